Context: an optimization exercise on an open-source flow, tuned for small area. The choices shown serve that exercise and are no tape-out recipe.
Where RTL was checked, it was by simulation tests only, not by an equivalence proof against the original.
Order is by start time. A run may have started before the one above it ended, and the first run may already hold edits.
Not every run is shown, and edits may drop behaviour that the tests do not exercise.
Function not checked in runs 1 and 2: the RTL went through the layout flow alone.
The clock cells of runs 5 to 8 and 10 come from the design's own scripts or RTL, not from TritonCTS.
The clock input has no modelled driver; a real chip could not lean on it and would need a root buffer or a full tree.
Power and IR drop assume default switching activity.

### flow/design.v
module dmx512_rx #(
  parameter int CLK_HZ = 2000000
) (
  input  logic       clk,
  input  logic       rst,
  input  logic       dmx_in,
  input  logic [9:0] read_addr,
  output logic [7:0] read_data,
  output logic [7:0] start_code,
  output logic [9:0] slot_count,
  output logic       packet_done,
  output logic       frame_err
);
  localparam int          CPU     = CLK_HZ / 1000000;
  localparam logic [12:0] T_BREAK = 13'(88 * CPU);
  localparam logic [12:0] T_MAB   = 13'(8 * CPU);
  localparam logic [12:0] T_BIT   = 13'(4 * CPU);
  localparam logic [12:0] T_HALF  = 13'(2 * CPU);
  localparam logic [12:0] T_PRE1  = T_HALF + 13'd9 * T_BIT;
  localparam logic [12:0] T_PRE2  = T_PRE1 + T_BIT;
  typedef enum logic [2:0] {IDLE, BREAK, MAB, START, DATA, STOP, INTERSLOT} state_t;
  state_t      state, state_next;
  logic [1:0]  sync;
  logic        rx;
  logic [12:0] timer, timer_next;
  logic [2:0]  bit_cnt, bit_next;
  logic [7:0]  shreg;
  logic [9:0]  slot_idx;
  logic        pending, commit, wr_ok;
  logic        shift_en, commit_set, ferr_set, done_brk, slot_clr;
  logic [8*513-1:0] mem;   
  assign rx = sync[1];
  always_ff @(posedge clk) begin
    if (rst) begin
      state   <= IDLE;
      timer   <= 13'd0;
      bit_cnt <= 3'd0;
    end else begin
      state   <= state_next;
      timer   <= timer_next;
      bit_cnt <= bit_next;
    end
  end
  always_comb begin
    state_next = state;
    timer_next = (timer == 13'h1FFF) ? timer : timer + 13'd1;
    bit_next   = bit_cnt;
    shift_en   = 1'b0;
    commit_set = 1'b0;
    ferr_set   = 1'b0;
    done_brk   = 1'b0;
    slot_clr   = 1'b0;
    unique case (state)
      IDLE: if (!rx) begin
        state_next = BREAK;
        timer_next = 13'd0;
      end
      BREAK: begin
        done_brk = (timer == T_BREAK) && pending;
        if (rx) begin
          state_next = (timer >= T_BREAK) ? MAB : IDLE;
          timer_next = 13'd0;
        end
      end
      MAB: if (!rx) begin
        state_next = (timer >= T_MAB) ? START : IDLE;
        slot_clr   = (timer >= T_MAB);
        timer_next = 13'd0;
      end
      START: if (timer == T_HALF) begin
        state_next = rx ? IDLE : DATA;
        timer_next = 13'd0;
        bit_next   = 3'd0;
      end
      DATA: if (timer == T_BIT - 13'd1) begin
        timer_next = 13'd0;
        shift_en   = 1'b1;
        bit_next   = bit_cnt + 3'd1;
        if (bit_cnt == 3'd7) begin
          state_next = STOP;
          bit_next   = 3'd0;
        end
      end
      STOP: if (timer == T_BIT - 13'd1) begin
        timer_next = 13'd0;
        if (!rx) begin
          ferr_set   = 1'b1;
          state_next = BREAK;
          timer_next = bit_cnt[0] ? T_PRE2 : T_PRE1;
        end else if (bit_cnt[0]) begin
          commit_set = 1'b1;
          state_next = (slot_idx == 10'd512) ? IDLE : INTERSLOT;
        end else begin
          bit_next = 3'd1;
        end
      end
      INTERSLOT: if (!rx) begin
        state_next = START;
        timer_next = 13'd0;
      end
      default: state_next = IDLE;
    endcase
  end
  assign wr_ok = 1'b1;
  always_ff @(posedge clk) begin
    if (rst) begin
      sync        <= 2'b11;
      shreg       <= 8'h00;
      slot_idx    <= 10'd0;
      pending     <= 1'b0;
      commit      <= 1'b0;
      start_code  <= 8'h00;
      slot_count  <= 10'd0;
      packet_done <= 1'b0;
      frame_err   <= 1'b0;
      read_data   <= 8'h00;
    end else begin
      sync        <= {sync[0], dmx_in};
      frame_err   <= ferr_set;
      commit      <= commit_set;
      packet_done <= 1'b0;
      if (shift_en) shreg <= {rx, shreg[7:1]};
      if (slot_clr) slot_idx <= 10'd0;
      if (done_brk) begin
        packet_done <= 1'b1;
        slot_count  <= slot_idx;
        pending     <= 1'b0;
      end
      if (commit) begin
        if (slot_idx == 10'd0) start_code <= shreg;
        slot_idx <= slot_idx + 10'd1;
        pending  <= 1'b1;
        if (slot_idx == 10'd512) begin
          packet_done <= 1'b1;
          slot_count  <= 10'd513;
          pending     <= 1'b0;
        end
      end
      if (read_addr != 10'd0 && read_addr <= 10'd512) read_data <= mem[8*read_addr +: 8];
      else read_data <= 8'h00;
    end
  end
  assign mem[7:0] = 8'h00;
  for (genvar c = 1; c <= 512; c++) begin : g_ch
    always_ff @(posedge clk) begin
      if (rst) mem[8*c +: 8] <= 8'h00;
      else if (commit && slot_idx == 10'(c) && wr_ok) mem[8*c +: 8] <= shreg;
    end
  end
endmodule
### flow/run.sh
#!/bin/bash
# synth_recipe.tcl (not shown) runs the flow's synth.tcl, then flattens the netlist and writes it again
# the make line also repeats each setting of config.mk as NAME=value (left out here)
make -C /OpenROAD-flow-scripts/flow DESIGN_CONFIG=/design/flow/config.mk WORK_HOME=/design/flow/orfs CLKGATE_MAP_FILE= SYNTH_SCRIPT=/design/flow/synth_recipe.tcl finish
### flow/config.mk
export PLATFORM = sky130hd
export DESIGN_NAME = dmx512_rx
export DESIGN_NICKNAME = dmx512_rx
export VERILOG_FILES = /design/flow/design.v
export SDC_FILE = /design/flow/constraint.sdc
export NUM_CORES = 8
export LEC_CHECK = 0
export CAP_MARGIN = 20
export CORE_MARGIN = 2
export CORE_UTILIZATION = 40
export SLEW_MARGIN = 20
export SYNTH_MEMORY_MAX_BITS = 8192
### flow/constraint.sdc
create_clock -name core_clock -period 500.0 [get_ports {clk}]
set_input_delay 100.0000 -clock core_clock [delete_from_list [all_inputs] [get_ports {clk}]]
set_output_delay 100.0000 -clock core_clock [all_outputs]
set_load 0.01 [all_outputs]
==> results of run 1 <==
-- stage by stage --
step | power [mW] | worst slack (ns) | instances
6_report | 0.700 | 393.40 | 27700
5_1_grt | 0.714 | 393.08 | 27600
4_1_cts | 0.699 | 393.45 | 27600
3_5_place_dp | 0.365 | 392.42 | 26800
3_3_place_gp | 0.366 | 392.45 | 26800
2_1_floorplan | 0.356 | 397.74 | 22000
-- final timing paths --
path	start	endpoint	slack, ns	depth (start not counted)
hold reg to reg	mem[2904]$_SDFFE_PP0P_	mem[2904]$_SDFFE_PP0P_	0.45	2
hold / removal	mem[2904]$_SDFFE_PP0P_	mem[2904]$_SDFFE_PP0P_	0.45	2
setup reg to reg	shreg[7]$_SDFFE_PP0P_	mem[3535]$_SDFFE_PP0P_	495.46	6
setup / recovery	read_addr[0]	read_data[3]$_SDFF_PP0_	393.40	15
-- logic make-up (layout without fill, tap and decap cells) --
family | after synthesis | count (layout) | synth area share (%)
AND/OR/NAND/NOR | 9910 | 9910 | 21.1
flip-flops | 4165 | 4165 | 46.6
adder cells (fa/ha/maj) | 8 | 8 | 0.0559
buffers and inverters | 1536 | 1206 | 3.93
AO/OA/AOI/OAI | 4999 | 4999 | 15.0
XOR/XNOR | 9 | 9 | 0.0440
multiplexers | 1377 | 1377 | 13.4
other | 0 | 54 | 0
-- layout make-up --
cell class                      count  area (µm²)
Inverter                           19        88.8
Antenna cell                       54         135
Fill cell                       43600      247000
Timing Repair Buffer              404        3410
Clock inverter                    168        2210
Multi-Input combinational cell  16300       89100
Clock buffer                      615       12500
Sequential cell                  4165       83400
Tap cell                         5928        7420
-- power groups by stage --
stage	combinational, mW	sequential (mW)	clock, mW
after floorplan	0.0167	0.339	0
after global placement	0.0260	0.340	0
after detailed placement	0.0260	0.340	0
after CTS	0.0260	0.332	0.341
after global routing	0.0272	0.332	0.354
final	0.0271	0.332	0.341
-- state kept, by name, summed over array words and instances (netlist names), 2 cells and up --
register and cells:
shreg 8, read_data 8, timer 13, bit_cnt 3, slot_idx 10, mem 4096, start_code 8, sync 2
slot_count 10, state 3
-- metal layers --
metal | GRT usage [%] | vias up | share of wire [%]
met2 | 44.7 | 9640 | 43
met1 | 40.3 | 78500 | 39
met3 | 7.33 | 1851 | 12
met4 | 17.5 | 36 | 6.0
met5 | 0.0531 | - | 0.034
li1 | - | 73200 | -
-- synthesized netlist by cell type, types with 20 or more instances --
master and n:
clkbuf_1 1184, o221ai_1 83, buf_6 56, a21oi_1 4292
buf_2 125, mux2i_1 549, nor2_1 718, nand3_1 44
a22oi_1 98, o21ai_0 110, o22ai_1 83, a22o_1 20
buf_1 58, a211oi_1 56, a221oi_1 79, buf_4 54
dfxtp_1 4165, buf_8 31, a31oi_1 33, nand2_1 8955
mux4_2 785, nor3_1 48, mux2_2 26, and2_1 23
-- worst max-delay path, cell delays in order --
cell and delay (ns):
buf_16 0.35, buf_4 0.69, buf_4 0.74, buf_4 0.82, buf_4 0.71, buf_4 0.67, mux4_1 0.63, mux2i_1 0.15
o21ai_0 0.17, a2111oi_0 0.64, buf_4 0.23, a311oi_2 0.10, a2111oi_1 0.87, buf_4 0.27, a311oi_1 0.06
==> impl_metrics.ini, run 1 <==
[status]
status = no timing/DRC/antenna violations

[hold_path]
hp-class = flop to flop

[cells_and_area]
stdcell_area_um2 = 198000
layout-drive-gt1-share_pct = 9.37
syn2layout_area_growth_pct = 10.8
final_common_cell = nand2_1
nets = 21300
fin_util_pct = 44.5
final_cell_mix = nand2_1, a21oi_1, dfxtp_1

[job]
drv_cap = 0

[pwr]
irDropWorstVdd_v = 0.00000300
power_density_nw_per_um2 = 3.53
switching_share_pct = 23.4
p_leak_nw = 61.3
seqPwrFrac_pct = 47.5
combPwrFrac_pct = 3.9
p_int_mw = 0.536
switchingPower_mw = 0.164
clkPwrFrac_pct = 48.7

[logic_synthesis]
yosys-top-cells-area = dfxtp_1, nand2_1, a21oi_1
syn-num-nets = 22000
netlist_area_um2 = 179000
ys_ff_latch = 4165
ys.flop_type = dfxtp_1
synth_top_area_cell = dfxtp_1
synth_top_area_share_pct = 46.6
ys_warn_count = 1
synthCells = 22000
synth_area_per_cell_um2 = 8.13
async_reset_ff_share_pct = 0
synth_cell_types = 80
synth_edf_count = 0
synth_seq_area_share_pct = 46.6

[sta]
slew_headroom_pct = 15.2
whs_ns = 0.450
final_max_slew_viol_count = 0
post-route-period-util_pct = 21.3
rsz0062_at_grt = no
fin_crit_ns = 106.60
hold_viol = 0
max_freq_ghz = 0.00938
clock_skew_ns = 0.0441
setup_violations = 0
tightest_slew_ns = 1.26
fin_tns_setup_ns = 0

[global_routing]
grt.total_usage_pct = 30.2
grt_pass1_wl_mm = 1030
grt_max_degree = 206
antenna_found_initial = 60
grt_pass1_vias = 150000
grt-ovfl-total = 0

[place]
io_buffers = 40
placed_cell_area_um2 = 183000
routabilityCongestion = 0.909
hpwl_mm = 430

[setup_path]
arrival_ns = 107.45
critPathLaunchType = primary input
cp.required_ns = 500.85
worst-path-max-fanout = 79
critPathKind = primary input to flop
end_kind = flop

[clock_tree]
clkTransAtPathRegs_ns = 0.06
cts_sinks = 4165
cts_buffer_depth = 4
ctsResizeCount = 0
htreeDepth = 5
cts_tree = done
post_cts_buffers = 0
cts-root-buf = clkbuf_16
numCtsBuffers = 422
clkLatencyLatePin_ns = 1.02
cts_hold_buf = 0

[floorplan]
die-width_um = 673
std_cell_rows = 245
ios = 41
start_util_pct = 40.2
dieArea_um2 = 453000
die_h_um = 673
core_area_um2 = 445000

[route]
dr.pass1.iters = 9
wl_per_cell_um = 25.8
vias_per_cell = 5.91
drc = 0
vias = 163000
postRouteAntennaNets = 0
drtIter0Drc = 22300
routed_wl_mm = 714
==> inputs of run 2 (changes only) <==
==> flow/design.v (replaced) <==
module dmx512_rx #(
  parameter int CLK_HZ = 2000000
) (
  input  logic       clk,
  input  logic       rst,
  input  logic       dmx_in,
  input  logic [9:0] read_addr,
  output logic [7:0] read_data,
  output logic [7:0] start_code,
  output logic [9:0] slot_count,
  output logic       packet_done,
  output logic       frame_err
);
  localparam logic [7:0] T_BREAK = 8'd177;
  localparam logic [7:0] T_MAB   = 8'd16;
  typedef enum logic [2:0] {IDLE, BREAK, MAB, FRAME, INTERSLOT} state_t;
  state_t      state, state_next;
  logic [1:0]  sync;
  logic        rx;
  logic [7:0]  timer, timer_next;
  logic [7:0]  shreg;
  logic [9:0]  slot_idx;
  logic        pending, commit;
  logic        shift_en, commit_set, ferr_set, done_brk, slot_clr;
  assign rx = sync[1];
  always_ff @(posedge clk) begin
    if (rst) begin
      state <= IDLE;
      timer <= 8'd0;
    end else begin
      state <= state_next;
      timer <= timer_next;
    end
  end
  wire       samp = (timer[2:0] == 3'd4);
  wire [3:0] bitn = timer[6:3];
  always_comb begin
    state_next = state;
    timer_next = timer + {7'd0, ~(timer[7] & timer[6])};   
    shift_en   = 1'b0;
    commit_set = 1'b0;
    ferr_set   = 1'b0;
    done_brk   = 1'b0;
    slot_clr   = 1'b0;
    unique case (state)
      IDLE: if (!rx) begin
        state_next = BREAK;
        timer_next = 8'd1;
      end
      BREAK: begin
        done_brk = (timer == T_BREAK) && pending;
        if (rx) begin
          state_next = (timer >= T_BREAK) ? MAB : IDLE;
          timer_next = 8'd0;
        end
      end
      MAB: if (!rx) begin
        state_next = (timer >= T_MAB) ? FRAME : IDLE;
        slot_clr   = (timer >= T_MAB);
        timer_next = 8'd0;
      end
      FRAME: if (samp) begin
        if (bitn == 4'd0) begin
          if (rx) begin
            state_next = IDLE;
            timer_next = 8'd0;
          end
        end else if (bitn <= 4'd8) begin
          shift_en = 1'b1;
        end else if (!rx) begin
          ferr_set   = 1'b1;
          state_next = BREAK;
        end else if (bitn[1]) begin
          commit_set = 1'b1;
          state_next = (slot_idx == 10'd512) ? IDLE : INTERSLOT;
        end
      end
      INTERSLOT: if (!rx) begin
        state_next = FRAME;
        timer_next = 8'd0;
      end
      default: state_next = IDLE;
    endcase
  end
  logic [9:0]  hwm;         
  logic        pend_v;
  logic [8:0]  pend_key;    
  logic [7:0]  pend_data;
  logic [5:0]  ph;          
  logic [8*512-1:0] st;     
  wire pend_wr = pend_v && (ph == pend_key[5:0]);
  always_ff @(posedge clk) begin
    if (rst) begin
      sync        <= 2'b11;
      shreg       <= 8'h00;
      slot_idx    <= 10'd0;
      pending     <= 1'b0;
      commit      <= 1'b0;
      start_code  <= 8'h00;
      slot_count  <= 10'd0;
      packet_done <= 1'b0;
      frame_err   <= 1'b0;
      hwm         <= 10'd0;
      pend_v      <= 1'b0;
      ph          <= 6'd0;
    end else begin
      sync        <= {sync[0], dmx_in};
      frame_err   <= ferr_set;
      commit      <= commit_set;
      packet_done <= 1'b0;
      ph          <= ph + 6'd1;
      if (shift_en) shreg <= {rx, shreg[7:1]};
      if (slot_clr) slot_idx <= 10'd0;
      if (done_brk) begin
        packet_done <= 1'b1;
        slot_count  <= slot_idx;
        pending     <= 1'b0;
      end
      if (pend_wr) pend_v <= 1'b0;
      if (commit) begin
        if (slot_idx == 10'd0) start_code <= shreg;
        else begin
          pend_v <= 1'b1;
          if (slot_idx > hwm) hwm <= slot_idx;
        end
        slot_idx <= slot_idx + 10'd1;
        pending  <= 1'b1;
        if (slot_idx == 10'd512) begin
          packet_done <= 1'b1;
          slot_count  <= 10'd513;
          pending     <= 1'b0;
        end
      end
    end
  end
  always_ff @(posedge clk) begin
    if (commit) begin
      pend_key  <= slot_idx[8:0];
      pend_data <= shreg;
    end
  end
  for (genvar r = 0; r < 8; r++) begin : g_ring
    wire we = pend_wr && (pend_key[8:6] == 3'(r));
    always_ff @(posedge clk) begin
      st[8*(64*r) +: 8*63] <= st[8*(64*r+1) +: 8*63];
      st[8*(64*r+63) +: 8]  <= we ? pend_data : st[8*(64*r) +: 8];
    end
  end
  wire [5:0] rpos  = read_addr[5:0] - ph;
  wire       rhit  = pend_v && (read_addr[8:0] == pend_key);
  wire       rok   = (read_addr != 10'd0) && (read_addr <= hwm);
  logic [63:0] psel;
  logic [7:0]  gsel;
  logic [7:0]  rring;
  always_comb begin
    for (int p = 0; p < 64; p++) psel[p] = (rpos == 6'(p));
    for (int r = 0; r < 8; r++)  gsel[r] = (read_addr[8:6] == 3'(r));
  end
  for (genvar b = 0; b < 8; b++) begin : g_rb
    logic [7:0] ro;
    for (genvar r = 0; r < 8; r++) begin : g_rr
      logic [63:0] d;
      logic [21:0] y;
      for (genvar p = 0; p < 64; p++) begin : g_d
        assign d[p] = st[8*(64*r+p) + b];
      end
      for (genvar g = 0; g < 21; g++) begin : g_leaf
        dmx512_rx_aoi3 u_aoi (.d(d[3*g +: 3]), .s(psel[3*g +: 3]), .y(y[g]));
      end
      assign y[21] = ~(d[63] & psel[63]);
      assign ro[r] = ~&y;
    end
    assign rring[b] = |(ro & gsel);
  end
  always_ff @(posedge clk) begin
    if (rst || !rok) read_data <= 8'h00;
    else             read_data <= rhit ? pend_data : rring;
  end
endmodule
module dmx512_rx_aoi3 (
  input  logic [2:0] d,
  input  logic [2:0] s,
  output logic       y
);
  assign y = ~|(d & s);
endmodule
--- a/flow/config.mk
+++ b/flow/config.mk
@@ -7,6 +7,9 @@
 export LEC_CHECK = 0
 export CAP_MARGIN = 20
 export CORE_MARGIN = 2
-export CORE_UTILIZATION = 40
+export CORE_UTILIZATION = 70
+export CTS_CLUSTER_DIAMETER = 80
+export CTS_CLUSTER_SIZE = 30
 export SLEW_MARGIN = 20
+export SYNTH_HIERARCHICAL = 1
 export SYNTH_MEMORY_MAX_BITS = 8192
==> impl_metrics.ini, run 2 <==
[pwr]
seqPwrFrac_pct = 67.1
irDropWorstVdd_v = 0.00000385
switchingPower_mw = 0.103
switching_share_pct = 20.7
power_mw = 0.498
p_leak_nw = 41.4
combPwrFrac_pct = 2.0
power_density_nw_per_um2 = 4.38
clkPwrFrac_pct = 30.9
p_int_mw = 0.395

[logic_synthesis]
synthTopCellsByCount = dfxtp_1, a222oi_1, nand4_1
ys_warn_count = 7
synth.area.mux_share_pct = 1.03
synth_compound_area_share_pct = 13.7
synth_comb_area_leader = compound AO/OA/AOI/OAI gates
ys.flop_type = dfxtp_1
synth_fa_ha_area_share_pct = 0.377
synth.most_common_cell = dfxtp_1
synth_cell_types = 58
synth_area_per_cell_um2 = 15.7
synth-xor-area-share_pct = 0.283
synthCells = 6692
netlist_area_um2 = 105000
yosys-top-cells-area = dfxtp_1, a222oi_1, nand4_1
synth-simple-area-share_pct = 4.16
synth_top_area_share_pct = 79.7
synth_edf_count = 17
syn-num-nets = 6736
ys_ff_latch = 4191
synth_top_area_cell = dfxtp_1
async_reset_ff_share_pct = 0
synth_seq_area_share_pct = 80.2

[floorplan]
die-width_um = 391
std_cell_rows = 142
dieArea_um2 = 153000
core_area_um2 = 149000
start_util_pct = 70.3
ios = 41
die_h_um = 391

[clock_tree]
post_cts_buffers = 0
cts-root-buf = clkbuf_16
ctsResizeCount = 0
cts_sinks = 4191
clkTransAtPathRegs_ns = 0.11
cts_tree = done
clkLatencyLatePin_ns = 0.85
cts_hold_buf = 0
numCtsBuffers = 158
cts_buffer_depth = 3
htreeDepth = 4

[global_routing]
grt-ovfl-total = 0
grt.total_usage_pct = 39.2
grt_max_degree = 65
antenna_found_initial = 15
grt_pass1_vias = 64100
grt_pass1_wl_mm = 437

[place]
io_buffers = 40
place_ws_ns = 393.41
dp_cells = 8788
routabilityCongestion = 0.901
hpwl_mm = 184

[cells_and_area]
nets = 7052
top_register = st
multi_input_area_um2 = 21000
syn2layout_area_growth_pct = 8.38
final-seq-area_um2 = 84100
num-fill-cells = 9294
final_common_cell = dfxtp_1
layout-drive-gt1-share_pct = 6.73
final_cell_mix = dfxtp_1, a222oi_1, nand4_1
final_cell_count_no_fill = 8988
largest_reg_flops = 4096

[route]
drc = 0
vias_per_cell = 7.25
dr.pass1.iters = 13
routed_wl_mm = 305
vias = 65100
postRouteAntennaNets = 0
wl_per_cell_um = 34.0
drtIter0Drc = 12600

[setup_path]
critPathKind = primary input to flop
cp_slowest_stage_delay_ns = 1.10
end_kind = flop
path_buf_inv = 5
crit_family = simple AND/OR/NAND/NOR gates
arrival_ns = 106.71
cp.required_ns = 500.67
worstPathCellList = clkdlybuf4s50_1, inv_1, ha_1, inv_1, fa_1, xnor2_1, nor2_1, nand2_1, nor2_4, buf_4, buf_4, a222oi_1, nand4_1, or4_1, a2111oi_0, o22ai_1, nor4_1, a211oi_1
rrSetupSlack_ns = 493.27
worst-path-max-fanout = 23
critPathLaunchType = primary input
slowest_stage = a2111oi_0

[sta]
slew_headroom_pct = 13.6
max_freq_ghz = 0.00943
final_max_slew_viol_count = 0
post-route-period-util_pct = 21.2
fin_crit_ns = 106.04
rsz0062_at_grt = no
hold_viol = 0
setup_violations = 0
tightest_slew_ns = 1.26
fin_tns_setup_ns = 0
fin_ws_ns = 393.96
whs_ns = 0.338
clock_skew_ns = 0.0351

[hold_path]
hp-class = flop to flop

[job]
drv_cap = 0

[status]
status = no timing/DRC/antenna violations
[run 2: cell types whose count changed in the layout (fill, tap and decap cells not counted), moves of 99 or more]
cell       previous run  this run
a222oi_1              3      1344
mux4_2              785         0
nand2_1            8919        41
a21oi_1            4292        72
clkbuf_8            100         1
clkbuf_16           433       163
mux2i_1             549        36
nand4_1              15       267
buf_4               345       139
nor2_1              686       128
[run 2: Yosys stat by module (local to each module, per instance)]
module | cells | cell area, µm²
dmx512_rx_aoi3 | 1 | 10.0
dmx512_rx | 5348 | 91400
[run 2: metal layers]
metal	wire length [µm]	global-route usage (%)	part of all wire, %	vias up
met5	208	0	0.068	-
met4	14200	17.0	4.7	14
met3	40100	10.7	13	784
met2	132000	58.0	43	4184
met1	119000	54.6	39	32400
li1	-	-	-	27700
[run 2: area by class of cell]
class                      count  share of cell area, %
antenna                       18                 0.0396
clock inverter                10                 0.0969
inverter                      26                 0.0859
timing repair buffer         197                   1.58
tap                         1944                   2.14
sequential                  4191                   74.0
clock buffer                 168                   3.61
multi-input combinational   2434                   18.5
[run 2: kinds of logic after synthesis]
| family | count (synthesis) |
|---|---|
| AND/OR/NAND/NOR | 775 |
| buffers and inverters | 67 |
| flip-flops | 4191 |
| AO/OA/AOI/OAI | 1495 |
| multiplexers | 100 |
| adder cells (fa/ha/maj) | 31 |
| XOR/XNOR | 33 |
[run 2: path summary, 6_finish.rpt]
path,endpoint,cells past startpoint,start
max reg2reg,read_data[5]$_SDFF_PP0_,16,ph[0]$_SDFF_PP0_
max,read_data[5]$_SDFF_PP0_,18,read_addr[0]
min,st[638]$_DFF_P_,0,st[646]$_DFF_P_
min reg2reg,st[638]$_DFF_P_,0,st[646]$_DFF_P_
[run 2: power by group through the flow]
stage | clock network [mW] | logic (mW) | registers, mW
after floorplan | 0 | 0.00361 | 0.342
after global placement | 0 | 0.00905 | 0.342
after detailed placement | 0 | 0.00919 | 0.342
after CTS | 0.155 | 0.00922 | 0.334
after global routing | 0.166 | 0.00967 | 0.334
final | 0.154 | 0.00982 | 0.334
[run 2: metrics by stage]
| step | util, % | area, µm² |
|---|---|---|
| after floorplan | - | 105000 |
| after global placement | 73.2 | 109000 |
| after detailed placement | 73.2 | 109000 |
| after CTS | 76.1 | 114000 |
| after global routing | 76.1 | 114000 |
| final | 76.2 | 114000 |
[run 2: worst reg2reg max path: stages, from the launching register on]
cell,delay (ns)
dfxtp_1,0.46
ha_1,0.23
inv_1,0.06
fa_1,0.48
xnor2_1,0.87
nor2_1,0.17
nand2_1,0.36
nor2_4,0.06
buf_4,0.25
buf_4,0.34
a222oi_1,0.33
nand4_1,0.14
or4_1,0.58
a2111oi_0,1.10
o22ai_1,0.21
nor4_1,0.72
a211oi_1,0.19
==> inputs of run 3 (changes only) <==
--- a/flow/design.v
+++ b/flow/design.v
@@ -82,17 +82,16 @@
       default: state_next = IDLE;
     endcase
   end
-  logic [9:0]  hwm;         
+  logic        clr;         
   logic        pend_v;
-  logic [8:0]  pend_key;    
   logic [7:0]  pend_data;
   logic [5:0]  ph;          
   logic [8*512-1:0] st;     
-  wire pend_wr = pend_v && (ph == pend_key[5:0]);
+  wire [8:0] pend_ch = slot_idx[8:0] - 9'd1;
+  wire       pend_wr = pend_v && (ph == slot_idx[5:0]);
   always_ff @(posedge clk) begin
     if (rst) begin
       sync        <= 2'b11;
-      shreg       <= 8'h00;
       slot_idx    <= 10'd0;
       pending     <= 1'b0;
       commit      <= 1'b0;
@@ -100,7 +99,7 @@
       slot_count  <= 10'd0;
       packet_done <= 1'b0;
       frame_err   <= 1'b0;
-      hwm         <= 10'd0;
+      clr         <= 1'b1;
       pend_v      <= 1'b0;
       ph          <= 6'd0;
     end else begin
@@ -109,7 +108,7 @@
       commit      <= commit_set;
       packet_done <= 1'b0;
       ph          <= ph + 6'd1;
-      if (shift_en) shreg <= {rx, shreg[7:1]};
+      if (ph == 6'd63) clr <= 1'b0;
       if (slot_clr) slot_idx <= 10'd0;
       if (done_brk) begin
         packet_done <= 1'b1;
@@ -119,10 +118,7 @@
       if (pend_wr) pend_v <= 1'b0;
       if (commit) begin
         if (slot_idx == 10'd0) start_code <= shreg;
-        else begin
-          pend_v <= 1'b1;
-          if (slot_idx > hwm) hwm <= slot_idx;
-        end
+        else                   pend_v <= 1'b1;
         slot_idx <= slot_idx + 10'd1;
         pending  <= 1'b1;
         if (slot_idx == 10'd512) begin
@@ -134,21 +130,21 @@
     end
   end
   always_ff @(posedge clk) begin
-    if (commit) begin
-      pend_key  <= slot_idx[8:0];
-      pend_data <= shreg;
-    end
+    if (shift_en) shreg <= {rx, shreg[7:1]};
+    if (commit) pend_data <= shreg;
   end
+  wire [7:0] wdata = clr ? 8'h00 : pend_data;
   for (genvar r = 0; r < 8; r++) begin : g_ring
-    wire we = pend_wr && (pend_key[8:6] == 3'(r));
+    wire we = clr || (pend_wr && (pend_ch[8:6] == 3'(r)));
     always_ff @(posedge clk) begin
-      st[8*(64*r) +: 8*63] <= st[8*(64*r+1) +: 8*63];
-      st[8*(64*r+63) +: 8]  <= we ? pend_data : st[8*(64*r) +: 8];
+      st[8*(64*r) +: 8*62]  <= st[8*(64*r+1) +: 8*62];
+      st[8*(64*r+62) +: 8]  <= we ? wdata : st[8*(64*r+63) +: 8];
+      st[8*(64*r+63) +: 8]  <= st[8*(64*r) +: 8];
     end
   end
   wire [5:0] rpos  = read_addr[5:0] - ph;
-  wire       rhit  = pend_v && (read_addr[8:0] == pend_key);
-  wire       rok   = (read_addr != 10'd0) && (read_addr <= hwm);
+  wire       rhit  = pend_v && (read_addr[8:0] == pend_ch);
+  wire       rok   = (read_addr != 10'd0) && (read_addr <= 10'd512) && !clr;
   logic [63:0] psel;
   logic [7:0]  gsel;
   logic [7:0]  rring;
==> impl_metrics.ini, run 3 <==
[sta]
clock_skew_ns = 0.0289
hold_viol = 0
fin_crit_ns = 105.71
tightest_slew_ns = 1.24
rsz0062_at_grt = no
setup_violations = 0
final_max_slew_viol_count = 0
fin_tns_setup_ns = 0
max_freq_ghz = 0.00946
post-route-period-util_pct = 21.1
slew_headroom_pct = 17.3

[setup_path]
rrSetupSlack_ns = 493.53
path_buf_inv = 5
setup.worst_path.start = read_addr[0]
crit_family = simple AND/OR/NAND/NOR gates
cp_slowest_stage_delay_ns = 0.81
critPathLaunchType = primary input
critPathKind = primary input to flop
crit_end = read_data[6]$_SDFF_PP0_
slowest_stage = xor2_1
r2r_start = ph[0]$_SDFF_PP0_
cp.required_ns = 500.69
worst-path-max-fanout = 40
worstPathCellList = clkdlybuf4s50_1, inv_1, ha_1, inv_1, fa_1, xor2_1, nor2_1, nand2_1, nor2_4, buf_4, buf_4, a222oi_1, nand4_1, nor4_1, nand4_1, a21oi_1, nor2_1, or4_1, nor4_1, a21oi_1
timing.rr.end = read_data[6]$_SDFF_PP0_
arrival_ns = 106.40
r2r_cells = 18
end_kind = flop
critical_path_depth = 20

[route]
vias = 65500
drtIter0Drc = 12600
postRouteAntennaNets = 0
dr.pass1.iters = 14
routed_wl_mm = 310
drc = 0
vias_per_cell = 7.30
wl_per_cell_um = 34.6

[global_routing]
grt.total_usage_pct = 39.9
antenna_found_initial = 17
grt-ovfl-total = 0
grt_pass1_wl_mm = 440
grt_max_degree = 67
grt_pass1_vias = 63900

[clock_tree]
cts_hold_buf = 0
cts-root-buf = clkbuf_16
numCtsBuffers = 157
ctsResizeCount = 0
cts_buffer_depth = 3
cts_sinks = 4173
clkTransAtPathRegs_ns = 0.11
cts_tree = done
clkLatencyLatePin_ns = 0.82
htreeDepth = 4
post_cts_buffers = 0

[cells_and_area]
largest_registers = st x4096, slot_count x10, slot_idx x10
syn2layout_area_growth_pct = 8.30
largest_reg_flops = 4096
stdcell_area_um2 = 113000
num-fill-cells = 9185
top_register = st
multi_input_area_um2 = 20700
layout-drive-gt1-share_pct = 5.97
final-seq-area_um2 = 83700
final_common_cell = dfxtp_1
nets = 7025
final_cell_mix = dfxtp_1, a222oi_1, nand4_1

[status]
status = no timing/DRC/antenna violations

[logic_synthesis]
synthCells = 6703
syn-num-nets = 6727
netlist_area_um2 = 104000
yosys-top-cells-area = dfxtp_1, a222oi_1, nand4_1
ys_ff_latch = 4173
synthTopCellsByCount = dfxtp_1, a222oi_1, nand4_1
synth_cell_types = 57
synth.most_common_cell = dfxtp_1
synth_top_area_share_pct = 79.8
ys_warn_count = 7
ys.flop_type = dfxtp_1
async_reset_ff_share_pct = 0
synth_top_area_cell = dfxtp_1
synth_seq_area_share_pct = 80.3
synth_edf_count = 16
synth_area_per_cell_um2 = 15.6

[place]
hpwl_mm = 186
placed_cell_area_um2 = 109000
io_buffers = 40
routabilityCongestion = 0.925

[floorplan]
die-width_um = 390
std_cell_rows = 141
die_h_um = 390
dieArea_um2 = 152000
ios = 41
core_area_um2 = 148000
start_util_pct = 70.5

[pwr]
irDropWorstVdd_v = 0.00000387
power_density_nw_per_um2 = 4.40
p_leak_nw = 40.7

[job]
drv_cap = 0

[hold_path]
hp-class = flop to flop
-- run 3: changes by cell type after synthesis, moves of 7 or more --
cell / change
clkbuf_1: +10
ha_1: -20
dfxtp_1: -17
nor2_1: +62
a21oi_1: +7
mux2i_1: +43
mux2_2: -64
inv_1: -11
o22ai_1: -9
-- run 3: layout make-up --
| type | instances | area share (%) |
|---|---|---|
| antenna | 11 | 0.0244 |
| clock buffer | 168 | 3.63 |
| inverter | 15 | 0.0499 |
| sequential | 4173 | 74.2 |
| clock inverter | 12 | 0.136 |
| tap | 1930 | 2.14 |
| timing repair buffer | 196 | 1.53 |
| multi-input combinational | 2458 | 18.3 |
-- run 3: kinds of logic after synthesis --
kind of cell / after synthesis / share of synthesized area [%]
flops: 4173 / 80.3
compound gates: 1482 / 13.7
simple gates: 848 / 4.46
mux: 79 / 0.759
buf+inv: 72 / 0.292
xor+xnor: 38 / 0.327
fa+ha+maj: 11 / 0.139
-- run 3: worst min path at each step --
stage                                 from                to  cells past startpoint
after floorplan            st[512]$_DFF_P_  st[1016]$_DFF_P_                      0
after global placement    st[1097]$_DFF_P_  st[1089]$_DFF_P_                      0
after detailed placement  st[1439]$_DFF_P_  st[1431]$_DFF_P_                      0
after CTS                 st[1956]$_DFF_P_  st[1948]$_DFF_P_                      0
after global routing      st[2543]$_DFF_P_  st[2535]$_DFF_P_                      0
final                     st[1428]$_DFF_P_  st[1420]$_DFF_P_                      0
-- run 3: modules after synthesis (local to each module, per instance) --
module | flip-flops and latches | area, µm²
dmx512_rx_aoi3 | 0 | 10.0
dmx512_rx | 4173 | 90800
-- run 3: per-stage QoR --
step	utilization (%)	hold slack (ns)	power, mW	setup WS (ns)	cells
2_1_floorplan	-	0.330	0.344	392.80	6703
3_3_place_gp	73.5	0.332	0.349	393.83	8772
3_5_place_dp	73.5	0.334	0.349	393.78	8772
4_1_cts	76.3	0.341	0.497	394.62	8952
5_1_grt	76.3	0.346	0.508	394.24	8952
6_report	76.4	0.337	0.497	394.29	8963
-- run 3: report_power, final --
part | internal, mW | switching, mW | leakage (nW)
combinational | 0.00142 | 0.00849 | 4.99
sequential | 0.332 | 0.0000998 | 33.6
clock | 0.0604 | 0.0941 | 2.09
total | 0.394 | 0.103 | 40.7
-- run 3: per-layer routing --
layer,track usage [%],up-vias,wire length [µm]
met3,10.5,833,41400
met4,18.0,16,15400
met2,59.9,4387,135000
li1,-,27600,-
met5,0,-,112
met1,54.6,32600,118000
==> inputs of run 4 (changes only) <==
==> flow/flow/run.sh (new file) <==
#!/bin/bash
set -uo pipefail
export CTS_ARGS="-sink_clustering_enable -repair_clock_nets -dont_use_dummy_load -sink_clustering_size 30 -sink_clustering_max_diameter 80"
export BUFFER_PORTS_ARGS="-buffer_cell sky130_fd_sc_hd__buf_1"
bash standard.sh > standard.log 2>&1
==> flow/standard.sh (new file) <==
#!/bin/bash
# synth_recipe.tcl (not shown) runs the flow's synth.tcl, then flattens the netlist and writes it again
# the make line also repeats each setting of config.mk as NAME=value (left out here)
make -C /OpenROAD-flow-scripts/flow DESIGN_CONFIG=/design/flow/config.mk WORK_HOME=/design/flow/orfs CLKGATE_MAP_FILE= SYNTH_SCRIPT=/design/flow/synth_recipe.tcl "${@:-finish}"
--- a/flow/config.mk
+++ b/flow/config.mk
@@ -7,7 +7,7 @@
 export LEC_CHECK = 0
 export CAP_MARGIN = 20
 export CORE_MARGIN = 2
-export CORE_UTILIZATION = 70
+export CORE_UTILIZATION = 80
 export CTS_CLUSTER_DIAMETER = 80
 export CTS_CLUSTER_SIZE = 30
 export SLEW_MARGIN = 20
removed: flow/run.sh
==> impl_metrics.ini, run 4 <==
[status]
status = no timing/DRC/antenna violations

[pwr]
switching_share_pct = 20.7
clkPwrFrac_pct = 30.6
combPwrFrac_pct = 2.0
p_int_mw = 0.391
irDropWorstVdd_v = 0.00000394
switchingPower_mw = 0.102
seqPwrFrac_pct = 67.5
p_leak_nw = 40.5
power_density_nw_per_um2 = 4.40
power_mw = 0.493

[route]
drtIter0Drc = 14900
top_layer = met5
wl_per_cell_um = 36.8
drc = 0
vias_per_cell = 7.71
wl_met1_mm = 111
dr.pass1.iters = 17
postRouteAntennaNets = 0
wl_met2_mm = 139
vias = 67700
routed_wl_mm = 323
wl_met3_mm = 48.4

[place]
hpwl_mm = 200
io_buffers = 40
placed_cell_area_um2 = 108000
routabilityCongestion = 0.944

[logic_synthesis]
syn-num-nets = 6727
yosys-top-cells-area = dfxtp_1, a222oi_1, nand4_1
synth_edf_count = 16
ys.flop_type = dfxtp_1
synthTopCellsByCount = dfxtp_1, a222oi_1, nand4_1
synth.most_common_cell = dfxtp_1
ys_ff_latch = 4173
async_reset_ff_share_pct = 0
synth_seq_area_share_pct = 80.3
synthCells = 6703
synth_top_area_cell = dfxtp_1
synth_area_per_cell_um2 = 15.6
ys_warn_count = 7
synth_cell_types = 57
netlist_area_um2 = 104000
synth_top_area_share_pct = 79.8

[floorplan]
std_cell_rows = 132
start_util_pct = 80.5
die-width_um = 365
dieArea_um2 = 133000
ios = 41
die_h_um = 365
core_area_um2 = 129000

[cells_and_area]
largest_reg_flops = 4096
largest_registers = st x4096, slot_count x10, slot_idx x10
top_register = st
final_cell_mix = dfxtp_1, a222oi_1, nand4_1
syn2layout_area_growth_pct = 7.58
stdcell_area_um2 = 112000
layout-drive-gt1-share_pct = 5.99
nets = 7042
final_common_cell = dfxtp_1

[sta]
final_max_slew_viol_count = 0
slew_headroom_pct = 18.9
post-route-period-util_pct = 21.1
max_freq_ghz = 0.00946
fin_crit_ns = 105.73
fin_tns_setup_ns = 0
clock_skew_ns = 0.0651
tightest_slew_ns = 1.22
hold_viol = 0
rsz0062_at_grt = no
setup_violations = 0
whs_ns = 0.304

[clock_tree]
cts_hold_buf = 0
cts_tree = done
clkTransAtPathRegs_ns = 0.10
post_cts_buffers = 0
cts-root-buf = clkbuf_16
htreeDepth = 4
cts_sinks = 4173
clkLatencyLatePin_ns = 0.85
cts_buffer_depth = 3
numCtsBuffers = 158
ctsResizeCount = 0

[setup_path]
critPathLaunchType = primary input
worstPathCellList = buf_1, inv_1, ha_1, inv_1, fa_1, xor2_1, nor2_1, nand2_1, nor2_4, buf_4, buf_4, a222oi_1, nand4_1, or4_1, a2111oi_0, o21ai_0, nor3_1, and3_1, nor2_1
slowest_stage = a2111oi_0
arrival_ns = 106.44
r2r_start = ph[0]$_SDFF_PP0_
cp.required_ns = 500.72
critPathKind = primary input to flop
end_kind = flop
setup.worst_path.start = read_addr[0]
worst-path-max-fanout = 35
cp_slowest_stage_delay_ns = 0.83

[global_routing]
grt-ovfl-total = 0
grt_pass1_wl_mm = 459
grt.total_usage_pct = 47.8
grt_max_degree = 42
antenna_found_initial = 23
grt_pass1_vias = 67500

[hold_path]
hp-class = flop to flop
min_from = st[1153]$_DFF_P_

[job]
drv_cap = 0
==> run 4: worst paths after layout <==
kind                                   to  slack, ns  cells after the start
setup reg to reg  read_data[5]$_SDFF_PP0_     493.18                     17
hold / removal           st[1145]$_DFF_P_       0.30                      0
setup / recovery  read_data[5]$_SDFF_PP0_     394.27                     19
hold reg to reg          st[1145]$_DFF_P_       0.30                      0
==> run 4: logic make-up (layout without fill, tap and decap cells) <==
logic type | count (synthesis) | count (layout) | share of synthesized area, %
multiplexers | 79 | 79 | 0.759
AND/OR/NAND/NOR | 848 | 848 | 4.46
AO/OA/AOI/OAI | 1482 | 1482 | 13.7
adder cells (fa/ha/maj) | 11 | 11 | 0.139
buffers and inverters | 72 | 385 | 0.292
flip-flops | 4173 | 4173 | 80.3
other | 0 | 22 | 0
XOR/XNOR | 38 | 38 | 0.327
==> run 4: Yosys stat by module (local to each module, per instance) <==
module          cell area [µm²]  flip-flops and latches
dmx512_rx_aoi3             10.0                       0
dmx512_rx                 90800                    4173
==> run 4: layer usage <==
layer,vias up,GRT usage [%]
li1,27700,-
met5,-,0
met4,28,32.0
met3,1397,16.1
met1,33000,60.3
met2,5606,70.2
==> run 4: layout make-up <==
class                      count  area, µm²
antenna                       22       55.1
clock buffer                 158       3950
fill                        5998      17300
inverter                      15       56.3
multi-input combinational   2458      20700
sequential                  4173      83700
tap                         1742       2180
timing repair buffer         212       1480
==> run 4: power groups by stage <==
stage               sequential [mW]  clock, mW  combinational (mW)
floorplan                     0.340          0             0.00337
global placement              0.340          0             0.00868
detailed placement            0.340          0             0.00883
CTS                           0.333      0.150             0.00887
global route                  0.333      0.161             0.00926
finish                        0.333      0.151             0.00962
==> run 4: critical path, delay by kind of cell <==
family	cells	cell delay, ns
compound gates	3	1.45
xor+xnor	1	0.76
fa+ha+maj	2	0.73
buf+inv	5	1.00
simple gates	8	2.42
==> run 4: metrics by stage <==
stage                     setup WS, ns  std cells  utilization, %
after floorplan                 392.80       6703               -
after global placement          393.82       8598            83.5
after detailed placement        393.83       8598            83.5
after CTS                       394.73       8756            86.6
after global routing            394.41       8758            86.6
final                           394.27       8780            86.6
==> inputs of run 5 (changes only) <==
==> flow/flow/run.sh (replaced) <==
#!/bin/bash
set -euo pipefail
export BUFFER_PORTS_ARGS="-buffer_cell sky130_fd_sc_hd__buf_1"
bash standard.sh synth floorplan place > std_place.log 2>&1
bash standard.sh run RUN_SCRIPT="$PWD/flow/cts_custom.tcl" RUN_LOG_NAME_STEM=4_1_cts_custom > cts_custom.log 2>&1
test -f orfs/results/${FLOW_PLATFORM}/dmx512_rx/base/4_1_cts.odb
bash standard.sh > std_finish.log 2>&1
==> flow/flow/cts_custom.tcl (new file) <==
# Clock tree built here instead of by TritonCTS, loaded by flow/run.sh through
# ORFS's "make run" at the CTS step. Flip-flops are split into compact groups by
# recursive bisection of their placement; each group is driven by an inverter,
# groups of those by a second inverter level, and those by clkbuf_16 buffers
# under one root clkbuf_16 on the clock port, so every flip-flop sees the clock
# through two inversions and the same number of stages. The rest of the step
# (legalisation, timing repair, outputs) follows ORFS's cts.tcl.
source $::env(SCRIPTS_DIR)/load.tcl
erase_non_stage_variables cts
load_design 3_place.odb 3_place.sdc
set_dont_use $::env(DONT_USE_CELLS)

# Custom clock tree: recursive-bisection clusters; root buf -> top bufs -> mid invs -> leaf invs -> flops
proc ctree_bisect {items maxn} {
  set n [llength $items]
  if {$n <= $maxn} { return [list $items] }
  set k [expr {int(ceil(double($n)/$maxn))}]
  set k1 [expr {$k/2}]
  set n1 [expr {int(round(double($n)*$k1/$k))}]
  set xs {}; set ys {}
  foreach it $items { lappend xs [lindex $it 1]; lappend ys [lindex $it 2] }
  set xs [lsort -integer $xs]; set ys [lsort -integer $ys]
  set dx [expr {[lindex $xs end]-[lindex $xs 0]}]
  set dy [expr {[lindex $ys end]-[lindex $ys 0]}]
  set idx [expr {$dx >= $dy ? 1 : 2}]
  set s [lsort -integer -index $idx $items]
  return [concat [ctree_bisect [lrange $s 0 [expr {$n1-1}]] $maxn] [ctree_bisect [lrange $s $n1 end] $maxn]]
}
proc ctree_center {items} {
  set sx 0; set sy 0
  foreach it $items { set sx [expr {$sx+[lindex $it 1]}]; set sy [expr {$sy+[lindex $it 2]}] }
  set n [llength $items]
  return [list [expr {$sx/$n}] [expr {$sy/$n}]]
}
# items: {iterm x y}; builds one level, returns new items {input-iterm x y} of the drivers
proc ctree_level {items maxn cell tag} {
  set block [ord::get_db_block]
  set m [[ord::get_db] findMaster $cell]
  set w [$m getWidth]; set h [$m getHeight]
  set out {}
  set i 0
  foreach cl [ctree_bisect $items $maxn] {
    lassign [ctree_center $cl] cx cy
    set inst [odb::dbInst_create $block $m "ctree_${tag}_$i"]
    $inst setLocation [expr {$cx - $w/2}] [expr {$cy - $h/2}]
    $inst setPlacementStatus PLACED
    set net [odb::dbNet_create $block "ctree_${tag}_net_$i"]
    $net setSigType CLOCK
    foreach it $cl { set t [lindex $it 0]; $t disconnect; $t connect $net }
    foreach t [$inst getITerms] {
      set mt [$t getMTerm]
      if {[$mt getSigType] != "SIGNAL"} { continue }
      if {[$mt getIoType] == "OUTPUT"} { $t connect $net } else { set in $t }
    }
    lappend out [list $in $cx $cy]
    incr i
  }
  return $out
}
proc ctree_build {nleaf leafcell nmid midcell ntop topcell rootcell} {
  set block [ord::get_db_block]
  set clk [$block findNet clk]
  set items {}
  foreach it [$clk getITerms] {
    set bb [[$it getInst] getBBox]
    lappend items [list $it [expr {([$bb xMin]+[$bb xMax])/2}] [expr {([$bb yMin]+[$bb yMax])/2}]]
  }
  puts "ctree: [llength $items] sinks"
  set l1 [ctree_level $items $nleaf $leafcell leaf]
  puts "ctree: [llength $l1] leaf drivers"
  set l2 [ctree_level $l1 $nmid $midcell mid]
  puts "ctree: [llength $l2] mid drivers"
  set l3 [ctree_level $l2 $ntop $topcell top]
  puts "ctree: [llength $l3] top drivers"
  set l4 [ctree_level $l3 1000 $rootcell root]
  foreach it $l4 { [lindex $it 0] connect $clk }
}

ctree_build 22 sky130_fd_sc_hd__inv_8 8 sky130_fd_sc_hd__inv_16 6 sky130_fd_sc_hd__clkbuf_16 sky130_fd_sc_hd__clkbuf_16
set_propagated_clock [all_clocks]

set_placement_padding -global \
  -left $::env(CELL_PAD_IN_SITES_DETAIL_PLACEMENT) \
  -right $::env(CELL_PAD_IN_SITES_DETAIL_PLACEMENT)
detailed_placement
estimate_parasitics -placement
report_clock_skew
repair_timing_helper
detailed_placement
check_placement -verbose
estimate_parasitics -placement
report_clock_skew
report_check_types -max_slew -max_capacitance
orfs_write_db $::env(RESULTS_DIR)/4_1_cts.odb
orfs_write_sdc $::env(RESULTS_DIR)/4_cts.sdc
==> impl_metrics.ini, run 5 <==
[floorplan]
die-width_um = 365
std_cell_rows = 132
start_util_pct = 80.5
die_h_um = 365
core_area_um2 = 129000
ios = 41
dieArea_um2 = 133000

[cells_and_area]
final_cell_mix = dfxtp_1, a222oi_1, nand4_1
largest_reg_flops = 4096
largest_registers = st x4096, slot_count x10, slot_idx x10
final_cell_count_no_fill = 8833
layout-drive-gt1-share_pct = 6.78
final_common_cell = dfxtp_1
syn2layout_area_growth_pct = 6.40
top_register = st
fin_util_pct = 85.7
nets = 7102
stdcell_area_um2 = 111000

[place]
hpwl_mm = 200
placed_cell_area_um2 = 108000
dp_cells = 8598
routabilityCongestion = 0.944
io_buffers = 40

[hold_path]
hp-class = flop to flop

[logic_synthesis]
synth_top_area_cell = dfxtp_1
synth_area_per_cell_um2 = 15.6
yosys-top-cells-area = dfxtp_1, a222oi_1, nand4_1
ys_warn_count = 7
synth_seq_area_share_pct = 80.3
async_reset_ff_share_pct = 0
synth_top_area_share_pct = 79.8
synthCells = 6703
synth.most_common_cell = dfxtp_1
netlist_area_um2 = 104000
syn-num-nets = 6727
synthTopCellsByCount = dfxtp_1, a222oi_1, nand4_1
ys.flop_type = dfxtp_1
synth_cell_types = 57
ys_ff_latch = 4173
synth_edf_count = 16

[sta]
clock_skew_ns = 0.0372
post-route-period-util_pct = 21.1
rsz0062_at_grt = no
final_max_slew_viol_count = 0
setup_violations = 0
max_freq_ghz = 0.00947
fin_crit_ns = 105.63
slew_headroom_pct = 13.3
fin_tns_setup_ns = 0
hold_viol = 0
tightest_slew_ns = 1.30

[pwr]
irDropWorstVdd_v = 0.00000409
p_leak_nw = 40.0
power_density_nw_per_um2 = 4.27

[setup_path]
arrival_ns = 106.33
worst-path-max-fanout = 35
cp.required_ns = 500.70
cp_slowest_stage_delay_ns = 0.79
slowest_stage = a2111oi_0
worstPathCellList = buf_1, inv_1, ha_1, inv_1, fa_1, xor2_1, nor2_1, nand2_1, nor2_4, buf_4, buf_4, a222oi_1, nand4_1, or4_1, a2111oi_0, o21ai_0, nor3_1, and3_1, nor2_1
critPathKind = primary input to flop
rrSetupSlack_ns = 493.22
critPathLaunchType = primary input
end_kind = flop

[global_routing]
antenna_found_initial = 15
grt-ovfl-total = 0
grt_pass1_vias = 66100
grt_max_degree = 42
grt_pass1_wl_mm = 444
grt.total_usage_pct = 45.9

[route]
dr.pass1.iters = 17
routed_wl_mm = 314
postRouteAntennaNets = 0
drc = 0
wl_per_cell_um = 35.6
vias = 67000
vias_per_cell = 7.58
drtIter0Drc = 13500

[job]
drv_cap = 0

[clock_tree]
clkTransAtPathRegs_ns = 0.11
clkLatencyLatePin_ns = 0.84

[status]
status = no timing/DRC/antenna violations
[run 5: cell counts after synthesis]
No cell type changed its count.
[run 5: modules after synthesis, one instance, submodules excluded]
| module | cells | flip-flops and latches | area [µm²] | copies in the design |
|---|---|---|---|---|
| dmx512_rx | 5359 | 4173 | 90800 | 1 |
| dmx512_rx_aoi3 | 1 | 0 | 10.0 | 1344 |
[run 5: worst max-delay path, delay by kind of cell]
kind,cells,cell delay (ns)
buffers and inverters,5,1.02
AO/OA/AOI/OAI,3,1.42
adder cells (fa/ha/maj),2,0.71
AND/OR/NAND/NOR,8,2.38
XOR/XNOR,1,0.74
[run 5: final timing paths]
kind	startpoint	end	depth (start not counted)
hold / removal	st[1371]$_DFF_P_	st[1363]$_DFF_P_	0
setup / recovery	read_addr[0]	read_data[5]$_SDFF_PP0_	19
setup reg to reg	ph[0]$_SDFF_PP0_	read_data[5]$_SDFF_PP0_	17
hold reg to reg	st[1371]$_DFF_P_	st[1363]$_DFF_P_	0
[run 5: area by class of cell]
class                   instances  area (µm²)
multi-input cells            2458       20700
well taps                    1742        2180
flip-flops and latches       4173       83700
diodes                         15        37.5
repair buffers                211        1470
inverters                     229        2680
plain buffers                   5         125
fillers                      6322       18600
[run 5: power by group]
part,leakage [nW],switching (mW),internal (mW)
logic,4.96,0.00826,0.00134
registers,33.6,0.0000980,0.332
clock network,1.45,0.113,0.0182
total,40.0,0.122,0.352
[run 5: cells by family after synthesis]
logic type      after synthesis  synth area share, %
xor+xnor                     38                0.327
compound gates             1482                 13.7
buf+inv                      72                0.292
mux                          79                0.759
simple gates                848                 4.46
flops                      4173                 80.3
fa+ha+maj                    11                0.139
[run 5: metrics by stage]
step / hold slack [ns] / total power, mW / setup slack (ns)
after floorplan: 0.330 / 0.344 / 392.80
final: 0.341 / 0.473 / 394.37
after detailed placement: 0.335 / 0.349 / 393.83
after global placement: 0.331 / 0.349 / 393.82
after global routing: 0.340 / 0.484 / 394.31
[run 5: metal layers]
layer	vias up	routed length, µm	global-route usage (%)	part of all wire [%]
met4	8	23000	29.2	7.3
met5	-	45	0	0.014
met1	32700	110000	59.0	35
li1	27800	-	-	-
met2	5209	135000	67.8	43
met3	1217	46400	14.8	15
==> inputs of run 6 (changes only) <==
--- a/flow/design.v
+++ b/flow/design.v
@@ -87,8 +87,7 @@
   logic [7:0]  pend_data;
   logic [5:0]  ph;          
   logic [8*512-1:0] st;     
-  wire [8:0] pend_ch = slot_idx[8:0] - 9'd1;
-  wire       pend_wr = pend_v && (ph == slot_idx[5:0]);
+  wire pend_wr = pend_v && (ph == slot_idx[5:0]);
   always_ff @(posedge clk) begin
     if (rst) begin
       sync        <= 2'b11;
@@ -110,6 +109,7 @@
       ph          <= ph + 6'd1;
       if (ph == 6'd63) clr <= 1'b0;
       if (slot_clr) slot_idx <= 10'd0;
+      if (pend_wr || (commit && slot_idx == 10'd0)) slot_idx <= slot_idx + 10'd1;
       if (done_brk) begin
         packet_done <= 1'b1;
         slot_count  <= slot_idx;
@@ -119,7 +119,6 @@
       if (commit) begin
         if (slot_idx == 10'd0) start_code <= shreg;
         else                   pend_v <= 1'b1;
-        slot_idx <= slot_idx + 10'd1;
         pending  <= 1'b1;
         if (slot_idx == 10'd512) begin
           packet_done <= 1'b1;
@@ -135,15 +134,14 @@
   end
   wire [7:0] wdata = clr ? 8'h00 : pend_data;
   for (genvar r = 0; r < 8; r++) begin : g_ring
-    wire we = clr || (pend_wr && (pend_ch[8:6] == 3'(r)));
+    wire we = clr || (pend_wr && (slot_idx[8:6] == 3'(r)));
     always_ff @(posedge clk) begin
-      st[8*(64*r) +: 8*62]  <= st[8*(64*r+1) +: 8*62];
-      st[8*(64*r+62) +: 8]  <= we ? wdata : st[8*(64*r+63) +: 8];
-      st[8*(64*r+63) +: 8]  <= st[8*(64*r) +: 8];
+      st[8*(64*r) +: 8*63]  <= st[8*(64*r+1) +: 8*63];
+      st[8*(64*r+63) +: 8]  <= we ? wdata : st[8*(64*r) +: 8];
     end
   end
   wire [5:0] rpos  = read_addr[5:0] - ph;
-  wire       rhit  = pend_v && (read_addr[8:0] == pend_ch);
+  wire       rhit  = pend_v && (read_addr[8:0] == slot_idx[8:0]);
   wire       rok   = (read_addr != 10'd0) && (read_addr <= 10'd512) && !clr;
   logic [63:0] psel;
   logic [7:0]  gsel;
--- a/flow/flow/cts_custom.tcl
+++ b/flow/flow/cts_custom.tcl
@@ -76,7 +76,7 @@
   foreach it $l4 { [lindex $it 0] connect $clk }
 }
 
-ctree_build 22 sky130_fd_sc_hd__inv_8 8 sky130_fd_sc_hd__inv_16 6 sky130_fd_sc_hd__clkbuf_16 sky130_fd_sc_hd__clkbuf_16
+ctree_build 22 sky130_fd_sc_hd__inv_8 12 sky130_fd_sc_hd__inv_16 4 sky130_fd_sc_hd__clkbuf_16 sky130_fd_sc_hd__clkbuf_16
 set_propagated_clock [all_clocks]
 
 set_placement_padding -global \
==> impl_metrics.ini, run 6 <==
[global_routing]
grt.total_usage_pct = 46.2
antenna_found_initial = 20
grt_pass1_wl_mm = 446
grt_max_degree = 65
grt_pass1_vias = 66300
grt-ovfl-total = 0

[cells_and_area]
num-fill-cells = 6216
syn2layout_area_growth_pct = 6.42
top_register = st
layout-drive-gt1-share_pct = 6.65
largest_registers = st x4096, slot_count x10, slot_idx x10
nets = 7074
final_cell_mix = dfxtp_1, a222oi_1, nand4_1
largest_reg_flops = 4096
final_common_cell = dfxtp_1

[pwr]
irDropWorstVdd_v = 0.00000372
switching_share_pct = 25.4
combPwrFrac_pct = 2.1
switchingPower_mw = 0.120
p_leak_nw = 40.0
p_int_mw = 0.351
clkPwrFrac_pct = 27.2
power_density_nw_per_um2 = 4.25
seqPwrFrac_pct = 70.7

[logic_synthesis]
synth_top_area_share_pct = 79.9
synth_cell_types = 56
synth_seq_area_share_pct = 80.4
synthTopCellsByCount = dfxtp_1, a222oi_1, nand4_1
synth_edf_count = 16
syn-num-nets = 6711
ys.flop_type = dfxtp_1
synthCells = 6687
ys_warn_count = 7
synth_top_area_cell = dfxtp_1
netlist_area_um2 = 104000
async_reset_ff_share_pct = 0
synth_area_per_cell_um2 = 15.6
synth.most_common_cell = dfxtp_1
ys_ff_latch = 4173
yosys-top-cells-area = dfxtp_1, a222oi_1, nand4_1

[place]
routabilityCongestion = 0.963
io_buffers = 40
place_ws_ns = 393.48
hpwl_mm = 195

[setup_path]
slowest_stage = nor4_2
critPathKind = primary input to flop
critical_path_depth = 19
critPathLaunchType = primary input
cp.required_ns = 500.62
arrival_ns = 106.92
crit_family = simple AND/OR/NAND/NOR gates
cp_slowest_stage_delay_ns = 0.99
end_kind = flop
path_buf_inv = 6
worstPathCellList = buf_1, inv_1, ha_1, inv_1, fa_1, xnor2_1, nor2_1, nand2_1, nor2_4, buf_4, buf_4, buf_4, a222oi_1, nand4_1, or4_1, a2111oi_0, o22ai_1, nor4_2, a21oi_1
cpMostUsedCell = buf_4
worst-path-max-fanout = 25
r2r_cells = 17

[sta]
fin_ws_ns = 393.71
tightest_slew_ns = 1.35
final_max_slew_viol_count = 0
post-route-period-util_pct = 21.3
hold_viol = 0
setup_violations = 0
clock_skew_ns = 0.0284
fin_tns_setup_ns = 0
max_freq_ghz = 0.00941
fin_crit_ns = 106.30
slew_headroom_pct = 9.67
rsz0062_at_grt = no

[clock_tree]
clkTransAtPathRegs_ns = 0.12
clkLatencyLatePin_ns = 0.80

[floorplan]
dieArea_um2 = 133000
die_h_um = 365
core_area_um2 = 129000
start_util_pct = 80.5
std_cell_rows = 132
die-width_um = 365
ios = 41

[status]
status = no timing/DRC/antenna violations

[hold_path]
hp-class = flop to flop
hold_depth = 0

[route]
postRouteAntennaNets = 0
drc = 0
vias = 67700
routed_wl_mm = 316
wl_per_cell_um = 35.8
drtIter0Drc = 14200
vias_per_cell = 7.68
dr.pass1.iters = 13

[job]
drv_cap = 0
run 6: cell count changes after synthesis, moves of 7 or more:
cell,previous run,this run
clkbuf_1,38,50
a21oi_1,79,94
nand2_1,44,68
buf_1,9,2
nor2_1,246,193
o21ai_0,19,38
nor4_1,77,64
mux2i_1,79,64
o22ai_1,2,20
run 6: final cells by class:
type	count	area, µm²	share of cell area, %
Timing Repair Buffer	215	1640	1.48
Tap cell	1742	2180	1.97
Multi-Input combinational cell	2437	20600	18.6
Sequential cell	4173	83700	75.6
Buffer	5	125	0.113
Antenna cell	21	52.6	0.0474
Inverter	218	2500	2.26
run 6: cell families after synthesis:
| group | Yosys count | share of synthesized area, % |
|---|---|---|
| muxes | 64 | 0.615 |
| and+or+nand+nor | 801 | 4.25 |
| xor gates and xnor gates | 31 | 0.261 |
| buffers and inverters | 77 | 0.305 |
| AOI/OAI and AO/OA | 1530 | 14.0 |
| DFF | 4173 | 80.4 |
| adders and majority gates | 11 | 0.139 |
run 6: through the flow:
| step | instances | util [%] | hold slack, ns | area (µm²) | power (mW) |
|---|---|---|---|---|---|
| after floorplan | 6687 | - | 0.327 | 104000 | 0.343 |
| after global placement | 8576 | 83.6 | 0.331 | 108000 | 0.349 |
| after detailed placement | 8577 | 83.6 | 0.334 | 108000 | 0.349 |
| after global routing | 8795 | 85.6 | 0.345 | 111000 | 0.481 |
| final | 8811 | 85.7 | 0.345 | 111000 | 0.471 |
run 6: power by group through the flow:
stage               combinational [mW]  sequential [mW]  clock (mW)
floorplan                      0.00329            0.340           0
global placement               0.00886            0.340           0
detailed placement             0.00906            0.340           0
global route                   0.00938            0.333       0.138
finish                         0.00987            0.333       0.128
run 6: path summary, 6_finish.rpt:
kind / startpoint / end / slack, ns
worst max-delay path: read_addr[0] / read_data[5]$_SDFF_PP0_ / 393.71
worst min-delay path: st[2163]$_DFF_P_ / st[2155]$_DFF_P_ / 0.35
worst max register to register: ph[0]$_SDFF_PP0_ / read_data[5]$_SDFF_PP0_ / 492.64
worst min register to register: st[2163]$_DFF_P_ / st[2155]$_DFF_P_ / 0.35
run 6: modules after synthesis (local to each module, per instance):
module,copies in the design,cells,area [µm²]
dmx512_rx_aoi3,1344,1,10.0
dmx512_rx,1,5343,90600
run 6: per-layer routing:
metal / GRT usage [%] / up-vias / part of all wire [%]
li1: - / 27800 / -
met1: 60.2 / 32900 / 35
met2: 67.1 / 5551 / 42
met3: 15.0 / 1410 / 15
met4: 29.2 / 24 / 7.4
met5: 0.980 / - / 0.10
==> inputs of run 7 (changes only) <==
--- a/flow/design.v
+++ b/flow/design.v
@@ -154,15 +154,21 @@
     logic [7:0] ro;
     for (genvar r = 0; r < 8; r++) begin : g_rr
       logic [63:0] d;
-      logic [21:0] y;
+      logic [20:0] y;
       for (genvar p = 0; p < 64; p++) begin : g_d
         assign d[p] = st[8*(64*r+p) + b];
       end
       for (genvar g = 0; g < 21; g++) begin : g_leaf
         dmx512_rx_aoi3 u_aoi (.d(d[3*g +: 3]), .s(psel[3*g +: 3]), .y(y[g]));
       end
-      assign y[21] = ~(d[63] & psel[63]);
-      assign ro[r] = ~&y;
+      logic [5:0] n;
+      dmx512_rx_or4n u_o0 (.y(y[3:0]),   .o(n[0]));
+      dmx512_rx_or4n u_o1 (.y(y[7:4]),   .o(n[1]));
+      dmx512_rx_or3n u_o2 (.y(y[10:8]),  .o(n[2]));
+      dmx512_rx_or4n u_o3 (.y(y[14:11]), .o(n[3]));
+      dmx512_rx_or4n u_o4 (.y(y[18:15]), .o(n[4]));
+      dmx512_rx_orl  u_o5 (.y(y[20:19]), .d(d[63]), .s(psel[63]), .o(n[5]));
+      assign ro[r] = |n;
     end
     assign rring[b] = |(ro & gsel);
   end
@@ -178,3 +184,22 @@
 );
   assign y = ~|(d & s);
 endmodule
+module dmx512_rx_or4n (
+  input  logic [3:0] y,
+  output logic       o
+);
+  assign o = ~&y;
+endmodule
+module dmx512_rx_or3n (
+  input  logic [2:0] y,
+  output logic       o
+);
+  assign o = ~&y;
+endmodule
+module dmx512_rx_orl (
+  input  logic [1:0] y,
+  input  logic       d, s,
+  output logic       o
+);
+  assign o = ~&y | (d & s);
+endmodule
==> flow/flow/run.sh (replaced) <==
#!/bin/bash
set -euo pipefail
export BUFFER_PORTS_ARGS="-buffer_cell sky130_fd_sc_hd__buf_1"
R=orfs/results/${FLOW_PLATFORM}/dmx512_rx/base
bash standard.sh synth floorplan > std_floorplan.log 2>&1
bash standard.sh run RUN_SCRIPT="$PWD/flow/place_array.tcl" RUN_LOG_NAME_STEM=2_5_place_array > place_array.log 2>&1
grep -q "place_array: placed" place_array.log
bash standard.sh place > std_place.log 2>&1
bash standard.sh run RUN_SCRIPT="$PWD/flow/cts_custom.tcl" RUN_LOG_NAME_STEM=4_1_cts_custom > cts_custom.log 2>&1
test -f $R/4_1_cts.odb
bash standard.sh > std_finish.log 2>&1
--- a/flow/flow/cts_custom.tcl
+++ b/flow/flow/cts_custom.tcl
@@ -46,7 +46,15 @@
     $inst setPlacementStatus PLACED
     set net [odb::dbNet_create $block "ctree_${tag}_net_$i"]
     $net setSigType CLOCK
-    foreach it $cl { set t [lindex $it 0]; $t disconnect; $t connect $net }
+    foreach it $cl {
+      set t [lindex $it 0]
+      set ti [$t getInst]
+      set dt [$ti isDoNotTouch]
+      $ti setDoNotTouch 0
+      $t disconnect
+      $t connect $net
+      $ti setDoNotTouch $dt
+    }
     foreach t [$inst getITerms] {
       set mt [$t getMTerm]
       if {[$mt getSigType] != "SIGNAL"} { continue }
==> flow/flow/place_array.tcl (new file) <==
# Places the channel store as a regular array before global placement, loaded
# by flow/run.sh through ORFS's "make run" after the floorplan. Each of the 64
# rings-of-one-bit (ring r, bit b: flip-flops st[8*(64*r+p)+b], p = 0..63) gets
# two adjacent rows: row A holds positions 0..32 left to right, row B positions
# 33..63 right to left, so the ring's shift path and its wrap-around stay short.
# After every fourth leaf group one stretch is left free; it takes the gate
# that ORs those leaves (placed here too) and other logic that global placement
# puts there. The floorplan
# (config.mk's DIE_AREA and CORE_AREA) gives 14 such stretches per row.
# Each tap-free stretch of a row (59 sites between the standard tap cells) holds
# three neighbouring positions and the AND-OR-invert read leaf that reads them,
# so every leaf of one read position sits at the same x in every ring and its
# select line runs straight up the array. The flip-flops and leaves are placed
# FIRM (the flip-flops also do-not-touch, so they keep their size); global
# placement puts every other cell around them.
source $::env(SCRIPTS_DIR)/load.tcl
load_design 2_floorplan.odb 2_floorplan.sdc

set block [ord::get_db_block]
set rows [$block getRows]
set taps {}
foreach inst [$block getInsts] {
  if {[string match *tapvpwrvgnd* [[$inst getMaster] getName]]} {
    set bb [$inst getBBox]
    dict lappend taps [$bb yMin] [list [$bb xMin] [$bb xMax]]
  }
}
# Full tap-free stretches (>= 59 sites) of a row, left to right: {x0 x1}
proc arr_segments {row} {
  global taps
  set bb [$row getBBox]
  set sw [[$row getSite] getWidth]
  set cuts [lsort -integer -index 0 [dict get $taps [$bb yMin]]]
  set segs {}
  set x [$bb xMin]
  foreach c [concat $cuts [list [list [$bb xMax] [$bb xMax]]]] {
    lassign $c t0 t1
    if {$t0 - $x >= 59 * $sw} { lappend segs [list $x $t0] }
    set x $t1
  }
  return $segs
}
set st {}
foreach inst [$block getInsts] {
  if {[regexp {^st\\\[([0-9]+)\\\]} [$inst getName] -> k]} { dict set st $k $inst }
}
if {[dict size $st] != 4096} { error "place_array: found [dict size $st] store flip-flops" }
# The read leaf of a flip-flop: the a222oi on its Q net
proc arr_leaf {inst} {
  set q [[$inst findITerm Q] getNet]
  foreach it [$q getITerms] {
    set li [$it getInst]
    if {[[$li getMaster] getName] eq "sky130_fd_sc_hd__a222oi_1"} { return $li }
  }
  return ""
}
proc arr_put {inst x row} {
  $inst setOrient [$row getOrient]
  $inst setLocation $x [[$row getBBox] yMin]
  $inst setPlacementStatus FIRM
}
set nrows [llength $rows]
if {$nrows < 129} { error "place_array: only $nrows rows" }
set placed 0
for {set r 0} {$r < 8} {incr r} {
  for {set b 0} {$b < 8} {incr b} {
    set c [expr {8*$r + $b}]
    set rowA [lindex $rows [expr {1 + 2*$c}]]
    set rowB [lindex $rows [expr {2 + 2*$c}]]
    set segA [arr_segments $rowA]
    set segB [arr_segments $rowB]
    if {[llength $segA] < 14 || [llength $segB] < 14} { error "place_array: too few segments in rows of chain $c" }
    set leaves {}
    for {set g 0} {$g < 22} {incr g} {
      # row A, left to right: g0-g3, free, g4-g7, free, g8-g10, free;
      # row B, right to left: g11-g14, free, g15-g18, free, g19-g21, free
      set sa {0 1 2 3 5 6 7 8 10 11 12}
      set sb {13 12 11 10 8 7 6 5 3 2 1}
      if {$g <= 10} {
        set row $rowA; set s [lindex $sa $g]
      } else {
        set row $rowB; set s [lindex $sb [expr {$g - 11}]]
      }
      if {$row eq $rowA} { lassign [lindex $segA $s] x0 x1 } else { lassign [lindex $segB $s] x0 x1 }
      set x $x0
      set ps {}
      for {set p [expr {3*$g}]} {$p < 3*$g + 3 && $p < 64} {incr p} { lappend ps $p }
      if {$g > 10} { set ps [lreverse $ps] }
      set leaf ""
      foreach p $ps {
        set f [dict get $st [expr {8*(64*$r + $p) + $b}]]
        arr_put $f $x $row
        $f setDoNotTouch 1
        set x [expr {$x + [[$f getMaster] getWidth]}]
        incr placed
        if {$p < 63 && $leaf eq ""} { set leaf [arr_leaf $f] }
      }
      if {$leaf ne ""} {
        arr_put $leaf $x $row
        incr placed
        dict set leaves $g $leaf
      }
    }
    # First-level OR gate of each quad of leaves, in the free stretch beside it
    foreach {g hrow hs} {0 A 4  4 A 9  8 A 13  11 B 9  15 B 4  19 B 0} {
      set y [[[dict get $leaves $g] findITerm Y] getNet]
      set gate ""
      foreach it [$y getITerms] { if {[$it isInputSignal]} { set gate [$it getInst] } }
      if {$gate eq ""} { error "place_array: no OR gate on leaf $g of chain $c" }
      if {$hrow eq "A"} {
        lassign [lindex $segA $hs] x0 x1
        arr_put $gate $x0 $rowA
      } else {
        lassign [lindex $segB $hs] x0 x1
        arr_put $gate [expr {$x1 - [[$gate getMaster] getWidth]}] $rowB
      }
      incr placed
    }
  }
}
puts "place_array: placed $placed instances"
orfs_write_db $::env(RESULTS_DIR)/2_floorplan.odb
--- a/flow/config.mk
+++ b/flow/config.mk
@@ -6,10 +6,10 @@
 export NUM_CORES = 8
 export LEC_CHECK = 0
 export CAP_MARGIN = 20
-export CORE_MARGIN = 2
-export CORE_UTILIZATION = 80
+export CORE_AREA = 2.3 2.72 403.42 372.64
 export CTS_CLUSTER_DIAMETER = 80
 export CTS_CLUSTER_SIZE = 30
+export DIE_AREA = 0 0 405.72 375.36
 export SLEW_MARGIN = 20
 export SYNTH_HIERARCHICAL = 1
 export SYNTH_MEMORY_MAX_BITS = 8192
==> impl_metrics.ini, run 7 <==
[route]
vias = 58600
drtIter0Drc = 17000
dr.pass1.iters = 16
wl_per_cell_um = 34.7
postRouteAntennaNets = 0
routed_wl_mm = 315
vias_per_cell = 6.45
drc = 0

[setup_path]
critPathLaunchType = primary input
worstPathCellList = buf_1, ha_1, nor2b_1, o21a_1, o2111ai_1, and3_4, nor2_4, buf_4, a222oi_1, nand4_1, nor4_1, a311oi_1, o41ai_1, and4_1, a21oi_1
arrival_ns = 106.22
cp.required_ns = 500.65
critPathKind = primary input to flop
worst-path-max-fanout = 64
cp_slowest_stage_delay_ns = 1.16
slowest_stage = nor4_1
end_kind = flop

[logic_synthesis]
synthCells = 6810
synth_seq_area_share_pct = 79.9
synth_area_per_cell_um2 = 15.4
async_reset_ff_share_pct = 0
synth_edf_count = 16
synth_top_area_share_pct = 79.5
ys_ff_latch = 4173
synth_top_area_cell = dfxtp_1
ys.flop_type = dfxtp_1
syn-num-nets = 6834
yosys-top-cells-area = dfxtp_1, a222oi_1, nand4_1
netlist_area_um2 = 105000
ys_warn_count = 7
synthTopCellsByCount = dfxtp_1, a222oi_1, nand4_1
synth.most_common_cell = dfxtp_1
synth_cell_types = 77

[pwr]
irDropWorstVdd_v = 0.00000374
clkPwrFrac_pct = 27.3
combPwrFrac_pct = 1.5
p_int_mw = 0.351
seqPwrFrac_pct = 71.2
power_density_nw_per_um2 = 4.22
p_leak_nw = 40.1
switching_share_pct = 24.9
switchingPower_mw = 0.116

[job]
drv_cap = 0

[cells_and_area]
final_cell_count_no_fill = 9090
largest_reg_flops = 4096
multi_input_area_um2 = 21200
num-fill-cells = 7417
largest_registers = st x4096, slot_count x10, slot_idx x10
nets = 7102
layout-drive-gt1-share_pct = 5.57
fin_util_pct = 74.7
stdcell_area_um2 = 111000
top_register = st
final_common_cell = dfxtp_1
syn2layout_area_growth_pct = 5.82
final-seq-area_um2 = 83700
final_cell_mix = dfxtp_1, a222oi_1, nand4_1

[sta]
setup_violations = 0
fin_ws_ns = 394.43
slew_headroom_pct = 11.0
final_max_slew_viol_count = 0
max_freq_ghz = 0.00947
tightest_slew_ns = 1.32
post-route-period-util_pct = 21.1
rsz0062_at_grt = no
fin_crit_ns = 105.57
hold_viol = 0
fin_tns_setup_ns = 0
clock_skew_ns = 0.0472

[global_routing]
grt_max_degree = 67
grt-ovfl-total = 0
grt_pass1_vias = 53800
antenna_found_initial = 11
grt.total_usage_pct = 39.3
grt_pass1_wl_mm = 408

[clock_tree]
clkTransAtPathRegs_ns = 0.11
clkLatencyLatePin_ns = 0.81

[place]
hpwl_mm = 255
placed_cell_area_um2 = 108000
io_buffers = 40
place_ws_ns = 394.48
dp_cells = 8866
routabilityCongestion = 1.00

[floorplan]
std_cell_rows = 136
die_h_um = 375
die-width_um = 406
core_area_um2 = 148000
start_util_pct = 70.6
dieArea_um2 = 152000
ios = 41

[status]
status = no timing/DRC/antenna violations

[hold_path]
hp-class = flop to flop
-- run 7: cell count changes after synthesis, moves of 11 or more --
cell / delta
o21ai_0: -27
o22ai_1: -14
and4_1: -45
a31oi_1: +11
clkbuf_1: -11
nand2_1: +58
nand3_1: +116
a21oi_1: -47
nor3_1: +22
-- run 7: kinds of logic after synthesis --
logic type                 synth area share (%)
xor gates and xnor gates                  0.343
and+or+nand+nor                            4.96
adders and majority gates                 0.139
muxes                                     0.623
AOI/OAI and AO/OA                          13.7
DFF                                        79.9
buffers and inverters                     0.343
-- run 7: Yosys stat by module, one instance, submodules excluded --
module          cells  flops+latches  copies in the design  cell area, µm²
dmx512_rx_aoi3      1              0                  1344            10.0
dmx512_rx        5018           4173                     1           88800
dmx512_rx_or4n      1              0                   256            6.26
dmx512_rx_or3n      1              0                    64            5.00
dmx512_rx_orl       2              0                    64            8.76
-- run 7: power groups by stage --
stage	registers (mW)	clock network [mW]	logic (mW)
floorplan	0.340	0	0.00381
global placement	0.340	0	0.00651
detailed placement	0.340	0	0.00651
global route	0.333	0.135	0.00717
finish	0.333	0.128	0.00685
-- run 7: worst paths after layout --
path	end	start	slack, ns	cells past startpoint
setup / recovery	read_data[6]$_SDFF_PP0_	read_addr[1]	394.43	15
hold / removal	st[3153]$_DFF_P_	st[3161]$_DFF_P_	0.32	0
setup reg to reg	read_data[6]$_SDFF_PP0_	ph[1]$_SDFF_PP0_	493.21	15
hold reg to reg	st[3153]$_DFF_P_	st[3161]$_DFF_P_	0.32	0
-- run 7: critical path, delay by kind of cell --
kind,cells,cell delay [ns]
AND/OR/NAND/NOR,6,3.20
AO/OA/AOI/OAI,6,2.04
buffers and inverters,2,0.59
adder cells (fa/ha/maj),1,0.28
-- run 7: cell type report --
cell class	instances	area share, %
flip-flops and latches	4173	75.5
repair buffers	119	0.672
inverters	225	2.28
diodes	13	0.0294
well taps	2001	2.26
multi-input cells	2554	19.1
plain buffers	5	0.113
-- run 7: routing by layer --
layer	vias up	global-route usage, %	routed length (µm)
met2	6338	26.0	70200
met1	23900	64.6	140000
li1	28000	-	-
met4	54	5.23	4640
met3	301	43.6	96000
met5	-	19.4	3990
-- run 7: per-stage QoR --
stage	total power, mW	hold slack [ns]
final	0.467	0.325
after global routing	0.475	0.344
after detailed placement	0.347	0.341
after global placement	0.347	0.341
after floorplan	0.344	0.330
==> inputs of run 8 (changes only) <==
--- a/flow/design.v
+++ b/flow/design.v
@@ -144,33 +144,33 @@
   wire       rhit  = pend_v && (read_addr[8:0] == slot_idx[8:0]);
   wire       rok   = (read_addr != 10'd0) && (read_addr <= 10'd512) && !clr;
   logic [63:0] psel;
-  logic [7:0]  gsel;
+  logic [7:0]  gsel_n;
   logic [7:0]  rring;
   always_comb begin
-    for (int p = 0; p < 64; p++) psel[p] = (rpos == 6'(p));
-    for (int r = 0; r < 8; r++)  gsel[r] = (read_addr[8:6] == 3'(r));
+    for (int p = 0; p < 64; p++) psel[p]   = (rpos == 6'(p));
+    for (int r = 0; r < 8; r++)  gsel_n[r] = (read_addr[8:6] != 3'(r));
   end
   for (genvar b = 0; b < 8; b++) begin : g_rb
-    logic [7:0] ro;
+    logic [7:0] t;
     for (genvar r = 0; r < 8; r++) begin : g_rr
       logic [63:0] d;
       logic [20:0] y;
+      logic [4:0]  k;
       for (genvar p = 0; p < 64; p++) begin : g_d
         assign d[p] = st[8*(64*r+p) + b];
       end
       for (genvar g = 0; g < 21; g++) begin : g_leaf
         dmx512_rx_aoi3 u_aoi (.d(d[3*g +: 3]), .s(psel[3*g +: 3]), .y(y[g]));
       end
-      logic [5:0] n;
-      dmx512_rx_or4n u_o0 (.y(y[3:0]),   .o(n[0]));
-      dmx512_rx_or4n u_o1 (.y(y[7:4]),   .o(n[1]));
-      dmx512_rx_or3n u_o2 (.y(y[10:8]),  .o(n[2]));
-      dmx512_rx_or4n u_o3 (.y(y[14:11]), .o(n[3]));
-      dmx512_rx_or4n u_o4 (.y(y[18:15]), .o(n[4]));
-      dmx512_rx_orl  u_o5 (.y(y[20:19]), .d(d[63]), .s(psel[63]), .o(n[5]));
-      assign ro[r] = |n;
-    end
-    assign rring[b] = |(ro & gsel);
+      for (genvar q = 0; q < 5; q++) begin : g_k
+        dmx512_rx_or4n u_k (.y(y[4*q +: 4]), .o(k[q]));
+      end
+      logic m0, m1;
+      dmx512_rx_nor4 u_m0 (.a(k[3:0]), .y(m0));
+      dmx512_rx_a21oi u_m1 (.a1(d[63]), .a2(psel[63]), .b1(k[4]), .y(m1));
+      dmx512_rx_a31oi u_t (.a1(m0), .a2(m1), .a3(y[20]), .b1(gsel_n[r]), .y(t[r]));
+    end
+    assign rring[b] = |t;
   end
   always_ff @(posedge clk) begin
     if (rst || !rok) read_data <= 8'h00;
@@ -190,16 +190,21 @@
 );
   assign o = ~&y;
 endmodule
-module dmx512_rx_or3n (
-  input  logic [2:0] y,
-  output logic       o
-);
-  assign o = ~&y;
-endmodule
-module dmx512_rx_orl (
-  input  logic [1:0] y,
-  input  logic       d, s,
-  output logic       o
-);
-  assign o = ~&y | (d & s);
-endmodule
+module dmx512_rx_nor4 (
+  input  logic [3:0] a,
+  output logic       y
+);
+  assign y = ~|a;
+endmodule
+module dmx512_rx_a21oi (
+  input  logic a1, a2, b1,
+  output logic y
+);
+  assign y = ~((a1 & a2) | b1);
+endmodule
+module dmx512_rx_a31oi (
+  input  logic a1, a2, a3, b1,
+  output logic y
+);
+  assign y = ~((a1 & a2 & a3) | b1);
+endmodule
--- a/flow/flow/cts_custom.tcl
+++ b/flow/flow/cts_custom.tcl
@@ -4,7 +4,8 @@
 # groups of those by a second inverter level, and those by clkbuf_16 buffers
 # under one root clkbuf_16 on the clock port, so every flip-flop sees the clock
 # through two inversions and the same number of stages. The rest of the step
-# (legalisation, timing repair, outputs) follows ORFS's cts.tcl.
+# (legalisation, timing repair, outputs) follows ORFS's cts.tcl, with one
+# addition: over-sized logic cells are downsized (ds_run below).
 source $::env(SCRIPTS_DIR)/load.tcl
 erase_non_stage_variables cts
 load_design 3_place.odb 3_place.sdc
@@ -84,6 +85,51 @@
   foreach it $l4 { [lindex $it 0] connect $clk }
 }
 
+# Downsizing: logic cells that placement's repair left larger than needed go
+# back to the smallest size of their kind whose output slew stays under the
+# given limit (0.75 ns here; the library's limit is 1.5 ns).
+proc ds_slew {inst} {
+  set mx 0
+  foreach it [$inst getITerms] {
+    if {![$it isOutputSignal]} continue
+    set pin [get_pins -of_objects [get_cells [$inst getName]] -filter "direction==output"]
+    foreach p $pin { foreach prop {slew_max_rise slew_max_fall} { set s [get_property $p $prop]; if {$s > $mx} {set mx $s} } }
+  }
+  return $mx
+}
+proc ds_run {slew_lim} {
+  set db [ord::get_db]
+  set fam [dict create]
+  foreach lib [$db getLibs] {
+    foreach m [$lib getMasters] {
+      if {[regexp {^(sky130_fd_sc_hd__[a-z0-9]+)_([0-9]+)$} [$m getName] -> f s]} { dict lappend fam $f [list $s $m] }
+    }
+  }
+  set n 0; set saved 0
+  foreach inst [[ord::get_db_block] getInsts] {
+    set mn [[$inst getMaster] getName]
+    if {![regexp {^(sky130_fd_sc_hd__[a-z0-9]+)_([0-9]+)$} $mn -> f s]} continue
+    if {$s <= 1} continue
+    if {[regexp {clkbuf|clkinv|clkdly|dly|tap|fill|decap|diode|conb|dfxtp|edfxtp} $f]} continue
+    if {[$inst isDoNotTouch]} continue
+    if {[string match ctree_* [$inst getName]]} continue
+    set orig [$inst getMaster]
+    set oa [expr {[$orig getWidth]*[$orig getHeight]}]
+    foreach c [lsort -integer -index 0 [dict get $fam $f]] {
+      lassign $c cs cm
+      if {$cs >= $s} break
+      if {[$cm getWidth] * [$cm getHeight] >= $oa} continue
+      if {[catch {replace_cell [$inst getName] [$cm getName]}]} continue
+      if {[ds_slew $inst] <= $slew_lim} {
+        incr n; set saved [expr {$saved + $oa - [$cm getWidth]*[$cm getHeight]}]
+        break
+      }
+      replace_cell [$inst getName] [$orig getName]
+    }
+  }
+  puts "downsize: $n cells, [expr {$saved/1e6}] um2"
+}
+
 ctree_build 22 sky130_fd_sc_hd__inv_8 12 sky130_fd_sc_hd__inv_16 4 sky130_fd_sc_hd__clkbuf_16 sky130_fd_sc_hd__clkbuf_16
 set_propagated_clock [all_clocks]
 
@@ -94,6 +140,8 @@
 estimate_parasitics -placement
 report_clock_skew
 repair_timing_helper
+estimate_parasitics -placement
+ds_run 0.75
 detailed_placement
 check_placement -verbose
 estimate_parasitics -placement
--- a/flow/flow/place_array.tcl
+++ b/flow/flow/place_array.tcl
@@ -3,9 +3,9 @@
 # rings-of-one-bit (ring r, bit b: flip-flops st[8*(64*r+p)+b], p = 0..63) gets
 # two adjacent rows: row A holds positions 0..32 left to right, row B positions
 # 33..63 right to left, so the ring's shift path and its wrap-around stay short.
-# After every fourth leaf group one stretch is left free; it takes the gate
-# that ORs those leaves (placed here too) and other logic that global placement
-# puts there. The floorplan
+# After (about) every fourth leaf group one stretch is left free; it takes the
+# NAND of the four leaves beside it (placed here too) and other logic that
+# global placement puts there. The floorplan
 # (config.mk's DIE_AREA and CORE_AREA) gives 14 such stretches per row.
 # Each tap-free stretch of a row (59 sites between the standard tap cells) holds
 # three neighbouring positions and the AND-OR-invert read leaf that reads them,
@@ -54,6 +54,12 @@
   }
   return ""
 }
+# The (single) cell that an output pin drives
+proc arr_load {iterm} {
+  set load ""
+  foreach it [[$iterm getNet] getITerms] { if {[$it isInputSignal]} { set load [$it getInst] } }
+  return $load
+}
 proc arr_put {inst x row} {
   $inst setOrient [$row getOrient]
   $inst setLocation $x [[$row getBBox] yMin]
@@ -73,9 +79,9 @@
     set leaves {}
     for {set g 0} {$g < 22} {incr g} {
       # row A, left to right: g0-g3, free, g4-g7, free, g8-g10, free;
-      # row B, right to left: g11-g14, free, g15-g18, free, g19-g21, free
+      # row B, right to left: g11-g15, free, g16-g19, free, g20-g21, free
       set sa {0 1 2 3 5 6 7 8 10 11 12}
-      set sb {13 12 11 10 8 7 6 5 3 2 1}
+      set sb {13 12 11 10 9 7 6 5 4 2 1}
       if {$g <= 10} {
         set row $rowA; set s [lindex $sa $g]
       } else {
@@ -101,20 +107,24 @@
         dict set leaves $g $leaf
       }
     }
-    # First-level OR gate of each quad of leaves, in the free stretch beside it
-    foreach {g hrow hs} {0 A 4  4 A 9  8 A 13  11 B 9  15 B 4  19 B 0} {
-      set y [[[dict get $leaves $g] findITerm Y] getNet]
-      set gate ""
-      foreach it [$y getITerms] { if {[$it isInputSignal]} { set gate [$it getInst] } }
-      if {$gate eq ""} { error "place_array: no OR gate on leaf $g of chain $c" }
+    # The NAND of each quad of leaves (leaves 4q..4q+3), in the free stretch
+    # beside it; after the last one, the gate that also takes the last entry
+    foreach {g hrow hs} {0 A 4  4 A 9  8 A 13  12 B 8  16 B 3} {
+      set gate [arr_load [[dict get $leaves $g] findITerm Y]]
+      if {$gate eq ""} { error "place_array: no NAND on leaf $g of chain $c" }
+      set gates [list $gate]
+      if {$g == 16} {
+        set m1 [arr_load [$gate findITerm Y]]
+        if {$m1 eq ""} { error "place_array: no gate after leaf 16 of chain $c" }
+        lappend gates $m1
+      }
       if {$hrow eq "A"} {
-        lassign [lindex $segA $hs] x0 x1
-        arr_put $gate $x0 $rowA
+        lassign [lindex $segA $hs] x x1
+        foreach gi $gates { arr_put $gi $x $rowA; set x [expr {$x + [[$gi getMaster] getWidth]}]; incr placed }
       } else {
-        lassign [lindex $segB $hs] x0 x1
-        arr_put $gate [expr {$x1 - [[$gate getMaster] getWidth]}] $rowB
+        lassign [lindex $segB $hs] x0 x
+        foreach gi $gates { set x [expr {$x - [[$gi getMaster] getWidth]}]; arr_put $gi $x $rowB; incr placed }
       }
-      incr placed
     }
   }
 }
==> impl_metrics.ini, run 8 <==
[status]
status = no timing/DRC/antenna violations

[cells_and_area]
final_common_cell = dfxtp_1
largest_registers = st x4096, slot_count x10, slot_idx x10
layout-drive-gt1-share_pct = 5.16
top_register = st
fin_util_pct = 74.1
final_cell_mix = dfxtp_1, a222oi_1, nand4_1
stdcell_area_um2 = 110000
syn2layout_area_growth_pct = 5.04
nets = 6960
final_cell_count_no_fill = 8938
largest_reg_flops = 4096
num-fill-cells = 7679

[logic_synthesis]
synth_top_area_share_pct = 79.5
async_reset_ff_share_pct = 0
synth_top_area_cell = dfxtp_1
ys_ff_latch = 4173
netlist_area_um2 = 105000
ys_warn_count = 7
ys.flop_type = dfxtp_1
synthTopCellsByCount = dfxtp_1, a222oi_1, nand4_1
synth.most_common_cell = dfxtp_1
synth_edf_count = 16
synth_cell_types = 68
synth_seq_area_share_pct = 80.0
yosys-top-cells-area = dfxtp_1, a222oi_1, nand4_1
synthCells = 6642
synth_area_per_cell_um2 = 15.8
syn-num-nets = 6666

[hold_path]
min_from = st[3513]$_DFF_P_
hp-class = flop to flop

[sta]
tightest_slew_ns = 1.37
fin_ws_ns = 393.98
hold_viol = 0
fin_crit_ns = 106.02
fin_tns_setup_ns = 0
max_freq_ghz = 0.00943
setup_violations = 0
rsz0062_at_grt = no
final_max_slew_viol_count = 0
post-route-period-util_pct = 21.2
clock_skew_ns = 0.0517
slew_headroom_pct = 8.81

[setup_path]
setup.worst_path.start = read_addr[0]
critPathKind = primary input to flop
slowest_stage = nor4_1
crit_family = simple AND/OR/NAND/NOR gates
end_kind = flop
path_buf_inv = 5
r2r_start = ph[0]$_SDFF_PP0_
cp_slowest_stage_delay_ns = 1.09
worst-path-max-fanout = 64
arrival_ns = 106.69
critPathLaunchType = primary input
cp.required_ns = 500.67
worstPathCellList = buf_1, inv_1, ha_1, inv_1, fa_1, a21o_1, a21oi_1, xor2_1, buf_2, nand3_1, nor2_1, buf_4, a222oi_1, nand4_1, nor4_2, a31oi_1, nor4_1, nand3_1, o211a_1

[place]
routabilityCongestion = 0.978
io_buffers = 40
hpwl_mm = 242
dp_cells = 8714
place_ws_ns = 393.62
placed_cell_area_um2 = 108000

[floorplan]
core_area_um2 = 148000
dieArea_um2 = 152000
die-width_um = 406
die_h_um = 375
start_util_pct = 70.5
ios = 41
std_cell_rows = 136

[clock_tree]
clkLatencyLatePin_ns = 0.81
clkTransAtPathRegs_ns = 0.11

[route]
vias_per_cell = 6.30
dr.pass1.iters = 15
routed_wl_mm = 299
vias = 56300
drtIter0Drc = 17100
postRouteAntennaNets = 0
drc = 0
wl_per_cell_um = 33.4

[global_routing]
grt_max_degree = 67
antenna_found_initial = 9
grt-ovfl-total = 0
grt_pass1_wl_mm = 391
grt_pass1_vias = 48800
grt.total_usage_pct = 37.4

[pwr]
power_density_nw_per_um2 = 4.24
p_leak_nw = 39.4
irDropWorstVdd_v = 0.00000333

[job]
drv_cap = 0
-- run 8: metal layers --
metal	routed length (µm)	vias to the layer above	track usage, %
met1	142000	22900	65.2
met2	64500	5465	24.2
met4	4380	50	5.13
met3	85200	281	37.4
li1	-	27600	-
met5	2600	-	10.5
-- run 8: modules after synthesis (local to each module, per instance) --
module	cells inside	cell area, µm²	times used	flip-flops and latches
dmx512_rx_or4n	1	6.26	320	0
dmx512_rx_a21oi	1	8.76	64	0
dmx512_rx	4786	87400	1	4173
dmx512_rx_nor4	1	12.5	64	0
dmx512_rx_a31oi	1	6.26	64	0
dmx512_rx_aoi3	1	10.0	1344	0
-- run 8: report_power, final --
| part | internal (mW) | leakage [nW] | switching (mW) |
|---|---|---|---|
| clock | 0.0170 | 1.37 | 0.110 |
| sequential | 0.333 | 33.6 | 0.000109 |
| combinational | 0.000970 | 4.45 | 0.00498 |
-- run 8: worst paths after layout --
check / to / slack, ns / depth (start not counted)
setup / recovery: read_data[5]$_SDFF_PP0_ / 393.98 / 19
hold / removal: st[3505]$_DFF_P_ / 0.33 / 0
setup reg to reg: read_data[5]$_SDFF_PP0_ / 492.70 / 17
hold reg to reg: st[3505]$_DFF_P_ / 0.33 / 0
-- run 8: per-stage QoR --
step / total power [mW] / hold WS [ns]
after floorplan: 0.344 / 0.330
after global placement: 0.346 / 0.341
after detailed placement: 0.346 / 0.341
after global routing: 0.474 / 0.337
final: 0.466 / 0.328
-- run 8: logic make-up (layout without fill, tap and decap cells) --
logic type	count (synthesis)	count (layout)	synth area share (%)
simple gates	749	749	4.43
compound gates	1544	1544	14.3
xor+xnor	33	33	0.312
fa+ha+maj	11	11	0.139
buf+inv	67	359	0.264
mux	65	65	0.623
flops	4173	4173	80.0
other cells	0	3	0
-- run 8: area by class of cell --
cell class	count	area (µm²)	area share [%]
flip-flops and latches	4173	83700	76.1
multi-input cells	2402	20300	18.4
inverters	222	2520	2.29
well taps	2001	2500	2.28
repair buffers	132	798	0.726
plain buffers	5	125	0.114
diodes	3	7.51	0.00683
-- run 8: worst register-to-register path, delay by kind of cell, from the launching register on --
family / cells / cell delay, ns
AND/OR/NAND/NOR: 6 / 3.39
flip-flops: 1 / 0.57
AO/OA/AOI/OAI: 5 / 1.70
buffers and inverters: 3 / 0.68
adder cells (fa/ha/maj): 2 / 0.71
XOR/XNOR: 1 / 0.12
==> inputs of run 9 (changes only) <==
--- a/flow/design.v
+++ b/flow/design.v
@@ -134,10 +134,15 @@
   end
   wire [7:0] wdata = clr ? 8'h00 : pend_data;
   for (genvar r = 0; r < 8; r++) begin : g_ring
-    wire we = clr || (pend_wr && (slot_idx[8:6] == 3'(r)));
+    wire       we   = clr || (pend_wr && (slot_idx[8:6] == 3'(r)));
+    wire       we_n = ~we;
+    wire [7:0] wd;
+    for (genvar b = 0; b < 8; b++) begin : g_wb
+      dmx512_rx_ao22 u_wm (.a1(we), .a2(wdata[b]), .b1(we_n), .b2(st[8*(64*r) + b]), .y(wd[b]));
+    end
     always_ff @(posedge clk) begin
       st[8*(64*r) +: 8*63]  <= st[8*(64*r+1) +: 8*63];
-      st[8*(64*r+63) +: 8]  <= we ? wdata : st[8*(64*r) +: 8];
+      st[8*(64*r+63) +: 8]  <= wd;
     end
   end
   wire [5:0] rpos  = read_addr[5:0] - ph;
@@ -208,3 +213,9 @@
 );
   assign y = ~((a1 & a2 & a3) | b1);
 endmodule
+module dmx512_rx_ao22 (
+  input  logic a1, a2, b1, b2,
+  output logic y
+);
+  assign y = (a1 & a2) | (b1 & b2);
+endmodule
--- a/flow/flow/cts_custom.tcl
+++ b/flow/flow/cts_custom.tcl
@@ -130,12 +130,36 @@
   puts "downsize: $n cells, [expr {$saved/1e6}] um2"
 }
 
+# Leaf inverters whose flip-flops would see a clock slew above the limit (ns,
+# placement estimate) move up to inv_12, then inv_16.
+proc ctree_fix_leaves {lim} {
+  set n 0
+  foreach inst [[ord::get_db_block] getInsts] {
+    if {![string match ctree_leaf_* [$inst getName]]} continue
+    foreach cell {sky130_fd_sc_hd__inv_12 sky130_fd_sc_hd__inv_16} {
+      set mx 0
+      foreach it [[[$inst findITerm Y] getNet] getITerms] {
+        if {![$it isInputSignal]} continue
+        set p [get_pins [[$it getInst] getName]/[[$it getMTerm] getName]]
+        foreach prop {slew_max_rise slew_max_fall} { set s [get_property $p $prop]; if {$s > $mx} {set mx $s} }
+      }
+      if {$mx <= $lim} break
+      replace_cell [$inst getName] $cell
+      incr n
+    }
+  }
+  puts "ctree: $n leaf upsizes"
+}
+
 ctree_build 22 sky130_fd_sc_hd__inv_8 12 sky130_fd_sc_hd__inv_16 4 sky130_fd_sc_hd__clkbuf_16 sky130_fd_sc_hd__clkbuf_16
 set_propagated_clock [all_clocks]
 
 set_placement_padding -global \
   -left $::env(CELL_PAD_IN_SITES_DETAIL_PLACEMENT) \
   -right $::env(CELL_PAD_IN_SITES_DETAIL_PLACEMENT)
+detailed_placement
+estimate_parasitics -placement
+ctree_fix_leaves 0.104
 detailed_placement
 estimate_parasitics -placement
 report_clock_skew
--- a/flow/flow/place_array.tcl
+++ b/flow/flow/place_array.tcl
@@ -4,8 +4,8 @@
 # two adjacent rows: row A holds positions 0..32 left to right, row B positions
 # 33..63 right to left, so the ring's shift path and its wrap-around stay short.
 # After (about) every fourth leaf group one stretch is left free; it takes the
-# NAND of the four leaves beside it (placed here too) and other logic that
-# global placement puts there. The floorplan
+# NAND of the four leaves beside it and the ring's output gates (placed here
+# too) and other logic that global placement puts there. The floorplan
 # (config.mk's DIE_AREA and CORE_AREA) gives 14 such stretches per row.
 # Each tap-free stretch of a row (59 sites between the standard tap cells) holds
 # three neighbouring positions and the AND-OR-invert read leaf that reads them,
@@ -107,24 +107,23 @@
         dict set leaves $g $leaf
       }
     }
-    # The NAND of each quad of leaves (leaves 4q..4q+3), in the free stretch
-    # beside it; after the last one, the gate that also takes the last entry
-    foreach {g hrow hs} {0 A 4  4 A 9  8 A 13  12 B 8  16 B 3} {
+    # The NAND of each quad of leaves (leaves 4q..4q+3) goes in the free stretch
+    # beside it, left-aligned; next to the second one the NOR of the first four
+    # NANDs and the ring's output gate, next to the last one the gate that also
+    # takes the ring's last entry.
+    set k {}
+    foreach g {0 4 8 12 16} {
       set gate [arr_load [[dict get $leaves $g] findITerm Y]]
       if {$gate eq ""} { error "place_array: no NAND on leaf $g of chain $c" }
-      set gates [list $gate]
-      if {$g == 16} {
-        set m1 [arr_load [$gate findITerm Y]]
-        if {$m1 eq ""} { error "place_array: no gate after leaf 16 of chain $c" }
-        lappend gates $m1
-      }
-      if {$hrow eq "A"} {
-        lassign [lindex $segA $hs] x x1
-        foreach gi $gates { arr_put $gi $x $rowA; set x [expr {$x + [[$gi getMaster] getWidth]}]; incr placed }
-      } else {
-        lassign [lindex $segB $hs] x0 x
-        foreach gi $gates { set x [expr {$x - [[$gi getMaster] getWidth]}]; arr_put $gi $x $rowB; incr placed }
-      }
+      lappend k $gate
+    }
+    set m0 [arr_load [[lindex $k 0] findITerm Y]]
+    set tg [arr_load [$m0 findITerm Y]]
+    set m1 [arr_load [[lindex $k 4] findITerm Y]]
+    if {$m0 eq "" || $tg eq "" || $m1 eq ""} { error "place_array: ring output gates of chain $c not found" }
+    foreach {hrow hs gates} [list A 4 [lindex $k 0]  A 9 [list [lindex $k 1] $m0 $tg]  A 13 [lindex $k 2]  B 8 [lindex $k 3]  B 3 [list [lindex $k 4] $m1]] {
+      if {$hrow eq "A"} { set row $rowA; lassign [lindex $segA $hs] x x1 } else { set row $rowB; lassign [lindex $segB $hs] x x1 }
+      foreach gi $gates { arr_put $gi $x $row; set x [expr {$x + [[$gi getMaster] getWidth]}]; incr placed }
     }
   }
 }
==> impl_metrics.ini, run 9 <==
[status]
status = did not finish
haltStage = global placement
firstError = [ERROR GPL-0305] RePlAce diverged during gradient descent calculation, resulting in an invalid step length (Inf or NaN). This is often caused by numerical instability ...

[logic_synthesis]
synth_area_per_cell_um2 = 15.9
synth_seq_area_share_pct = 80.2
synth_edf_count = 16
netlist_area_um2 = 104000
synth-xor-area-share_pct = 0.293
synth_cell_types = 68
synth-simple-area-share_pct = 4.06
ys_warn_count = 7
yosys-top-cells-area = dfxtp_1, a222oi_1, nand4_1
synthCells = 6572
synth_fa_ha_area_share_pct = 0.139
ys_ff_latch = 4173
synth_compound_area_share_pct = 15.0
synth.most_common_cell = dfxtp_1
synthTopCellsByCount = dfxtp_1, a222oi_1, nand4_1
synth_comb_area_leader = compound AO/OA/AOI/OAI gates
synth.area.mux_share_pct = 0.0863
synth_top_area_share_pct = 79.7
syn-num-nets = 6596
async_reset_ff_share_pct = 0
synth_top_area_cell = dfxtp_1
ys.flop_type = dfxtp_1

[floorplan]
std_cell_rows = 136
die_h_um = 375
ios = 41
die-width_um = 406
start_util_pct = 70.3

[place]
io_buffers = 40
## run 9: changes by cell type after synthesis, moves of 8 or more
cell      delta
nor2_1      -90
a22o_1      +64
mux2i_1     -55
nor3_1      +32
nand3_1     -25
clkbuf_1    -20
nor2b_1     +10
xnor2_1      +8
## run 9: modules after synthesis (local to each module, per instance)
module | cell area, µm² | cells | flip-flops and latches
dmx512_rx | 86600 | 4652 | 4173
dmx512_rx_aoi3 | 10.0 | 1 | 0
dmx512_rx_a21oi | 8.76 | 1 | 0
dmx512_rx_nor4 | 12.5 | 1 | 0
dmx512_rx_ao22 | 8.76 | 1 | 0
dmx512_rx_a31oi | 6.26 | 1 | 0
dmx512_rx_or4n | 6.26 | 1 | 0
## run 9: logic make-up after synthesis
kind of cell	after synthesis
fa+ha+maj	11
flops	4173
compound gates	1627
simple gates	660
mux	9
xor+xnor	34
buf+inv	58
==> inputs of run 10 (changes only) <==
--- a/flow/design.v
+++ b/flow/design.v
@@ -167,13 +167,15 @@
       for (genvar g = 0; g < 21; g++) begin : g_leaf
         dmx512_rx_aoi3 u_aoi (.d(d[3*g +: 3]), .s(psel[3*g +: 3]), .y(y[g]));
       end
-      for (genvar q = 0; q < 5; q++) begin : g_k
-        dmx512_rx_or4n u_k (.y(y[4*q +: 4]), .o(k[q]));
-      end
+      dmx512_rx_or4n u_k0 (.y(y[3:0]),   .o(k[0]));
+      dmx512_rx_or4n u_k1 (.y(y[7:4]),   .o(k[1]));
+      dmx512_rx_or4n u_k2 (.y(y[12:9]),  .o(k[2]));
+      dmx512_rx_or4n u_k3 (.y(y[16:13]), .o(k[3]));
+      dmx512_rx_or4n u_k4 (.y(y[20:17]), .o(k[4]));
       logic m0, m1;
       dmx512_rx_nor4 u_m0 (.a(k[3:0]), .y(m0));
       dmx512_rx_a21oi u_m1 (.a1(d[63]), .a2(psel[63]), .b1(k[4]), .y(m1));
-      dmx512_rx_a31oi u_t (.a1(m0), .a2(m1), .a3(y[20]), .b1(gsel_n[r]), .y(t[r]));
+      dmx512_rx_a31oi u_t (.a1(m0), .a2(m1), .a3(y[8]), .b1(gsel_n[r]), .y(t[r]));
     end
     assign rring[b] = |t;
   end
--- a/flow/flow/place_array.tcl
+++ b/flow/flow/place_array.tcl
@@ -80,6 +80,7 @@
     for {set g 0} {$g < 22} {incr g} {
       # row A, left to right: g0-g3, free, g4-g7, free, g8-g10, free;
       # row B, right to left: g11-g15, free, g16-g19, free, g20-g21, free
+      # (leaf groups: four-leaf NANDs 0-3, 4-7, 9-12, 13-16, 17-20)
       set sa {0 1 2 3 5 6 7 8 10 11 12}
       set sb {13 12 11 10 9 7 6 5 4 2 1}
       if {$g <= 10} {
@@ -107,12 +108,13 @@
         dict set leaves $g $leaf
       }
     }
-    # The NAND of each quad of leaves (leaves 4q..4q+3) goes in the free stretch
-    # beside it, left-aligned; next to the second one the NOR of the first four
-    # NANDs and the ring's output gate, next to the last one the gate that also
+    # The NAND of each quad of leaves (leaves 0-3, 4-7, 9-12, 13-16, 17-20)
+    # goes in the free stretch beside it, left-aligned; next to the second one
+    # the NOR of the first four NANDs and the ring's output gate (which also
+    # takes leaf 8, just beside), next to the last one the gate that also
     # takes the ring's last entry.
     set k {}
-    foreach g {0 4 8 12 16} {
+    foreach g {0 4 9 13 17} {
       set gate [arr_load [[dict get $leaves $g] findITerm Y]]
       if {$gate eq ""} { error "place_array: no NAND on leaf $g of chain $c" }
       lappend k $gate
--- a/flow/config.mk
+++ b/flow/config.mk
@@ -10,6 +10,7 @@
 export CTS_CLUSTER_DIAMETER = 80
 export CTS_CLUSTER_SIZE = 30
 export DIE_AREA = 0 0 405.72 375.36
+export GPL_ROUTABILITY_DRIVEN = 0
 export SLEW_MARGIN = 20
 export SYNTH_HIERARCHICAL = 1
 export SYNTH_MEMORY_MAX_BITS = 8192
==> impl_metrics.ini, run 10 <==
[status]
status = no timing/DRC/antenna violations

[pwr]
p_int_mw = 0.351
p_leak_nw = 39.3
irDropWorstVdd_v = 0.00000379
combPwrFrac_pct = 1.3
switchingPower_mw = 0.117
switching_share_pct = 25.0
power_density_nw_per_um2 = 4.28
clkPwrFrac_pct = 27.7
power_mw = 0.469
seqPwrFrac_pct = 71.0

[setup_path]
cp.required_ns = 500.67
arrival_ns = 106.15
path_buf_inv = 4
slowest_stage = nor4_1
end_kind = flop
crit_family = compound AO/OA/AOI/OAI gates
critPathLaunchType = primary input
cp_slowest_stage_delay_ns = 0.90
worst-path-max-fanout = 64
critPathKind = primary input to flop
worstPathCellList = buf_1, inv_1, ha_1, inv_1, fa_1, a21o_1, a21oi_1, xnor2_1, o211ai_1, nor2_1, buf_4, a222oi_1, nand4_1, a21oi_1, a31oi_1, nor4_1, nand3_1, o211a_1

[floorplan]
dieArea_um2 = 152000
start_util_pct = 70.3
die-width_um = 406
die_h_um = 375
ios = 41
core_area_um2 = 148000
std_cell_rows = 136

[cells_and_area]
top_register = st
nets = 6898
syn2layout_area_growth_pct = 4.86
largest_reg_flops = 4096
final_cell_mix = dfxtp_1, a222oi_1, nand4_1
layout-drive-gt1-share_pct = 4.45
final_common_cell = dfxtp_1
fin_util_pct = 73.8
largest_registers = st x4096, slot_count x10, slot_idx x10

[job]
drv_cap = 0

[logic_synthesis]
synth.most_common_cell = dfxtp_1
synth-simple-area-share_pct = 4.06
synth-xor-area-share_pct = 0.293
synth_seq_area_share_pct = 80.2
synth_top_area_cell = dfxtp_1
synth_edf_count = 16
synth_comb_area_leader = compound AO/OA/AOI/OAI gates
synth.area.mux_share_pct = 0.0863
synth_compound_area_share_pct = 15.0
synth_fa_ha_area_share_pct = 0.139
synth_cell_types = 68
netlist_area_um2 = 104000
async_reset_ff_share_pct = 0
ys_ff_latch = 4173
synth_area_per_cell_um2 = 15.9
syn-num-nets = 6596
yosys-top-cells-area = dfxtp_1, a222oi_1, nand4_1
ys.flop_type = dfxtp_1
synthTopCellsByCount = dfxtp_1, a222oi_1, nand4_1
ys_warn_count = 7
synthCells = 6572
synth_top_area_share_pct = 79.7

[sta]
post-route-period-util_pct = 21.1
max_freq_ghz = 0.00948
rsz0062_at_grt = no
setup_violations = 0
fin_ws_ns = 394.52
slew_headroom_pct = 15.1
clock_skew_ns = 0.0360
tightest_slew_ns = 1.27
fin_crit_ns = 105.48
fin_tns_setup_ns = 0
final_max_slew_viol_count = 0
hold_viol = 0

[clock_tree]
clkTransAtPathRegs_ns = 0.11
clkLatencyLatePin_ns = 0.78

[global_routing]
grt_max_degree = 65
antenna_found_initial = 3
grt_pass1_wl_mm = 381
grt-ovfl-total = 0
grt_pass1_vias = 48300
grt.total_usage_pct = 36.2

[route]
dr.pass1.iters = 15
vias_per_cell = 6.14
routed_wl_mm = 288
drc = 0
postRouteAntennaNets = 0
drtIter0Drc = 16000
wl_per_cell_um = 32.5
vias = 54500

[place]
place_ws_ns = 394.55
hpwl_mm = 232
io_buffers = 40

[hold_path]
hp-class = flop to flop
==> run 10: cell counts after synthesis <==
Identical to the previous run, type by type.
==> run 10: cells by family (layout without fill, tap and decap cells) <==
logic type      count (synthesis)  count (layout)
buf+inv                        58             358
fa+ha+maj                      11              11
other cells                     0               1
xor+xnor                       34              34
compound gates               1627            1627
mux                             9               9
flops                        4173            4173
simple gates                  660             660
==> run 10: metal layers <==
metal  track usage [%]  wire length, µm  vias up
met4              4.71             4330       40
li1                  -                -    27600
met2              24.7            63500     4785
met3              36.6            79200      308
met5              10.1             2140        -
met1              61.8           139000    21800
==> run 10: through the flow <==
step / area, µm² / cells / hold WS, ns
finish: 109000 / 8874 / 0.325
global route: 109000 / 8873 / 0.338
detailed placement: 108000 / 8662 / 0.341
global placement: 108000 / 8662 / 0.341
floorplan: 104000 / 6572 / 0.330
==> run 10: final cells by class <==
type | instances | area [µm²]
plain buffers | 5 | 125
inverters | 231 | 2690
repair buffers | 122 | 711
multi-input cells | 2341 | 19700
diodes | 1 | 2.50
fillers | 7618 | 38900
well taps | 2001 | 2500
flip-flops and latches | 4173 | 83700
==> run 10: path summary, 6_finish.rpt <==
kind                         start                 endpoint  slack, ns  cells after the start
setup / recovery      read_addr[0]  read_data[2]$_SDFF_PP0_     394.52                     18
hold / removal    st[3512]$_DFF_P_         st[3504]$_DFF_P_       0.32                      0
setup reg to reg  ph[0]$_SDFF_PP0_  read_data[2]$_SDFF_PP0_     493.31                     16
hold reg to reg   st[3512]$_DFF_P_         st[3504]$_DFF_P_       0.32                      0
==> run 10: Yosys stat by module, one instance, submodules excluded <==
module	cell area, µm²	cells inside	flops+latches
dmx512_rx	86600	4652	4173
dmx512_rx_nor4	12.5	1	0
dmx512_rx_aoi3	10.0	1	0
dmx512_rx_a21oi	8.76	1	0
dmx512_rx_ao22	8.76	1	0
dmx512_rx_a31oi	6.26	1	0
dmx512_rx_or4n	6.26	1	0
==> run 10: worst reg2reg max path: stages (launching register included) <==
cell and delay, ns:
dfxtp_1 0.52, ha_1 0.24, inv_1 0.06, fa_1 0.43, a21o_1 0.19, a21oi_1 0.25, xnor2_1 0.23, o211ai_1 0.54
nor2_1 0.26, buf_4 0.40, a222oi_1 0.89, nand4_1 0.16, a21oi_1 0.82, a31oi_1 0.33, nor4_1 0.90, nand3_1 0.18
o211a_1 0.19
==> run 10: power groups by stage <==
stage          registers (mW)  logic (mW)  clock network [mW]
6_report                0.333     0.00601               0.130
5_1_grt                 0.333     0.00622               0.137
3_5_place_dp            0.340     0.00619                   0
3_3_place_gp            0.340     0.00609                   0
2_1_floorplan           0.340     0.00347                   0

[afterwards: timing with drivers on the ports]
In the flow no input, the clock included, has a driving cell. The finished layouts below were timed again as built, in two steps. Step 1: set_driving_cell puts a clkbuf_16 on clk and a buf_2 on each other input, an assumption about the parent block. Step 2 times the ports against the registers' clock, not the clock port: input delays grow and output delays shrink by t, the midpoint of the rising clock arrivals with the driver on. Slacks: ideal ports / drivers / drivers and shift; pairs: ideal ports / drivers.
| run | t, ns | slack for setup (ns) | hold WS [ns] | worst setup path at the end | worst data-port slew with drivers (ns) |
|---|---|---|---|---|---|
| run 1 | 1.123 | 393.400 / 393.391 / 392.269 | 0.450 / 0.450 / 0.450 | input to register | 0.18 |
| run 2 | 0.918 | 393.964 / 394.023 / 393.105 | 0.338 / 0.338 / 0.338 | input to register | 0.05 |
| run 3 | 0.903 | 394.291 / 394.353 / 393.449 | 0.337 / 0.337 / 0.337 | input to register | 0.07 |
| run 4 | 0.906 | 394.274 / 394.336 / 393.430 | 0.304 / 0.304 / 0.304 | input to register | 0.03 |
| run 5 | 0.910 | 394.369 / 394.434 / 393.524 | 0.341 / 0.341 / 0.341 | input to register | 0.04 |
| run 6 | 0.880 | 393.705 / 393.774 / 392.894 | 0.345 / 0.345 / 0.345 | input to register | 0.09 |
| run 7 | 0.864 | 394.430 / 394.428 / 393.564 | 0.325 / 0.325 / 0.325 | input to register | 0.18 |
| run 8 | 0.888 | 393.979 / 394.059 / 393.171 | 0.328 / 0.328 / 0.328 | input to register | 0.14 |
| run 10 | 0.878 | 394.523 / 394.607 / 393.729 | 0.325 / 0.325 / 0.325 | input to register | 0.15 |
After both steps setup and hold are still met in every run listed. The setup slack of run 1, which loses most, moves by -0.009 ns with the drivers and by -1.131 ns with both steps.
